Source: an optimization exercise on an open RTL-to-GDS flow (aim: small area, a short achievable clock period and few clock cycles). Production flows keep margins and buffers that such runs may drop.
RTL that was checked went through simulation tests only; none was proved equivalent to the original.
The runs stand in the order in which they began. Some may have run side by side, so a run need not build on the results above it, and the first need not be the original design.
The series may have gaps, and a smaller design here may also do less where the tests do not look.
Function not checked in runs 3 and 4: the RTL went through the layout flow alone.
Power and IR drop assume default switching activity.

### flow/design.v
`default_nettype none
module addr_decode (
    input  logic [31:0]                      addr,
    output logic [26-1:0]          tag,
    output logic [$clog2(4)-1:0]      index,
    output logic [$clog2(4)-1:0] word_sel,
    output logic [31:0]                      phys_addr,
    output logic                             uncached
);
    logic [3:0]  seg;
    logic [3:0]  phys_seg;
    logic [31:0] folded;
    assign seg = addr[31:28];
    always_comb begin
        case (seg)
            4'h8, 4'ha: phys_seg = 4'h0;
            4'h9, 4'hb: phys_seg = 4'h1;
            default:                            phys_seg = seg;     
        endcase
    end
    assign uncached  = (seg == 4'ha) || (seg == 4'hb);
    assign folded    = {phys_seg, addr[27:0]};
    assign phys_addr = folded;
    assign {tag, index, word_sel} = folded[31:2];
endmodule
`default_nettype wire
`default_nettype none
module cache_way (
    input  logic                                  clk,
    input  logic                                  resetn,     
    input  logic [$clog2(4)-1:0]           index,
    input  logic [26-1:0]               tag,
    input  logic                                  write_en,
    input  logic [4*32-1:0]          fill_line,
    input  logic [26-1:0]               fill_tag,
    input  logic                                  fill_dirty,
    output logic                                  meta_valid,
    output logic                                  meta_dirty,
    output logic [26-1:0]               meta_tag,
    output logic [4*32-1:0]          line,
    output logic                                  hit
);
    localparam int SETS = 4;
    logic [SETS-1:0]                 valid_q;
    logic [SETS-1:0]                 dirty_q;
    logic [26-1:0]         tag_q  [SETS];
    logic [4*32-1:0]    line_q [SETS];
    assign meta_valid = valid_q[index];
    assign meta_dirty = dirty_q[index];
    assign meta_tag   = tag_q[index];
    assign line       = line_q[index];
    assign hit = meta_valid && (meta_tag == tag);
    always_ff @(posedge clk) begin
        if (resetn) begin
            valid_q <= '0;
            dirty_q <= '0;
        end else if (write_en) begin
            valid_q[index] <= 1'b1;
            dirty_q[index] <= fill_dirty;
        end
    end
    always_ff @(posedge clk) begin
        if (write_en) begin
            tag_q[index]  <= fill_tag;
            line_q[index] <= fill_line;     
        end
    end
endmodule
`default_nettype wire
`default_nettype none
module way_select (
    input  logic                                   clk,
    input  logic                                   resetn,     
    input  logic [$clog2(4)-1:0]            index,
    input  logic [4-1:0]                    hits,
    input  logic [4-1:0]                    valids,
    input  logic [4-1:0]                    dirtys,
    input  logic [4*26-1:0]       tags,
    input  logic [4*4*32-1:0]  lines,
    input  logic                                   touch,
    input  logic [1:0]                             touch_way,
    input  logic [$clog2(4)-1:0]            touch_index,
    output logic                                   hit,
    output logic [1:0]                             hit_way,
    output logic [4*32-1:0]           hit_line,
    output logic [1:0]                             victim_way,
    output logic                                   victim_valid,
    output logic                                   victim_dirty,
    output logic [26-1:0]                victim_tag,
    output logic [4*32-1:0]           victim_line
);
    localparam int SETS = 4;
    localparam int LW   = 4 * 32;
    localparam int TB   = 26;
    logic [SETS-1:0][2:0] plru_q;     
    logic [2:0]           cur;
    logic [1:0]           lru_way;
    logic [1:0]           victim;
    assign cur = plru_q[index];
    always_comb begin
        hit_way = '0;
        for (int i = 0; i < 4; i++) begin
            if (hits[i]) hit_way = 2'(i);
        end
    end
    assign lru_way = cur[0] ? {1'b1, cur[2]} : {1'b0, cur[1]};
    always_comb begin
        victim = lru_way;
        for (int i = 4 - 1; i >= 0; i--) begin
            if (!valids[i]) victim = 2'(i);     
        end
    end
    assign hit          = |hits;
    assign hit_line     = lines[hit_way*LW +: LW];
    assign victim_way   = victim;
    assign victim_valid = valids[victim];
    assign victim_dirty = dirtys[victim];
    assign victim_tag   = tags[victim*TB +: TB];
    assign victim_line  = lines[victim*LW +: LW];
    always_ff @(posedge clk) begin
        if (resetn) begin
            plru_q <= '0;
        end else if (touch) begin
            plru_q[touch_index][0] <= ~touch_way[1];     
            if (touch_way[1]) begin
                plru_q[touch_index][2] <= ~touch_way[0];
            end else begin
                plru_q[touch_index][1] <= ~touch_way[0];
            end
        end
    end
endmodule
`default_nettype wire
`default_nettype none
module cache_ctrl (
    input  logic                            clk,
    input  logic                            resetn,     
    input  logic                            req_valid,
    input  logic [3:0]                      req_strobe,
    input  logic [31:0]                     req_data,
    input  logic                            uncached,
    input  logic [31:0]                     phys_addr,
    input  logic [26-1:0]         tag,
    input  logic [1:0]                      index,
    input  logic [1:0]                      word_sel,
    input  logic                            lookup_hit,
    input  logic [1:0]                      lookup_hit_way,
    input  logic [127:0]                    lookup_hit_line,
    input  logic [1:0]                      lookup_victim_way,
    input  logic                            lookup_victim_valid,
    input  logic                            lookup_victim_dirty,
    input  logic [26-1:0]         lookup_victim_tag,
    input  logic [127:0]                    lookup_victim_line,
    output logic                            resp_data_ok,
    output logic [31:0]                     resp_data,
    output logic                            mem_req_valid,
    output logic                            mem_req_is_write,
    output logic [31:0]                     mem_req_addr,
    output logic [3:0]                      mem_req_strobe,
    output logic [31:0]                     mem_req_data,
    output logic                            mem_req_burst,
    input  logic                            mem_resp_ready,
    input  logic                            mem_resp_last,
    input  logic [31:0]                     mem_resp_data,
    output logic [4-1:0]             way_write,
    output logic [127:0]                    fill_line,
    output logic [26-1:0]         fill_tag,
    output logic                            fill_dirty,
    output logic                            touch,
    output logic [1:0]                      touch_way,
    output logic [1:0]                      touch_index
);
    localparam logic [2:0] IDLE      = 3'd0;
    localparam logic [2:0] LOOKUP    = 3'd1;
    localparam logic [2:0] WRITEBACK = 3'd2;
    localparam logic [2:0] REFILL    = 3'd3;
    localparam logic [2:0] UNCACHED  = 3'd4;
    localparam logic [2:0] RESPOND   = 3'd5;
    logic [2:0]              state_q, state_d;
    logic [1:0]              beat_q;
    logic [3:0]              strobe_q;
    logic [31:0]             wdata_q;
    logic [31:0]             paddr_q;
    logic [26-1:0] tag_q;
    logic [26-1:0] wb_tag_q;
    logic [1:0]              index_q;
    logic [1:0]              word_q;
    logic [1:0]              victim_q;
    logic [127:0]            line_q;        
    logic [31:0]             data_q;
    logic [127:0]            merged;
    logic [127:0]            refill_line;
    logic                    beat_done;
    assign beat_done = mem_resp_ready && mem_resp_last;
    always_comb begin
        merged = lookup_hit_line;
        for (int b = 0; b < 4; b++) begin
            if (strobe_q[b]) merged[word_q*32 + 8*b +: 8] = wdata_q[8*b +: 8];
        end
    end
    always_comb begin
        refill_line                 = line_q;
        refill_line[beat_q*32 +: 32] = mem_resp_data;     
    end
    always_comb begin
        state_d          = state_q;
        mem_req_valid    = 1'b0;
        mem_req_is_write = 1'b0;
        mem_req_addr     = '0;
        mem_req_strobe   = '0;
        mem_req_data     = '0;
        mem_req_burst    = 1'b0;
        way_write        = '0;
        fill_line        = merged;
        fill_tag         = tag_q;
        fill_dirty       = 1'b1;
        touch            = 1'b0;
        touch_way        = lookup_hit_way;
        touch_index      = index_q;
        case (state_q)
            IDLE: begin
                if (req_valid) state_d = uncached ? UNCACHED : LOOKUP;
            end
            LOOKUP: begin
                if (lookup_hit) begin
                    touch = 1'b1;
                    if (|strobe_q) way_write = 4'b0001 << lookup_hit_way;
                    state_d = RESPOND;
                end else if (lookup_victim_valid && lookup_victim_dirty) begin
                    state_d = WRITEBACK;
                end else begin
                    state_d = REFILL;
                end
            end
            WRITEBACK: begin
                mem_req_valid    = 1'b1;
                mem_req_is_write = 1'b1;
                mem_req_addr     = {wb_tag_q, index_q, 4'b0000};
                mem_req_strobe   = 4'hf;
                mem_req_data     = line_q[beat_q*32 +: 32];
                mem_req_burst    = 1'b1;
                if (beat_done) state_d = REFILL;
            end
            REFILL: begin
                mem_req_valid = 1'b1;
                mem_req_addr  = {tag_q, index_q, 4'b0000};
                mem_req_burst = 1'b1;
                if (beat_done) begin
                    way_write  = 4'b0001 << victim_q;
                    fill_line  = refill_line;
                    fill_dirty = 1'b0;
                    state_d    = LOOKUP;     
                end
            end
            UNCACHED: begin
                mem_req_valid    = 1'b1;
                mem_req_is_write = |strobe_q;
                mem_req_addr     = paddr_q;
                mem_req_strobe   = strobe_q;
                mem_req_data     = wdata_q;
                if (beat_done) state_d = RESPOND;
            end
            RESPOND: state_d = IDLE;
            default: state_d = IDLE;
        endcase
    end
    always_ff @(posedge clk) begin
        if (resetn) begin
            state_q <= IDLE;
            beat_q  <= '0;
        end else begin
            state_q <= state_d;
            if (mem_req_valid && mem_resp_ready) begin
                beat_q <= mem_resp_last ? 2'b00 : beat_q + 2'b01;
            end
        end
    end
    always_ff @(posedge clk) begin
        case (state_q)
            IDLE: begin
                if (req_valid) begin
                    strobe_q <= req_strobe;
                    wdata_q  <= req_data;
                    paddr_q  <= phys_addr;
                    tag_q    <= tag;
                    index_q  <= index;
                    word_q   <= word_sel;
                end
            end
            LOOKUP: begin
                data_q   <= lookup_hit_line[word_q*32 +: 32];
                victim_q <= lookup_victim_way;
                wb_tag_q <= lookup_victim_tag;
                line_q   <= lookup_victim_line;
            end
            REFILL: begin
                if (mem_resp_ready) line_q <= refill_line;
            end
            UNCACHED: begin
                if (mem_resp_ready) data_q <= mem_resp_data;
            end
            default: ;
        endcase
    end
    assign resp_data_ok = (state_q == RESPOND);
    assign resp_data    = data_q;
endmodule
`default_nettype wire
`default_nettype none
module dcache_top (
    input  logic        clk,
    input  logic        rst,             
    input  logic        dreq_valid,
    input  logic [31:0] dreq_addr,
    input  logic [3:0]  dreq_strobe,     
    input  logic [31:0] dreq_data,
    output logic        dresp_data_ok,   
    output logic [31:0] dresp_data,
    output logic        creq_valid,
    output logic        creq_is_write,
    output logic [31:0] creq_addr,       
    output logic [3:0]  creq_strobe,
    output logic [31:0] creq_data,       
    output logic        creq_burst,      
    input  logic        cresp_ready,
    input  logic        cresp_last,
    input  logic [31:0] cresp_data
);
    localparam int W  = 4;
    localparam int LW = 4 * 32;
    localparam int TB = 26;
    logic [31:0]     phys_addr;
    logic [TB-1:0]   tag;
    logic [1:0]      index;
    logic [1:0]      word_sel;
    logic            uncached;
    logic [W-1:0]    hits;
    logic [W-1:0]    way_write;
    logic [W-1:0]    valids;
    logic [W-1:0]    dirtys;
    logic [W*TB-1:0] tags;
    logic [W*LW-1:0] lines;
    logic [LW-1:0]   fill_line;
    logic [TB-1:0]   fill_tag;
    logic            fill_dirty;
    logic            lookup_hit;
    logic [1:0]      lookup_hit_way;
    logic [LW-1:0]   lookup_hit_line;
    logic [1:0]      lookup_victim_way;
    logic            lookup_victim_valid;
    logic            lookup_victim_dirty;
    logic [TB-1:0]   lookup_victim_tag;
    logic [LW-1:0]   lookup_victim_line;
    logic            touch;
    logic [1:0]      touch_way;
    logic [1:0]      touch_index;
    addr_decode u_decode (
        .addr      (dreq_addr),
        .tag       (tag),
        .index     (index),
        .word_sel  (word_sel),
        .phys_addr (phys_addr),
        .uncached  (uncached)
    );
    for (genvar i = 0; i < W; i++) begin : g_way
        cache_way u_way (
            .clk        (clk),
            .resetn     (rst),
            .index      (index),
            .tag        (tag),
            .write_en   (way_write[i]),
            .fill_line  (fill_line),
            .fill_tag   (fill_tag),
            .fill_dirty (fill_dirty),
            .meta_valid (valids[i]),
            .meta_dirty (dirtys[i]),
            .meta_tag   (tags[i*TB +: TB]),
            .line       (lines[i*LW +: LW]),
            .hit        (hits[i])
        );
    end
    way_select u_select (
        .clk          (clk),
        .resetn       (rst),
        .index        (index),
        .hits         (hits),
        .valids       (valids),
        .dirtys       (dirtys),
        .tags         (tags),
        .lines        (lines),
        .touch        (touch),
        .touch_way    (touch_way),
        .touch_index  (touch_index),
        .hit          (lookup_hit),
        .hit_way      (lookup_hit_way),
        .hit_line     (lookup_hit_line),
        .victim_way   (lookup_victim_way),
        .victim_valid (lookup_victim_valid),
        .victim_dirty (lookup_victim_dirty),
        .victim_tag   (lookup_victim_tag),
        .victim_line  (lookup_victim_line)
    );
    cache_ctrl u_ctrl (
        .clk                 (clk),
        .resetn              (rst),
        .req_valid           (dreq_valid),
        .req_strobe          (dreq_strobe),
        .req_data            (dreq_data),
        .uncached            (uncached),
        .phys_addr           (phys_addr),
        .tag                 (tag),
        .index               (index),
        .word_sel            (word_sel),
        .lookup_hit          (lookup_hit),
        .lookup_hit_way      (lookup_hit_way),
        .lookup_hit_line     (lookup_hit_line),
        .lookup_victim_way   (lookup_victim_way),
        .lookup_victim_valid (lookup_victim_valid),
        .lookup_victim_dirty (lookup_victim_dirty),
        .lookup_victim_tag   (lookup_victim_tag),
        .lookup_victim_line  (lookup_victim_line),
        .resp_data_ok        (dresp_data_ok),
        .resp_data           (dresp_data),
        .mem_req_valid       (creq_valid),
        .mem_req_is_write    (creq_is_write),
        .mem_req_addr        (creq_addr),
        .mem_req_strobe      (creq_strobe),
        .mem_req_data        (creq_data),
        .mem_req_burst       (creq_burst),
        .mem_resp_ready      (cresp_ready),
        .mem_resp_last       (cresp_last),
        .mem_resp_data       (cresp_data),
        .way_write           (way_write),
        .fill_line           (fill_line),
        .fill_tag            (fill_tag),
        .fill_dirty          (fill_dirty),
        .touch               (touch),
        .touch_way           (touch_way),
        .touch_index         (touch_index)
    );
endmodule
`default_nettype wire
### flow/run.sh
#!/bin/bash
# synth_recipe.tcl (not shown) runs the flow's synth.tcl, then flattens the netlist and writes it again
# the make line also repeats each setting of config.mk as NAME=value (left out here)
make -C /OpenROAD-flow-scripts/flow DESIGN_CONFIG=/design/flow/config.mk WORK_HOME=/design/flow/orfs CLKGATE_MAP_FILE= SYNTH_SCRIPT=/design/flow/synth_recipe.tcl finish
### flow/constraint.sdc
create_clock -name core_clock -period 7.0 [get_ports {clk}]
set_input_delay 1.4000 -clock core_clock [delete_from_list [all_inputs] [get_ports {clk}]]
set_output_delay 1.4000 -clock core_clock [all_outputs]
set_load 0.01 [all_outputs]
### flow/config.mk
export PLATFORM = sky130hd
export DESIGN_NAME = dcache_top
export DESIGN_NICKNAME = dcache_top
export VERILOG_FILES = /design/flow/design.v
export SDC_FILE = /design/flow/constraint.sdc
export NUM_CORES = 4
export LEC_CHECK = 0
export CAP_MARGIN = 20
export CORE_MARGIN = 2
export CORE_UTILIZATION = 40
export SLEW_MARGIN = 20
==> impl_metrics.toml, run 1 <==
[power]
power_leakage_nw = 44.0
maximum_vdd_drop_v = 0.000204
cellPowerDensity_nw_per_um2 = 277

[clock_network]
numCtsBuffers = 294
cts_num_sinks = 2769
hold_buf_count_cts = 0
cts_tree = "done"
clock-root-buffer = "clkbuf_16"
clkSlewWorstSetupHoldPaths_ns = 0.06
postCtsSetupBuffers = 0
clk_latency_ns = 0.94
cts_max_path_buffers = 4
post_cts.resized_instances = 0
htree_num_levels = 5

[place]
postPlaceCellArea_um2 = 126000
final_hpwl_dp_um = 213000
placement.io_buffers = 208
gp_routability_congestion = 0.843

[synthesis]
postSynthAreaPerCell_um2 = 16.7
synth_top_cells_by_area = "edfxtp_1, mux4_2, nand2_1"
gate_count_after_technology_mapping = 7048
syn_nets = 7177
post_synth_num_cell_types = 70
synth_fa_ha_area_share_pct = 0.255
synth_simple_gate_area_share_pct = 7.07
post-synth-top-area-cell = "edfxtp_1"
synth.ff_latch_count = 2769
largest_family_of_logic_cells_by_synthesized_area = "multiplexers"
proportion_of_synthesized_area_in_mux_cells_pct = 14.9
post_synthesis_xor_xnor_area_fraction_pct = 0.721
ys_async_sr_fraction_pct = 0
synth_top_cell_area_share_pct = 69.3
synth_sequential_area_ratio_pct = 70.2
syn_std_cell_area_um2 = 118000
synth_edf_count = 2720
synth.yosys.warnings = 4
synth_compound_gate_area_share_pct = 4.82
most_used_dff_post_synth = "edfxtp_1"

[critical_path]
setup.worst_path.start_class = "register"
worst-r2r-setup-slack_ns = 2.13
arrival_ns = 4.39
cp.required_ns = 5.60
regToRegEndpoint = "g_way[1].u_way.line_q[0][98]"
kind_of_end_point_of_the_critical_path = "primary output"
worst-r2r-cell-count = 10
crit_fanout = 17
r2r_start = "g_way[3].u_way.tag_q[1][16]"
timing_worst_setup_path_type = "register to primary output"

[timing]
setup_viol = 0
worst_pin_slew_ns = 1.20
slew-limit-headroom_pct = 20.2
unrepaired_setup_endpoints_after_global_routing = "false"
minimum_clock_period_after_layout_ns = 5.79
drv_slew = 0
final.setup.tns_ns = 0
finalHoldViolations = 0
max_freq_ghz = 0.173
worst_clock_skew_ns = 0.0723
final_period_utilization_pct = 82.7

[drt]
dr_wl_met3_um = 42300
antenna_viol_nets_final = 0
detail_route.drc_violations = 0
route.final.wire_length_um = 381000
detail_route.wl_per_cell_um = 33.2
drt_iter0_drc = 10100
highest_layer = "met5"
drtPass1Iterations = 6
avgViaCountPerCell = 6.30
met2RoutedLength_um = 173000
via_count = 72300
drt-met1-wl_um = 149000

[die]
core-area_um2 = 294000
num_io_pins = 209
fp-row-count = 199
die_area_um2 = 299000
start_util_pct = 40.1
floorplan.die.height_um = 547
floorplan_die_width_um = 547

[global_route]
antenna_found_initial = 23
globalRouteTotalUtil_pct = 24.8
grt_pass1_wl_um = 531000
pin_count_of_the_biggest_net_entering_global_routing = 119
global_route.overflow_total = 0
first_global_vias = 69600

[cells_and_area]
filler_cell_count = 24800
syn2layout_area_growth_pct = 15.4
post_route_cell_area_um2 = 136000
nNetsFinal = 7467
post_route_cells_drive_above_1_share_pct = 20.9

[hold_path]
holdCritPathClass = "register to register"
hp-start = "g_way[2].u_way.valid_q[2]"
hold-path-endpoint = "g_way[2].u_way.valid_q[2]"
hold-path-cell-count = 2

[job]
maxCapViolations = 0

[outcome]
outcome = "no timing/DRC/antenna violations"
## stage by stage
step / setup slack (ns) / instances / power, mW / hold slack, ns / util [%]
floorplan: 0.204 / 7048 / 21.1 / 0.431 / -
global placement: 0.347 / 11000 / 22.6 / 0.445 / 42.9
detailed placement: 0.433 / 11000 / 22.6 / 0.454 / 42.9
CTS: 1.26 / 11500 / 37.7 / 0.467 / 46.1
global route: 1.12 / 11500 / 38.6 / 0.491 / 46.3
finish: 1.21 / 11500 / 37.7 / 0.470 / 46.3
## registers in the layout (all words and copies together), names as in the netlist, 4 cells and up
signal	flops
u_ctrl.wdata_q	32
u_select.plru_q	12
g_way.u_way.valid_q	16
u_ctrl.strobe_q	4
g_way.u_way.dirty_q	16
g_way.u_way.tag_q	416
g_way.u_way.line_q	2048
u_ctrl.data_q	32
u_ctrl.line_q	128
u_ctrl.paddr_q	29
u_ctrl.wb_tag_q	26
## power breakdown
group	total, mW	internal [mW]	switching (mW)
registers	19.2	18.9	0.302
clock network	15.3	8.69	6.56
logic	3.23	1.08	2.15
total	37.7	28.7	9.01
## per-layer routing
metal  track usage (%)  up-vias
met4              10.2       16
met5                 0        -
li1                  -    28800
met2              37.9     4789
met3              6.09      971
met1              34.2    37700
## worst max-delay path, stage by stage (launching register included)
cell and delay, ns:
dfxtp_1 0.83, nand2b_1 0.28, nor2_4 0.49, buf_4 0.59
a22o_1 0.52, clkdlybuf4s50_1 0.73
## final cells by class
class	count	area [um2]	area share [%]
clock inverter	150	1590	1.17
inverter	36	195	0.144
sequential	2769	82700	60.8
antenna	10	25.0	0.0184
multi-input combinational	3755	33600	24.7
tap	3919	4900	3.61
clock buffer	363	7680	5.65
timing repair buffer	482	5300	3.90
## cell usage after synthesis (all sizes together) (13+ instances only)
master	n
buf	170
a21oi	292
nand4	24
nor3	23
and2	13
nor2	234
mux4	646
a31oi	31
mux2	114
o221ai	125
o21ai	164
mux2i	175
xor2	26
clkbuf	318
inv	36
ha	24
nand2	745
dfxtp	49
nor2b	140
xnor2	71
a22o	59
o22ai	34
o211ai	21
or3	23
a222oi	21
edfxtp	2720
a211oi	18
nand3	529
and3	40
a22oi	62
## cell families after synthesis
group | after synthesis
flip-flops | 2769
AND/OR/NAND/NOR | 1822
multiplexers | 935
AO/OA/AOI/OAI | 877
buffers and inverters | 524
XOR/XNOR | 97
adder cells (fa/ha/maj) | 24
## worst max-delay path by stage
stage | cells past startpoint | start | endpoint
after global placement | 15 | dreq_addr[4] | g_way[1].u_way.valid_q[2]
after detailed placement | 12 | dreq_addr[4] | g_way[1].u_way.line_q[3][112]
after floorplan | 16 | dreq_addr[4] | g_way[0].u_way.line_q[0][0]
final | 5 | u_ctrl.state_q[1] | creq_data[24]
after global routing | 5 | u_ctrl.state_q[1] | creq_data[24]
after CTS | 5 | u_ctrl.state_q[1] | creq_data[24]
## placed cells by master (no fill, tap or decap), types with 159 or more instances in the layout
master	instances
o21ai_0	159
mux4_2	643
mux2i_1	175
clkbuf_16	297
nor2_1	227
nand2_1	742
a21oi_1	291
nand3_1	527
edfxtp_1	2720
clkdlybuf4s50_1	205
buf_4	172
Testbench counts, summed over its fixed seeds: cycles 123,009.
==> run 2: changes to the inputs <==
==> flow/design.v (replaced) <==
`default_nettype none
module addr_decode (
    input  logic [31:0]                      addr,
    output logic [26-1:0]          tag,
    output logic [$clog2(4)-1:0]      index,
    output logic [$clog2(4)-1:0] word_sel,
    output logic [31:0]                      phys_addr,
    output logic                             uncached
);
    logic [3:0]  seg;
    logic [3:0]  phys_seg;
    logic [31:0] folded;
    assign seg = addr[31:28];
    always_comb begin
        case (seg)
            4'h8, 4'ha: phys_seg = 4'h0;
            4'h9, 4'hb: phys_seg = 4'h1;
            default:                            phys_seg = seg;     
        endcase
    end
    assign uncached  = (seg == 4'ha) || (seg == 4'hb);
    assign folded    = {phys_seg, addr[27:0]};
    assign phys_addr = folded;
    assign {tag, index, word_sel} = folded[31:2];
endmodule
`default_nettype wire
`default_nettype none
module cache_way (
    input  logic                            clk,
    input  logic                            resetn,     
    input  logic [1:0]                      index,
    input  logic [1:0]                      rd_word,
    output logic                            meta_valid,
    output logic                            meta_dirty,
    output logic [26-1:0]         meta_tag,
    output logic [31:0]                     rd_data,
    input  logic [1:0]                      wr_word,
    input  logic [3:0]                      wr_be,
    input  logic [31:0]                     wr_data,
    input  logic                            meta_we,
    input  logic                            meta_fill,    
    input  logic                            meta_store,   
    input  logic [26-1:0]         fill_tag
);
    localparam int SETS = 4;
    logic [SETS-1:0]         valid_q;
    logic [SETS-1:0]         dirty_q;
    logic [26-1:0] tag_q  [SETS];
    logic [31:0]             data_q [SETS][4];
    assign meta_valid = valid_q[index];
    assign meta_dirty = dirty_q[index];
    assign meta_tag   = tag_q[index];
    assign rd_data    = data_q[index][rd_word];
    always_ff @(posedge clk) begin
        if (resetn) begin
            valid_q <= '0;
            dirty_q <= '0;
        end else if (meta_we) begin
            valid_q[index] <= 1'b1;
            dirty_q[index] <= meta_store | (dirty_q[index] & ~meta_fill);
        end
    end
    always_ff @(posedge clk) begin
        if (meta_we && meta_fill) tag_q[index] <= fill_tag;
    end
    for (genvar s = 0; s < SETS; s++) begin : g_set
        for (genvar k = 0; k < 4; k++) begin : g_word
            for (genvar b = 0; b < 4; b++) begin : g_byte
                always_ff @(posedge clk) begin
                    if (wr_be[b] && index == s && wr_word == k)
                        data_q[s][k][8*b +: 8] <= wr_data[8*b +: 8];
                end
            end
        end
    end
endmodule
`default_nettype wire
`default_nettype none
module way_select (
    input  logic                                   clk,
    input  logic                                   resetn,     
    input  logic [$clog2(4)-1:0]            index,
    input  logic [4-1:0]                    hits,
    input  logic [4-1:0]                    valids,
    input  logic [4-1:0]                    dirtys,
    input  logic [4*26-1:0]       tags,
    input  logic                                   touch,
    input  logic [1:0]                             touch_way,
    output logic                                   hit,
    output logic [1:0]                             hit_way,
    output logic [1:0]                             victim_way,
    output logic                                   victim_dirty,    
    output logic [26-1:0]                victim_tag
);
    localparam int SETS = 4;
    localparam int TB   = 26;
    logic [SETS-1:0][2:0] plru_q;     
    logic [2:0]           cur;
    logic [1:0]           lru_way;
    logic [1:0]           victim;
    assign cur = plru_q[index];
    assign hit     = |hits;
    assign hit_way = {hits[3] | hits[2], hits[3] | hits[1]};
    assign lru_way = cur[0] ? {1'b1, cur[2]} : {1'b0, cur[1]};
    always_comb begin
        victim = lru_way;
        for (int i = 4 - 1; i >= 0; i--) begin
            if (!valids[i]) victim = 2'(i);     
        end
    end
    assign victim_way   = victim;
    assign victim_dirty = valids[victim] && dirtys[victim];
    assign victim_tag   = tags[victim*TB +: TB];
    always_ff @(posedge clk) begin
        if (resetn) begin
            plru_q <= '0;
        end else if (touch) begin
            plru_q[index][0] <= ~touch_way[1];     
            if (touch_way[1]) begin
                plru_q[index][2] <= ~touch_way[0];
            end else begin
                plru_q[index][1] <= ~touch_way[0];
            end
        end
    end
endmodule
`default_nettype wire
`default_nettype none
module cache_ctrl (
    input  logic                            clk,
    input  logic                            resetn,     
    input  logic                            req_valid,
    input  logic [3:0]                      req_strobe,
    input  logic [31:0]                     req_data,
    input  logic                            uncached,
    input  logic [31:0]                     phys_addr,
    input  logic [26-1:0]         tag,
    input  logic [1:0]                      index,
    input  logic [1:0]                      word_sel,
    input  logic                            lookup_hit,
    input  logic [1:0]                      lookup_hit_way,
    input  logic [1:0]                      lookup_victim_way,
    input  logic                            lookup_victim_dirty,
    input  logic [26-1:0]         lookup_victim_tag,
    input  logic [31:0]                     lookup_word,       
    output logic [1:0]                      rd_word,           
    output logic [4-1:0]             wb_way,            
    output logic                            resp_data_ok,
    output logic [31:0]                     resp_data,
    output logic                            mem_req_valid,
    output logic                            mem_req_is_write,
    output logic [31:0]                     mem_req_addr,
    output logic [3:0]                      mem_req_strobe,
    output logic [31:0]                     mem_req_data,
    output logic                            mem_req_burst,
    input  logic                            mem_resp_ready,
    input  logic                            mem_resp_last,
    input  logic [31:0]                     mem_resp_data,
    output logic [1:0]                      wr_word,
    output logic [4*4-1:0]           wr_be,
    output logic [31:0]                     wr_data,
    output logic [4-1:0]             meta_we,
    output logic                            meta_fill,
    output logic                            meta_store,
    output logic                            touch,
    output logic [1:0]                      touch_way
);
    localparam logic [2:0] IDLE      = 3'd0;
    localparam logic [2:0] WRITEBACK = 3'd1;
    localparam logic [2:0] REFILL    = 3'd2;
    localparam logic [2:0] UNCACHED  = 3'd3;
    localparam logic [2:0] RESPOND   = 3'd4;
    logic [2:0]  state_q;
    logic [1:0]  beat_q;       
    logic [1:0]  wb_ptr_q;     
    logic        wb_first_q;
    logic [1:0]  way_q;        
    logic        fill_q;       
    logic        cached_q;
    logic        ok_q;
    logic [31:0] rdata_q;
    logic        cvalid_q, cwrite_q, cburst_q;
    logic [31:0] caddr_q;
    logic [3:0]  cstrobe_q;
    logic [31:0] cdata_q;
    logic [3:0]  way_oh;
    logic        store;
    logic        beat_done;
    assign store     = |req_strobe;
    assign beat_done = mem_resp_ready && mem_resp_last;
    assign way_oh    = 4'b0001 << way_q;
    assign rd_word = (state_q == WRITEBACK) ? wb_ptr_q : word_sel;
    assign wb_way  = (state_q == WRITEBACK) ? way_oh : 4'b0000;
    logic        wr_refill, wr_store;
    logic [3:0]  be;
    assign wr_refill = (state_q == REFILL);
    assign wr_store  = (state_q == RESPOND) && cached_q;
    assign wr_word   = wr_refill ? beat_q : word_sel;
    assign wr_data   = wr_refill ? mem_resp_data : req_data;
    assign be        = wr_refill ? 4'hf : (wr_store ? req_strobe : 4'h0);
    for (genvar w = 0; w < 4; w++) begin : g_be
        assign wr_be[4*w +: 4] = way_oh[w] ? be : 4'h0;
        assign meta_we[w]      = wr_store && way_oh[w];
    end
    assign meta_fill  = fill_q;
    assign meta_store = store;
    assign touch      = wr_store;
    assign touch_way  = way_q;
    always_ff @(posedge clk) begin
        if (resetn) begin
            state_q  <= IDLE;
            ok_q     <= 1'b0;
            cvalid_q <= 1'b0;
        end else begin
            case (state_q)
                IDLE: begin
                    if (req_valid) begin
                        if (uncached) begin
                            cvalid_q <= 1'b1;
                            state_q  <= UNCACHED;
                        end else if (lookup_hit) begin
                            ok_q    <= 1'b1;
                            state_q <= RESPOND;
                        end else begin
                            cvalid_q <= 1'b1;
                            state_q  <= lookup_victim_dirty ? WRITEBACK : REFILL;
                        end
                    end
                end
                WRITEBACK: begin
                    if (beat_done) state_q <= REFILL;
                end
                REFILL, UNCACHED: begin
                    if (beat_done) begin
                        cvalid_q <= 1'b0;
                        ok_q     <= 1'b1;
                        state_q  <= RESPOND;
                    end
                end
                default: begin
                    ok_q    <= 1'b0;
                    state_q <= IDLE;
                end
            endcase
        end
    end
    always_ff @(posedge clk) begin
        case (state_q)
            IDLE: begin
                way_q      <= lookup_hit ? lookup_hit_way : lookup_victim_way;
                fill_q     <= !lookup_hit;
                cached_q   <= !uncached;
                beat_q     <= 2'd0;
                wb_ptr_q   <= 2'd0;
                wb_first_q <= 1'b1;
                rdata_q    <= lookup_word;
                cdata_q    <= req_data;
                cstrobe_q  <= uncached ? req_strobe : 4'hf;
                cburst_q   <= !uncached;
                if (uncached) begin
                    cwrite_q <= store;
                    caddr_q  <= phys_addr;
                end else if (lookup_victim_dirty) begin
                    cwrite_q <= 1'b1;
                    caddr_q  <= {lookup_victim_tag, index, 4'b0000};
                end else begin
                    cwrite_q <= 1'b0;
                    caddr_q  <= {tag, index, 4'b0000};
                end
            end
            WRITEBACK: begin
                if (wb_first_q || mem_resp_ready) begin
                    cdata_q  <= lookup_word;
                    wb_ptr_q <= wb_ptr_q + 2'd1;
                end
                wb_first_q <= 1'b0;
                if (beat_done) begin
                    cwrite_q <= 1'b0;
                    caddr_q  <= {tag, index, 4'b0000};
                end
            end
            REFILL: begin
                if (mem_resp_ready) begin
                    beat_q <= beat_q + 2'd1;
                    if (beat_q == word_sel) rdata_q <= mem_resp_data;
                end
            end
            UNCACHED: begin
                if (mem_resp_ready) rdata_q <= mem_resp_data;
            end
            default: ;
        endcase
    end
    assign resp_data_ok     = ok_q;
    assign resp_data        = rdata_q;
    assign mem_req_valid    = cvalid_q;
    assign mem_req_is_write = cwrite_q;
    assign mem_req_addr     = caddr_q;
    assign mem_req_strobe   = cstrobe_q;
    assign mem_req_data     = cdata_q;
    assign mem_req_burst    = cburst_q;
endmodule
`default_nettype wire
`default_nettype none
module dcache_top (
    input  logic        clk,
    input  logic        rst,             
    input  logic        dreq_valid,
    input  logic [31:0] dreq_addr,
    input  logic [3:0]  dreq_strobe,     
    input  logic [31:0] dreq_data,
    output logic        dresp_data_ok,   
    output logic [31:0] dresp_data,
    output logic        creq_valid,
    output logic        creq_is_write,
    output logic [31:0] creq_addr,       
    output logic [3:0]  creq_strobe,
    output logic [31:0] creq_data,       
    output logic        creq_burst,      
    input  logic        cresp_ready,
    input  logic        cresp_last,
    input  logic [31:0] cresp_data
);
    localparam int W  = 4;
    localparam int TB = 26;
    logic [31:0]     phys_addr;
    logic [TB-1:0]   tag;
    logic [1:0]      index;
    logic [1:0]      word_sel;
    logic            uncached;
    logic [W-1:0]    hits;
    logic [W-1:0]    valids;
    logic [W-1:0]    dirtys;
    logic [W*TB-1:0] tags;
    logic [31:0]     words [W];
    logic [31:0]     lookup_word;
    logic [1:0]      rd_word;
    logic [W-1:0]    wb_way;
    logic            lookup_hit;
    logic [1:0]      lookup_hit_way;
    logic [1:0]      lookup_victim_way;
    logic            lookup_victim_dirty;
    logic [TB-1:0]   lookup_victim_tag;
    logic [1:0]      wr_word;
    logic [4*W-1:0]  wr_be;
    logic [31:0]     wr_data;
    logic [W-1:0]    meta_we;
    logic            meta_fill;
    logic            meta_store;
    logic            touch;
    logic [1:0]      touch_way;
    addr_decode u_decode (
        .addr      (dreq_addr),
        .tag       (tag),
        .index     (index),
        .word_sel  (word_sel),
        .phys_addr (phys_addr),
        .uncached  (uncached)
    );
    for (genvar i = 0; i < W; i++) begin : g_way
        cache_way u_way (
            .clk        (clk),
            .resetn     (rst),
            .index      (index),
            .rd_word    (rd_word),
            .meta_valid (valids[i]),
            .meta_dirty (dirtys[i]),
            .meta_tag   (tags[i*TB +: TB]),
            .rd_data    (words[i]),
            .wr_word    (wr_word),
            .wr_be      (wr_be[4*i +: 4]),
            .wr_data    (wr_data),
            .meta_we    (meta_we[i]),
            .meta_fill  (meta_fill),
            .meta_store (meta_store),
            .fill_tag   (tag)
        );
        assign hits[i] = valids[i] && (tags[i*TB +: TB] == tag);
    end
    always_comb begin
        lookup_word = '0;
        for (int i = 0; i < W; i++) begin
            if (hits[i] || wb_way[i]) lookup_word = lookup_word | words[i];
        end
    end
    way_select u_select (
        .clk          (clk),
        .resetn       (rst),
        .index        (index),
        .hits         (hits),
        .valids       (valids),
        .dirtys       (dirtys),
        .tags         (tags),
        .touch        (touch),
        .touch_way    (touch_way),
        .hit          (lookup_hit),
        .hit_way      (lookup_hit_way),
        .victim_way   (lookup_victim_way),
        .victim_dirty (lookup_victim_dirty),
        .victim_tag   (lookup_victim_tag)
    );
    cache_ctrl u_ctrl (
        .clk                 (clk),
        .resetn              (rst),
        .req_valid           (dreq_valid),
        .req_strobe          (dreq_strobe),
        .req_data            (dreq_data),
        .uncached            (uncached),
        .phys_addr           (phys_addr),
        .tag                 (tag),
        .index               (index),
        .word_sel            (word_sel),
        .lookup_hit          (lookup_hit),
        .lookup_hit_way      (lookup_hit_way),
        .lookup_victim_way   (lookup_victim_way),
        .lookup_victim_dirty (lookup_victim_dirty),
        .lookup_victim_tag   (lookup_victim_tag),
        .lookup_word         (lookup_word),
        .rd_word             (rd_word),
        .wb_way              (wb_way),
        .resp_data_ok        (dresp_data_ok),
        .resp_data           (dresp_data),
        .mem_req_valid       (creq_valid),
        .mem_req_is_write    (creq_is_write),
        .mem_req_addr        (creq_addr),
        .mem_req_strobe      (creq_strobe),
        .mem_req_data        (creq_data),
        .mem_req_burst       (creq_burst),
        .mem_resp_ready      (cresp_ready),
        .mem_resp_last       (cresp_last),
        .mem_resp_data       (cresp_data),
        .wr_word             (wr_word),
        .wr_be               (wr_be),
        .wr_data             (wr_data),
        .meta_we             (meta_we),
        .meta_fill           (meta_fill),
        .meta_store          (meta_store),
        .touch               (touch),
        .touch_way           (touch_way)
    );
endmodule
`default_nettype wire
==> run 2 against run 1 <==
Effect of this change:
- critical path type is now register to register
- largest cell class unchanged
- setup slack better by 0.18 ns
- highest routed layer unchanged
- hold slack better by 0.0048 ns
- largest power group unchanged
- clock-buffer cell count is 14 lower
- still clean on timing, DRC and antenna
- register-to-register slack worse by 0.74 ns
- global-route usage is 1.2 points higher
- first-iteration DRC count is 10% higher
- clock power is 8% lower
- final area is 12% lower
- critical endpoint is now u_ctrl.rdata_q[16]
- die area is 12% lower
- non-clock buffer count is 20 lower
- cell count is 9.7% lower
- utilization is 0.27 points higher
==> impl_metrics.toml, run 2 <==
[place]
post-place-cells = 9893
final_hpwl_dp_um = 212000
gp_routability_congestion = 0.906
postPlaceCellArea_um2 = 111000
pre_cts_slack_ns = 0.938
placement.io_buffers = 208

[synthesis]
synth_commonest_cells = "edfxtp_1, nor2_1, a22oi_1"
gate_count_after_technology_mapping = 6506
post-synth-top-area-cell = "edfxtp_1"
ys_async_sr_fraction_pct = 0
synth.ff_latch_count = 2623
synth_top_cells_by_area = "edfxtp_1, a22oi_1, nor2_1"
syn_std_cell_area_um2 = 104000
synth_sequential_area_ratio_pct = 75.5
synth.yosys.warnings = 7
synth_top_cell_area_share_pct = 74.6
most_used_dff_post_synth = "edfxtp_1"
postSynthAreaPerCell_um2 = 15.9
synth_edf_count = 2574
post_synth_num_cell_types = 88
syn_nets = 6622
yosysMostFrequentCell = "edfxtp_1"

[cells_and_area]
multi_input_comb_area_um2 = 24000
largest_register_ff_count = 2048
most_frequent_standard_cell_in_the_layout_excluding_fill_and_tap_cells = "edfxtp_1"
fin_cells = 10400
layout_common_cells = "edfxtp_1, nor2_1, a22oi_1"
filler_cell_count = 21800
largest_registers_ranked_by_flip_flop_count = "g_way.u_way.data_q x2048, g_way.u_way.tag_q x416"
syn2layout_area_growth_pct = 15.6
finish.utilization_pct = 46.6
nNetsFinal = 6914
regArea_um2 = 78300
post_route_cells_drive_above_1_share_pct = 12.5
post_route_cell_area_um2 = 120000
max_flop_register = "g_way.u_way.data_q"

[clock_network]
clkSlewWorstSetupHoldPaths_ns = 0.06
numCtsBuffers = 284
htree_num_levels = 5
post_cts.resized_instances = 0
clk_latency_ns = 0.98
cts_tree = "done"
clock-root-buffer = "clkbuf_16"
postCtsSetupBuffers = 0
cts_max_path_buffers = 4
cts_num_sinks = 2623
hold_buf_count_cts = 0

[timing]
drv_slew = 0
post-route-worst-setup-slack_ns = 1.39
finalHoldViolations = 0
unrepaired_setup_endpoints_after_global_routing = "false"
slew-limit-headroom_pct = 15.4
setup_viol = 0
final_period_utilization_pct = 80.1
minimum_clock_period_after_layout_ns = 5.61
worst_pin_slew_ns = 1.26
worst_clock_skew_ns = 0.0880
max_freq_ghz = 0.178
final.setup.tns_ns = 0

[die]
floorplan_die_width_um = 513
floorplan.die.height_um = 513
num_io_pins = 209
core-area_um2 = 257000
start_util_pct = 40.3
fp-row-count = 186
die_area_um2 = 263000

[drt]
via_count = 66500
avgViaCountPerCell = 6.41
drtPass1Iterations = 8
route.final.wire_length_um = 351000
drt_iter0_drc = 11100
detail_route.wl_per_cell_um = 33.9
detail_route.drc_violations = 0
antenna_viol_nets_final = 0

[critical_path]
setup.worst_path.start_class = "register"
worst-r2r-setup-slack_ns = 1.39
crit_fanout = 68
arrival_ns = 6.39
kind_of_end_point_of_the_critical_path = "register"
timing_worst_setup_path_type = "register to register"
cp.required_ns = 7.78

[power]
sw_pwr_mw = 7.93
maximum_vdd_drop_v = 0.000311
seq_power_share_pct = 51.4
power_leakage_nw = 37.4
power.internal_mw = 26.4
power.clock.fraction_pct = 41.2
cellPowerDensity_nw_per_um2 = 287
comb_power_share_pct = 7.4
switching_part_of_the_total_pct = 23.1

[global_route]
grt_pass1_wl_um = 491000
global_route.overflow_total = 0
pin_count_of_the_biggest_net_entering_global_routing = 76
antenna_found_initial = 11
first_global_vias = 64000
globalRouteTotalUtil_pct = 26.1

[outcome]
outcome = "no timing/DRC/antenna violations"

[hold_path]
holdCritPathClass = "register to register"

[job]
maxCapViolations = 0
[run 2: final timing paths]
kind | startpoint | endpoint | cells past startpoint
worst max register to register | u_ctrl.state_q[1] | u_ctrl.rdata_q[16] | 12
worst min register to register | g_way[0].u_way.valid_q[2] | g_way[0].u_way.valid_q[2] | 2
worst min-delay path | g_way[0].u_way.valid_q[2] | g_way[0].u_way.valid_q[2] | 2
worst max-delay path | u_ctrl.state_q[1] | u_ctrl.rdata_q[16] | 12
[run 2: final cells by class]
type	instances	share of cell area, %
inverter	33	0.108
clock inverter	118	0.821
multi-input combinational	3394	20.1
sequential	2623	65.4
antenna	2	0.00418
timing repair buffer	462	3.87
clock buffer	349	6.24
tap	3384	3.54
[run 2: power groups by stage]
stage / Combinational (mW) / Sequential [mW] / Clock [mW]
after floorplan: 1.15 / 18.0 / 0
after global placement: 2.43 / 18.0 / 0
after detailed placement: 2.46 / 18.0 / 0
after CTS: 2.47 / 17.6 / 14.2
after global routing: 2.62 / 17.7 / 14.8
final: 2.54 / 17.7 / 14.1
[run 2: logic make-up after synthesis]
kind of cell	count (synthesis)	synth area share [%]
flip-flops	2623	75.5
multiplexers	315	4.31
buffers and inverters	489	1.99
XOR/XNOR	82	0.693
AND/OR/NAND/NOR	1496	6.52
AO/OA/AOI/OAI	1490	10.8
adder cells (fa/ha/maj)	11	0.133
[run 2: per-layer routing]
metal	GRT usage [%]	routed length (um)	vias to the layer above	share of wire [%]
li1	-	-	26900	-
met1	35.4	132000	33800	38
met2	39.8	157000	4841	45
met3	6.96	45600	902	13
met4	10.5	16300	12	4.6
met5	0.0913	84	-	0.024
[run 2: worst max-delay path, cell delays in order (launching register included)]
cell and delay [ns]:
dfxtp_1 0.69, nor3b_2 0.19, inv_6 0.56, buf_4 0.60, mux2i_4 0.80, buf_4 0.51
a222oi_1 0.18, o2111ai_1 0.16, o22ai_1 0.24, a21oi_1 0.75, a2111oi_0 0.22, buf_4 0.22
a21oi_1 0.14
[run 2: stage by stage]
| stage | power, mW | hold slack, ns |
|---|---|---|
| global route | 35.0 | 0.486 |
| finish | 34.3 | 0.475 |
| detailed placement | 20.4 | 0.456 |
| floorplan | 19.1 | 0.427 |
| global placement | 20.4 | 0.443 |
| CTS | 34.3 | 0.471 |
Testbench counts for the RTL of run 2, summed over its fixed seeds: cycles 102,653.
==> run 3: changes to the inputs <==
--- a/flow/design.v
+++ b/flow/design.v
@@ -178,11 +178,10 @@
     logic        fill_q;       
     logic        cached_q;
     logic        ok_q;
-    logic [31:0] rdata_q;
     logic        cvalid_q, cwrite_q, cburst_q;
     logic [31:0] caddr_q;
     logic [3:0]  cstrobe_q;
-    logic [31:0] cdata_q;
+    logic [31:0] data_q;       
     logic [3:0]  way_oh;
     logic        store;
     logic        beat_done;
@@ -253,8 +252,7 @@
                 beat_q     <= 2'd0;
                 wb_ptr_q   <= 2'd0;
                 wb_first_q <= 1'b1;
-                rdata_q    <= lookup_word;
-                cdata_q    <= req_data;
+                data_q     <= lookup_word;
                 cstrobe_q  <= uncached ? req_strobe : 4'hf;
                 cburst_q   <= !uncached;
                 if (uncached) begin
@@ -270,7 +268,7 @@
             end
             WRITEBACK: begin
                 if (wb_first_q || mem_resp_ready) begin
-                    cdata_q  <= lookup_word;
+                    data_q   <= lookup_word;
                     wb_ptr_q <= wb_ptr_q + 2'd1;
                 end
                 wb_first_q <= 1'b0;
@@ -282,22 +280,24 @@
             REFILL: begin
                 if (mem_resp_ready) begin
                     beat_q <= beat_q + 2'd1;
-                    if (beat_q == word_sel) rdata_q <= mem_resp_data;
+                    if (beat_q == word_sel) data_q <= mem_resp_data;
                 end
             end
             UNCACHED: begin
-                if (mem_resp_ready) rdata_q <= mem_resp_data;
+                wb_first_q <= 1'b0;
+                if (wb_first_q) data_q <= req_data;
+                else if (mem_resp_ready) data_q <= mem_resp_data;
             end
             default: ;
         endcase
     end
     assign resp_data_ok     = ok_q;
-    assign resp_data        = rdata_q;
+    assign resp_data        = data_q;
     assign mem_req_valid    = cvalid_q;
     assign mem_req_is_write = cwrite_q;
     assign mem_req_addr     = caddr_q;
     assign mem_req_strobe   = cstrobe_q;
-    assign mem_req_data     = cdata_q;
+    assign mem_req_data     = data_q;
     assign mem_req_burst    = cburst_q;
 endmodule
 `default_nettype wire
--- a/flow/config.mk
+++ b/flow/config.mk
@@ -5,7 +5,9 @@
 export SDC_FILE = /design/flow/constraint.sdc
 export NUM_CORES = 4
 export LEC_CHECK = 0
+export ABC_CLOCK_PERIOD_IN_PS = 3000
 export CAP_MARGIN = 20
 export CORE_MARGIN = 2
-export CORE_UTILIZATION = 40
+export CORE_UTILIZATION = 55
+export SETUP_SLACK_MARGIN = 4.0
 export SLEW_MARGIN = 20
==> run 3 against run 2 <==
Effect of this change:
- cell count down 6.2%
- fmax up 54%
- first-iteration DRC count down 2.6%
- utilization up 23 points
- critical path type is now input pin to register
- die area down 28%
- largest cell class unchanged
- hold slack worse by 0.0099 ns
==> impl_metrics.toml, run 3 <==
[outcome]
outcome = "no timing/DRC/antenna violations"

[drt]
detail_route.drc_violations = 0
detail_route.wl_per_cell_um = 39.6
avgViaCountPerCell = 7.11
antenna_viol_nets_final = 0
drt_iter0_drc = 10800
drtPass1Iterations = 9
route.final.wire_length_um = 385000
via_count = 69200

[cells_and_area]
most_frequent_standard_cell_in_the_layout_excluding_fill_and_tap_cells = "edfxtp_1"
largest_registers_ranked_by_flip_flop_count = "g_way.u_way.data_q x2048, g_way.u_way.tag_q x416"
nNetsFinal = 7175
layout_common_cells = "edfxtp_1, a22oi_1, nand2_1"
max_flop_register = "g_way.u_way.data_q"
syn2layout_area_growth_pct = 25.6
post_route_cells_drive_above_1_share_pct = 27.6
largest_register_ff_count = 2048

[die]
fp-row-count = 157
floorplan_die_width_um = 434
die_area_um2 = 189000
start_util_pct = 55.5
floorplan.die.height_um = 434
core-area_um2 = 183000
num_io_pins = 209

[clock_network]
clock-root-buffer = "clkbuf_16"
cts_num_sinks = 2591
clkSlewWorstSetupHoldPaths_ns = 0.06
cts_max_path_buffers = 4
clk_latency_ns = 0.95
numCtsBuffers = 280
hold_buf_count_cts = 0
htree_num_levels = 5
cts_tree = "done"

[critical_path]
cp.buffers_inverters = 5
setup.worst_path.start = "dreq_addr[4]"
cp_cell_sequence = "clkbuf_16 -> buf_8 -> inv_16 -> ha_4 -> buf_4 -> nor3b_4 -> mux2_8 -> buf_6 -> a22o_1 -> a21oi_1 -> a31oi_1 -> a221oi_2 -> a32oi_1"
cp.required_ns = 7.76
worst_setup_path_endpoint = "u_ctrl.data_q[28]"
slowest_delay_ns = 0.46
crit_fanout = 21
worst-r2r-cell-count = 10
r2r_start = "u_ctrl.state_q[0]"
setup.worst_path.start_class = "input pin"
critical_path.top_delay_family = "compound AO/OA/AOI/OAI gates"
arrival_ns = 4.39
worst-r2r-setup-slack_ns = 3.54
timing_worst_setup_path_type = "input pin to register"
kind_of_end_point_of_the_critical_path = "register"
regToRegEndpoint = "u_ctrl.data_q[0]"
timing.critical_path.slowest_stage_cell = "nor3b_4"
critical_path_cell_count = 13

[job]
maxCapViolations = 0

[timing]
worst_clock_skew_ns = 0.0544
timing.hold.ws_ns = 0.465
max_freq_ghz = 0.275
setup_viol = 0
final_period_utilization_pct = 51.9
unrepaired_setup_endpoints_after_global_routing = "true"
slew-limit-headroom_pct = 25.9
finalHoldViolations = 0
minimum_clock_period_after_layout_ns = 3.63
final.setup.tns_ns = 0
drv_slew = 0
worst_pin_slew_ns = 1.11

[synthesis]
synth.ff_latch_count = 2591
synth_sequential_area_ratio_pct = 75.9
synth_edf_count = 2542
post_synth_num_cell_types = 88
gate_count_after_technology_mapping = 6321
syn_nets = 6437
synth_top_cells_by_area = "edfxtp_1, a22oi_1, mux4_2"
ys_async_sr_fraction_pct = 0
syn_std_cell_area_um2 = 102000
most_used_dff_post_synth = "edfxtp_1"
post-synth-top-area-cell = "edfxtp_1"
synth_top_cell_area_share_pct = 74.9
postSynthAreaPerCell_um2 = 16.1
synth.yosys.warnings = 7
synth_commonest_cells = "edfxtp_1, nand2_1, a22oi_1"
yosysMostFrequentCell = "edfxtp_1"

[place]
placement.io_buffers = 208
gp_routability_congestion = 0.908
final_hpwl_dp_um = 200000

[global_route]
grt_pass1_wl_um = 519000
antenna_found_initial = 17
global_route.overflow_total = 0
pin_count_of_the_biggest_net_entering_global_routing = 79
globalRouteTotalUtil_pct = 40.0
first_global_vias = 65000

[power]
cellPowerDensity_nw_per_um2 = 315
power_leakage_nw = 41.2
comb_power_share_pct = 18.1
power.internal_mw = 28.6
seq_power_share_pct = 48.0
sw_pwr_mw = 11.7
maximum_vdd_drop_v = 0.000409
switching_part_of_the_total_pct = 29.1
power.clock.fraction_pct = 33.8

[hold_path]
holdCritPathClass = "register to register"
-- run 3: cell types whose count changed after synthesis, moves of 21 or more --
cell / change
a221oi_1: +50
a22o_1: -31
a22oi_1: -60
a31oi_1: -28
and3_1: +24
buf_4: +36
edfxtp_1: -32
mux2_2: -42
nand2_1: +67
nand4_1: +40
nor2_1: -139
nor3_1: -42
nor4_1: -21
o211ai_1: +27
-- run 3: metal layers --
layer / wire [um] / track usage [%] / vias to the layer above
met3: 49800 / 9.67 / 1015
met2: 175000 / 60.2 / 5524
met5: 85 / 0 / -
li1: - / - / 27200
met4: 22600 / 20.5 / 14
met1: 138000 / 54.7 / 35400
-- run 3: worst min-delay path, stage by stage (launching register included) --
cell	delay [ns]
dfxtp_1	0.32
a21oi_1	0.04
nor2_1	0.07
-- run 3: final cells by class --
class                      count  area [um2]
timing repair buffer         912       11600
clock inverter               116         646
inverter                      21         120
fill                       12100       55500
tap                         2464        3080
antenna                        9        22.5
multi-input combinational   3253       27700
sequential                  2591       77300
clock buffer                 356        7480
-- run 3: kinds of logic (layout without fill, tap and decap cells) --
kind of cell / Yosys count / after routing / share of synthesized area [%]
adder cells (fa/ha/maj): 11 / 11 / 0.135
flip-flops: 2591 / 2591 / 75.9
other: 0 / 9 / 0
multiplexers: 267 / 275 / 3.85
buffers and inverters: 508 / 1405 / 2.20
AND/OR/NAND/NOR: 1409 / 1430 / 6.33
XOR/XNOR: 96 / 96 / 0.848
AO/OA/AOI/OAI: 1439 / 1441 / 10.7
-- run 3: worst min-delay path by stage --
stage / start / to / cells past startpoint
6_report: g_way[3].u_way.valid_q[2] / g_way[3].u_way.valid_q[2] / 2
5_1_grt: g_way[2].u_way.valid_q[3] / g_way[2].u_way.valid_q[3] / 2
4_1_cts: g_way[2].u_way.valid_q[3] / g_way[2].u_way.valid_q[3] / 2
3_5_place_dp: g_way[0].u_way.valid_q[1] / g_way[0].u_way.valid_q[1] / 2
3_3_place_gp: g_way[0].u_way.valid_q[3] / g_way[0].u_way.valid_q[3] / 2
2_1_floorplan: g_way[0].u_way.valid_q[1] / g_way[0].u_way.valid_q[1] / 2
-- run 3: power by group through the flow --
| stage | clock network [mW] | logic (mW) | registers (mW) |
|---|---|---|---|
| after CTS | 13.6 | 6.89 | 19.4 |
| after global placement | 0 | 6.10 | 19.7 |
| after global routing | 14.3 | 7.43 | 19.4 |
| after detailed placement | 0 | 6.22 | 19.7 |
| after floorplan | 0 | 3.13 | 19.7 |
| final | 13.6 | 7.31 | 19.4 |
-- run 3: timing repair --
action                      CTS  global route
resized for setup           988           163
setup endpoints to repair  4704          1622
setup buffers               319           132
pin swaps                   174           197
gates cloned                 77             9
-- run 3: metrics by stage --
step	cell area (um2)	util [%]	setup slack, ns	cells	power, mW
floorplan	105000	-	2.51	6321	22.8
global placement	110000	59.8	1.33	8701	25.8
detailed placement	110000	59.8	1.28	8704	25.9
CTS	125000	68.2	3.41	9572	39.9
global route	128000	69.7	3.23	9716	41.1
finish	128000	69.7	3.37	9722	40.3
==> run 4: changes to the inputs <==
--- a/flow/design.v
+++ b/flow/design.v
@@ -29,7 +29,10 @@
     input  logic                            clk,
     input  logic                            resetn,     
     input  logic [1:0]                      index,
+    input  logic [26-1:0]         tag,
+    input  logic                            lookup_en,   
     input  logic [1:0]                      rd_word,
+    output logic                            hit,
     output logic                            meta_valid,
     output logic                            meta_dirty,
     output logic [26-1:0]         meta_tag,
@@ -39,18 +42,23 @@
     input  logic [31:0]                     wr_data,
     input  logic                            meta_we,
     input  logic                            meta_fill,    
-    input  logic                            meta_store,   
-    input  logic [26-1:0]         fill_tag
+    input  logic                            meta_store    
 );
-    localparam int SETS = 4;
+    localparam int SETS  = 4;
+    localparam int WORDS = 4;
     logic [SETS-1:0]         valid_q;
     logic [SETS-1:0]         dirty_q;
     logic [26-1:0] tag_q  [SETS];
-    logic [31:0]             data_q [SETS][4];
+    logic [31:0]             data_q [SETS*WORDS];     
+    logic [SETS-1:0]         match;
+    for (genvar s = 0; s < SETS; s++) begin : g_match
+        assign match[s] = valid_q[s] && (tag_q[s] == tag) && (index == s);
+    end
+    assign hit        = lookup_en && |match;
     assign meta_valid = valid_q[index];
     assign meta_dirty = dirty_q[index];
     assign meta_tag   = tag_q[index];
-    assign rd_data    = data_q[index][rd_word];
+    assign rd_data    = data_q[{index, rd_word}];
     always_ff @(posedge clk) begin
         if (resetn) begin
             valid_q <= '0;
@@ -61,15 +69,13 @@
         end
     end
     always_ff @(posedge clk) begin
-        if (meta_we && meta_fill) tag_q[index] <= fill_tag;
+        if (meta_we && meta_fill) tag_q[index] <= tag;
     end
-    for (genvar s = 0; s < SETS; s++) begin : g_set
-        for (genvar k = 0; k < 4; k++) begin : g_word
-            for (genvar b = 0; b < 4; b++) begin : g_byte
-                always_ff @(posedge clk) begin
-                    if (wr_be[b] && index == s && wr_word == k)
-                        data_q[s][k][8*b +: 8] <= wr_data[8*b +: 8];
-                end
+    for (genvar e = 0; e < SETS*WORDS; e++) begin : g_word
+        for (genvar b = 0; b < 4; b++) begin : g_byte
+            always_ff @(posedge clk) begin
+                if (wr_be[b] && {index, wr_word} == e)
+                    data_q[e][8*b +: 8] <= wr_data[8*b +: 8];
             end
         end
     end
@@ -252,7 +258,6 @@
                 beat_q     <= 2'd0;
                 wb_ptr_q   <= 2'd0;
                 wb_first_q <= 1'b1;
-                data_q     <= lookup_word;
                 cstrobe_q  <= uncached ? req_strobe : 4'hf;
                 cburst_q   <= !uncached;
                 if (uncached) begin
@@ -267,10 +272,7 @@
                 end
             end
             WRITEBACK: begin
-                if (wb_first_q || mem_resp_ready) begin
-                    data_q   <= lookup_word;
-                    wb_ptr_q <= wb_ptr_q + 2'd1;
-                end
+                if (wb_first_q || mem_resp_ready) wb_ptr_q <= wb_ptr_q + 2'd1;
                 wb_first_q <= 1'b0;
                 if (beat_done) begin
                     cwrite_q <= 1'b0;
@@ -278,19 +280,28 @@
                 end
             end
             REFILL: begin
-                if (mem_resp_ready) begin
-                    beat_q <= beat_q + 2'd1;
-                    if (beat_q == word_sel) data_q <= mem_resp_data;
-                end
-            end
-            UNCACHED: begin
-                wb_first_q <= 1'b0;
-                if (wb_first_q) data_q <= req_data;
-                else if (mem_resp_ready) data_q <= mem_resp_data;
+                if (mem_resp_ready) beat_q <= beat_q + 2'd1;
             end
             default: ;
         endcase
     end
+    logic        data_en;
+    logic [31:0] data_d;
+    always_comb begin
+        case (state_q)
+            IDLE:      data_en = 1'b1;
+            WRITEBACK: data_en = wb_first_q || mem_resp_ready;
+            REFILL:    data_en = mem_resp_ready && (beat_q == word_sel);
+            UNCACHED:  data_en = mem_resp_ready;
+            default:   data_en = 1'b0;
+        endcase
+    end
+    assign data_d = lookup_word
+                  | ({32{state_q == IDLE && uncached}} & req_data)
+                  | ({32{state_q == REFILL || state_q == UNCACHED}} & mem_resp_data);
+    always_ff @(posedge clk) begin
+        if (data_en) data_q <= data_d;
+    end
     assign resp_data_ok     = ok_q;
     assign resp_data        = data_q;
     assign mem_req_valid    = cvalid_q;
@@ -362,7 +373,10 @@
             .clk        (clk),
             .resetn     (rst),
             .index      (index),
+            .tag        (tag),
+            .lookup_en  (!uncached),
             .rd_word    (rd_word),
+            .hit        (hits[i]),
             .meta_valid (valids[i]),
             .meta_dirty (dirtys[i]),
             .meta_tag   (tags[i*TB +: TB]),
@@ -372,10 +386,8 @@
             .wr_data    (wr_data),
             .meta_we    (meta_we[i]),
             .meta_fill  (meta_fill),
-            .meta_store (meta_store),
-            .fill_tag   (tag)
+            .meta_store (meta_store)
         );
-        assign hits[i] = valids[i] && (tags[i*TB +: TB] == tag);
     end
     always_comb begin
         lookup_word = '0;
--- a/flow/config.mk
+++ b/flow/config.mk
@@ -8,6 +8,9 @@
 export ABC_CLOCK_PERIOD_IN_PS = 3000
 export CAP_MARGIN = 20
 export CORE_MARGIN = 2
-export CORE_UTILIZATION = 55
-export SETUP_SLACK_MARGIN = 4.0
+export CORE_UTILIZATION = 65
+export CTS_CLUSTER_DIAMETER = 80
+export CTS_CLUSTER_SIZE = 30
+export PLACE_DENSITY = 0.75
+export SETUP_SLACK_MARGIN = 3.6
 export SLEW_MARGIN = 20
==> run 4 against run 3 <==
Effect of this change:
- die area down 14%
- global-route usage up 1.5 points
- sequential power down 7%
- clock-buffer cell count down 240
- routed wire length down 7.4%
- cell count down 9.7%
- highest routed layer unchanged
==> impl_metrics.toml, run 4 <==
[outcome]
outcome = "no timing/DRC/antenna violations"

[critical_path]
arrival_ns = 4.37
setup.worst_path.start_class = "input pin"
cp.required_ns = 7.53
crit_fanout = 75
timing_worst_setup_path_type = "input pin to register"
kind_of_end_point_of_the_critical_path = "register"

[power]
maximum_vdd_drop_v = 0.000233
cellPowerDensity_nw_per_um2 = 253
power_leakage_nw = 36.6
design_power_total_mw = 30.0

[cells_and_area]
post_route_cell_area_um2 = 119000
max_flop_register = "g_way.u_way.data_q"
nNetsFinal = 6748
layout_common_cells = "edfxtp_1, a22oi_1, xor2_1"
largest_registers_ranked_by_flip_flop_count = "g_way.u_way.data_q x2048, g_way.u_way.tag_q x416"
syn2layout_area_growth_pct = 15.1
most_frequent_standard_cell_in_the_layout_excluding_fill_and_tap_cells = "edfxtp_1"
largest_register_ff_count = 2048
filler_cell_count = 8979
post_route_cells_drive_above_1_share_pct = 20.2

[global_route]
first_global_vias = 62100
met3_grt_util_pct = 12.5
globalRouteTotalUtil_pct = 41.5
pin_count_of_the_biggest_net_entering_global_routing = 80
global_route.overflow_total = 0
busiest_layer = "met2"
antenna_found_initial = 14
grt_pass1_wl_um = 472000
grt.met2_usage_pct = 60.9
met1_track_demand_over_resource_pct = 57.7

[timing]
slew-limit-headroom_pct = 25.0
drv_slew = 0
final_period_utilization_pct = 54.8
max_freq_ghz = 0.261
timing.hold.ws_ns = 0.480
unrepaired_setup_endpoints_after_global_routing = "true"
worst_clock_skew_ns = 0.0531
worst_pin_slew_ns = 1.12
setup_viol = 0
minimum_clock_period_after_layout_ns = 3.84
final.setup.tns_ns = 0
finalHoldViolations = 0

[synthesis]
syn_nets = 6518
synth_sequential_area_ratio_pct = 74.9
gate_count_after_technology_mapping = 6401
synth_top_cells_by_area = "edfxtp_1, a22oi_1, xor2_1"
most_used_dff_post_synth = "edfxtp_1"
ys_async_sr_fraction_pct = 0
syn_std_cell_area_um2 = 103000
post-synth-top-area-cell = "edfxtp_1"
post_synth_num_cell_types = 75
yosysMostFrequentCell = "edfxtp_1"
synth_edf_count = 2542
synth_top_cell_area_share_pct = 74.0
postSynthAreaPerCell_um2 = 16.1
synth.ff_latch_count = 2591
synth_commonest_cells = "edfxtp_1, a22oi_1, nor2_1"
synth.yosys.warnings = 7

[job]
maxCapViolations = 0

[die]
core-area_um2 = 158000
start_util_pct = 65.3
die_area_um2 = 162000
floorplan.die.height_um = 402
fp-row-count = 146
num_io_pins = 209
floorplan_die_width_um = 402

[drt]
antenna_viol_nets_final = 0
detail_route.wl_per_cell_um = 40.6
drt_iter0_drc = 13300
drtPass1Iterations = 9
via_count = 67500
detail_route.drc_violations = 0
avgViaCountPerCell = 7.69
route.final.wire_length_um = 357000

[clock_network]
numCtsBuffers = 109
htree_num_levels = 3
clkSlewWorstSetupHoldPaths_ns = 0.11
cts_max_path_buffers = 3
cts_num_sinks = 2591
clock-root-buffer = "clkbuf_16"
cts_tree = "done"
hold_buf_count_cts = 0
clk_latency_ns = 0.81

[place]
postPlaceCellArea_um2 = 109000
gp_routability_congestion = 0.993
final_hpwl_dp_um = 192000
placement.io_buffers = 208

[hold_path]
holdCritPathClass = "register to register"
-- run 4: cell types whose count changed after synthesis, sizes merged, moves of 43 or more --
cell	change
and3	-46
nand4	+87
xor2	+339
a221oi	-67
mux2i	-102
a222oi	+83
nor4	+114
nand2	-130
o22ai	+91
a22oi	+43
a21oi	-56
-- run 4: worst max-delay path, cell delays in order --
cell and delay, ns:
buf_8 0.20, ha_4 0.26, buf_4 0.17, inv_8 0.04, ha_4 0.17, inv_4 0.14
a211oi_4 0.07, buf_12 0.21, a221oi_2 0.42, nand4_1 0.17, o22ai_2 0.21, o22ai_1 0.12
or4_1 0.50
-- run 4: routing by layer --
| layer | routed length, um | share of wire, % |
|---|---|---|
| met2 | 155000 | 43 |
| met5 | 73 | 0.020 |
| met3 | 60400 | 17 |
| met1 | 117000 | 33 |
| met4 | 23700 | 6.6 |
-- run 4: cells by family after synthesis --
group | Yosys count | share of synthesized area (%)
AOI/OAI and AO/OA | 1258 | 9.27
adders and majority gates | 12 | 0.145
xor gates and xnor gates | 398 | 3.38
muxes | 184 | 3.24
and+or+nand+nor | 1466 | 6.97
buffers and inverters | 492 | 2.10
DFF | 2591 | 74.9
-- run 4: final timing paths --
kind / endpoint / cells past startpoint / slack [ns] / start
min reg2reg: u_select.plru_q[7] / 2 / 0.48 / u_select.plru_q[7]
max: u_ctrl.data_q[20] / 13 / 3.16 / dreq_addr[5]
min: u_select.plru_q[7] / 2 / 0.48 / u_select.plru_q[7]
max reg2reg: u_ctrl.data_q[20] / 10 / 3.30 / u_ctrl.state_q[0]
-- run 4: timing repair --
action,in CTS,in global routing
gates cloned,37,31
setup endpoints to repair,2877,1245
setup buffers,94,73
gates resized for setup,430,231
pin swaps,97,156
-- run 4: cell type report --
cell class	count	area (um2)	share of cell area [%]
clock buffer	116	2820	2.37
timing repair buffer	572	6840	5.76
tap	2072	2590	2.18
inverter	18	90.1	0.0758
sequential	2591	77300	65.1
multi-input combinational	3339	28400	23.9
clock inverter	58	728	0.613
antenna	12	30.0	0.0253
-- run 4: through the flow --
stage | instances | utilization [%] | setup WS [ns]
after global routing | 8767 | 75.2 | 3.19
after floorplan | 6401 | - | 2.73
after detailed placement | 8357 | 69.0 | 0.864
after CTS | 8662 | 73.6 | 3.33
after global placement | 8357 | 69.0 | 0.852
final | 8778 | 75.2 | 3.16
-- run 4: report_power, final --
part / internal (mW) / leakage, nW / switching [mW]
sequential: 17.9 / 23.4 / 0.157
clock: 3.24 / 1.71 / 4.90
combinational: 1.04 / 11.5 / 2.83
total: 22.2 / 36.6 / 7.88
==> run 5: changes to the inputs <==
--- a/flow/design.v
+++ b/flow/design.v
@@ -50,11 +50,7 @@
     logic [SETS-1:0]         dirty_q;
     logic [26-1:0] tag_q  [SETS];
     logic [31:0]             data_q [SETS*WORDS];     
-    logic [SETS-1:0]         match;
-    for (genvar s = 0; s < SETS; s++) begin : g_match
-        assign match[s] = valid_q[s] && (tag_q[s] == tag) && (index == s);
-    end
-    assign hit        = lookup_en && |match;
+    assign hit        = lookup_en && meta_valid && (meta_tag == tag);
     assign meta_valid = valid_q[index];
     assign meta_dirty = dirty_q[index];
     assign meta_tag   = tag_q[index];
@@ -175,14 +171,14 @@
     localparam logic [2:0] WRITEBACK = 3'd1;
     localparam logic [2:0] REFILL    = 3'd2;
     localparam logic [2:0] UNCACHED  = 3'd3;
-    localparam logic [2:0] RESPOND   = 3'd4;
+    localparam logic [2:0] RESPOND   = 3'd4;     
     logic [2:0]  state_q;
     logic [1:0]  beat_q;       
     logic [1:0]  wb_ptr_q;     
     logic        wb_first_q;
     logic [1:0]  way_q;        
-    logic        fill_q;       
-    logic        cached_q;
+    logic        bypass_q;     
+    logic        wb_q;         
     logic        ok_q;
     logic        cvalid_q, cwrite_q, cburst_q;
     logic [31:0] caddr_q;
@@ -191,29 +187,36 @@
     logic [3:0]  way_oh;
     logic        store;
     logic        beat_done;
+    logic        mem_done;     
     assign store     = |req_strobe;
     assign beat_done = mem_resp_ready && mem_resp_last;
+    assign mem_done  = (state_q == REFILL || state_q == UNCACHED) && beat_done;
     assign way_oh    = 4'b0001 << way_q;
-    assign rd_word = (state_q == WRITEBACK) ? wb_ptr_q : word_sel;
-    assign wb_way  = (state_q == WRITEBACK) ? way_oh : 4'b0000;
-    logic        wr_refill, wr_store;
+    assign rd_word = wb_q ? wb_ptr_q : word_sel;
+    assign wb_way  = wb_q ? way_oh : 4'b0000;
+    logic        wr_refill, wr_hit, meta_up;
     logic [3:0]  be;
     assign wr_refill = (state_q == REFILL);
-    assign wr_store  = (state_q == RESPOND) && cached_q;
+    assign wr_hit    = (state_q == RESPOND);
+    assign meta_up   = wr_hit || (wr_refill && beat_done);
     assign wr_word   = wr_refill ? beat_q : word_sel;
-    assign wr_data   = wr_refill ? mem_resp_data : req_data;
-    assign be        = wr_refill ? 4'hf : (wr_store ? req_strobe : 4'h0);
+    assign be        = wr_refill ? 4'hf : (wr_hit ? req_strobe : 4'h0);
+    for (genvar b = 0; b < 4; b++) begin : g_wdata
+        assign wr_data[8*b +: 8] = (req_strobe[b] && (wr_hit || beat_q == word_sel))
+                                 ? req_data[8*b +: 8] : mem_resp_data[8*b +: 8];
+    end
     for (genvar w = 0; w < 4; w++) begin : g_be
         assign wr_be[4*w +: 4] = way_oh[w] ? be : 4'h0;
-        assign meta_we[w]      = wr_store && way_oh[w];
+        assign meta_we[w]      = meta_up && way_oh[w];
     end
-    assign meta_fill  = fill_q;
+    assign meta_fill  = wr_refill;
     assign meta_store = store;
-    assign touch      = wr_store;
+    assign touch      = meta_up;
     assign touch_way  = way_q;
     always_ff @(posedge clk) begin
         if (resetn) begin
             state_q  <= IDLE;
+            wb_q     <= 1'b0;
             ok_q     <= 1'b0;
             cvalid_q <= 1'b0;
         end else begin
@@ -229,17 +232,20 @@
                         end else begin
                             cvalid_q <= 1'b1;
                             state_q  <= lookup_victim_dirty ? WRITEBACK : REFILL;
+                            wb_q     <= lookup_victim_dirty;
                         end
                     end
                 end
                 WRITEBACK: begin
-                    if (beat_done) state_q <= REFILL;
+                    if (beat_done) begin
+                        state_q <= REFILL;
+                        wb_q    <= 1'b0;
+                    end
                 end
                 REFILL, UNCACHED: begin
                     if (beat_done) begin
                         cvalid_q <= 1'b0;
-                        ok_q     <= 1'b1;
-                        state_q  <= RESPOND;
+                        state_q  <= IDLE;
                     end
                 end
                 default: begin
@@ -253,8 +259,7 @@
         case (state_q)
             IDLE: begin
                 way_q      <= lookup_hit ? lookup_hit_way : lookup_victim_way;
-                fill_q     <= !lookup_hit;
-                cached_q   <= !uncached;
+                bypass_q   <= uncached || (!lookup_hit && word_sel == 2'd3);
                 beat_q     <= 2'd0;
                 wb_ptr_q   <= 2'd0;
                 wb_first_q <= 1'b1;
@@ -292,18 +297,17 @@
             IDLE:      data_en = 1'b1;
             WRITEBACK: data_en = wb_first_q || mem_resp_ready;
             REFILL:    data_en = mem_resp_ready && (beat_q == word_sel);
-            UNCACHED:  data_en = mem_resp_ready;
             default:   data_en = 1'b0;
         endcase
     end
     assign data_d = lookup_word
                   | ({32{state_q == IDLE && uncached}} & req_data)
-                  | ({32{state_q == REFILL || state_q == UNCACHED}} & mem_resp_data);
+                  | ({32{state_q == REFILL}} & mem_resp_data);
     always_ff @(posedge clk) begin
         if (data_en) data_q <= data_d;
     end
-    assign resp_data_ok     = ok_q;
-    assign resp_data        = data_q;
+    assign resp_data_ok     = ok_q || mem_done;
+    assign resp_data        = bypass_q ? mem_resp_data : data_q;
     assign mem_req_valid    = cvalid_q;
     assign mem_req_is_write = cwrite_q;
     assign mem_req_addr     = caddr_q;
==> flow/flow/run.sh (new file) <==
#!/bin/bash
# The standard layout (standard.sh, standard synthesis included), with two
# changes to how it is made: the port buffers are buf_4 cells rather than the
# delay-type buffer buffer_ports picks by itself, and timing repair may resize a
# cell to one of another footprint. Make's full output goes to standard.log.
set -euo pipefail
bash standard.sh \
    "BUFFER_PORTS_ARGS=-buffer_cell sky130_fd_sc_hd__buf_4" \
    MATCH_CELL_FOOTPRINT=0 \
    finish > standard.log 2>&1
==> flow/standard.sh (new file) <==
#!/bin/bash
# synth_recipe.tcl (not shown) runs the flow's synth.tcl, then flattens the netlist and writes it again
# the make line also repeats each setting of config.mk as NAME=value (left out here)
make -C /OpenROAD-flow-scripts/flow DESIGN_CONFIG=/design/flow/config.mk WORK_HOME=/design/flow/orfs CLKGATE_MAP_FILE= SYNTH_SCRIPT=/design/flow/synth_recipe.tcl "${@:-finish}"
==> flow/config.mk (replaced) <==
export PLATFORM = sky130hd
export DESIGN_NAME = dcache_top
export DESIGN_NICKNAME = dcache_top
export VERILOG_FILES = /design/flow/design.v
export SDC_FILE = /design/flow/constraint.sdc
export NUM_CORES = 4
export LEC_CHECK = 0
export CAP_MARGIN = 20
export CORE_MARGIN = 2
export CORE_UTILIZATION = 65
export CTS_CLUSTER_DIAMETER = 70
export CTS_CLUSTER_SIZE = 24
export PLACE_DENSITY = 0.75
export SETUP_SLACK_MARGIN = 3.6
export SLEW_MARGIN = 20
removed: flow/run.sh
==> run 5 against run 4 <==
Effect of this change:
- synthesized cell count is 10% lower
- critical path depth rose by 1
- utilization shrank 1.5 points
- clock-buffer cell count is 36 higher
- clock skew fell by 0.021 ns
- flip-flop and latch count rose by 1
- cell count is 8.3% lower
- combinational power decreased by 42%
- sequential share of layout area up 4.1 points
- largest power group unchanged
- non-clock buffer count shrank 95
- global-route usage decreased by 4.4 points
- first-iteration DRC count fell by 17%
==> impl_metrics.toml, run 5 <==
[drt]
detail_route.wl_per_cell_um = 37.1
antenna_viol_nets_final = 0
drtPass1Iterations = 8
drt_iter0_drc = 11000
route.final.wire_length_um = 298000
via_count = 60200
avgViaCountPerCell = 7.48
detail_route.drc_violations = 0

[job]
maxCapViolations = 0

[global_route]
antenna_found_initial = 10
first_global_vias = 57600
grt_pass1_wl_um = 413000
pin_count_of_the_biggest_net_entering_global_routing = 97
globalRouteTotalUtil_pct = 37.1
global_route.overflow_total = 0

[timing]
unrepaired_setup_endpoints_after_global_routing = "true"
worst_pin_slew_ns = 1.23
max_freq_ghz = 0.284
minimum_clock_period_after_layout_ns = 3.52
drv_slew = 0
final_period_utilization_pct = 50.2
final.setup.tns_ns = 0
worst_clock_skew_ns = 0.0322
slew-limit-headroom_pct = 17.8
finalHoldViolations = 0
setup_viol = 0

[outcome]
outcome = "no timing/DRC/antenna violations"

[place]
final_hpwl_dp_um = 158000
postPlaceCellArea_um2 = 104000
placement.io_buffers = 208
post-place-cells = 7689
gp_routability_congestion = 0.880

[hold_path]
holdCritPathClass = "register to register"
hp-start = "g_way[1].u_way.valid_q[2]"

[cells_and_area]
nNetsFinal = 6072
filler_cell_count = 8674
post_route_cell_area_um2 = 112000
syn2layout_area_growth_pct = 12.9
post_route_cells_drive_above_1_share_pct = 20.9
fin_cells = 8046
most_frequent_standard_cell_in_the_layout_excluding_fill_and_tap_cells = "edfxtp_1"
layout_common_cells = "edfxtp_1, a22oi_1, buf_4"
largest_registers_ranked_by_flip_flop_count = "g_way.u_way.data_q x2048, g_way.u_way.tag_q x416"
regArea_um2 = 77300
multi_input_comb_area_um2 = 22600
max_flop_register = "g_way.u_way.data_q"
largest_register_ff_count = 2048
finish.utilization_pct = 73.7

[die]
die_area_um2 = 155000
core-area_um2 = 152000
floorplan_die_width_um = 394
start_util_pct = 65.3
num_io_pins = 209
fp-row-count = 143
floorplan.die.height_um = 394

[synthesis]
syn_std_cell_area_um2 = 98900
synth_commonest_cells = "edfxtp_1, a22oi_1, nor2_1"
synth_top_cell_area_share_pct = 77.2
syn_nets = 5855
most_used_dff_post_synth = "edfxtp_1"
gate_count_after_technology_mapping = 5739
synth_edf_count = 2542
ys_async_sr_fraction_pct = 0
post-synth-top-area-cell = "edfxtp_1"
post_synth_num_cell_types = 72
synth_top_cells_by_area = "edfxtp_1, a22oi_1, mux4_2"
synth.ff_latch_count = 2592
synth.yosys.warnings = 7
postSynthAreaPerCell_um2 = 17.2
yosysMostFrequentCell = "edfxtp_1"
synth_sequential_area_ratio_pct = 78.2

[critical_path]
timing_worst_setup_path_type = "input pin to register"
setup.worst_path.start = "dreq_addr[4]"
r2r_start = "u_ctrl.way_q[0]"
kind_of_end_point_of_the_critical_path = "register"
arrival_ns = 4.05
cp.required_ns = 7.53
crit_fanout = 33
worst-r2r-setup-slack_ns = 3.55
setup.worst_path.start_class = "input pin"

[power]
design_power_total_mw = 28.5
cellPowerDensity_nw_per_um2 = 255
power_leakage_nw = 34.5
maximum_vdd_drop_v = 0.000279

[clock_network]
numCtsBuffers = 137
clkSlewWorstSetupHoldPaths_ns = 0.10
cts_max_path_buffers = 3
htree_num_levels = 4
clock-root-buffer = "clkbuf_16"
hold_buf_count_cts = 0
cts_tree = "done"
cts_num_sinks = 2592
clk_latency_ns = 0.80
[run 5: changes by cell type after synthesis, sizes merged, moves of 74 or more]
cell,previous run,this run
nand2,352,240
a22o,64,138
buf,193,97
o22ai,134,1
xor2,348,21
nor4,130,9
o211ai,4,97
[run 5: metrics by stage]
stage,worst slack [ns],hold WS (ns)
floorplan,2.89,0.422
global placement,1.38,0.439
detailed placement,1.36,0.436
CTS,3.32,0.448
global route,3.47,0.474
finish,3.48,0.446
[run 5: worst paths after layout]
path	endpoint	cells after the start
worst max register to register	g_way[3].u_way.tag_q[0][20]	3
worst max-delay path	u_ctrl.data_q[22]	14
worst min-delay path	g_way[1].u_way.valid_q[2]	2
worst min register to register	g_way[1].u_way.valid_q[2]	2
[run 5: report_power, final]
part	internal [mW]	leakage [nW]	total, mW	switching (mW)
Combinational	0.648	9.16	2.23	1.58
Sequential	17.3	23.4	17.4	0.0670
Clock	4.04	2.00	8.88	4.84
Total	22.0	34.5	28.5	6.49
[run 5: cell type report]
type	instances	area share [%]
clock buffers	152	3.23
inverters	13	0.0661
flip-flops and latches	2592	69.2
well taps	2030	2.27
diodes	5	0.0112
clock inverters	42	0.489
multi-input cells	2735	20.2
repair buffers	477	4.46
[run 5: what timing repair did]
action / in CTS / in global routing
cloned: 22 / 16
resized for setup: 251 / 125
setup buffers: 78 / 40
endpoints found under the setup margin: 2635 / 1085
pin swaps: 46 / 71
[run 5: cell families (layout without fill, tap and decap cells)]
group / after synthesis / count (layout) / share of synthesized area [%]
adder cells (fa/ha/maj): 11 / 11 / 0.139
multiplexers: 217 / 217 / 3.60
XOR/XNOR: 102 / 102 / 0.903
other: 0 / 5 / 0
buffers and inverters: 420 / 684 / 1.76
flip-flops: 2592 / 2592 / 78.2
AO/OA/AOI/OAI: 1279 / 1282 / 10.1
AND/OR/NAND/NOR: 1118 / 1123 / 5.34
[run 5: critical path, cell delays in order]
cell and delay, ns:
buf_16 0.13, buf_12 0.14, buf_12 0.13, ha_4 0.18
a21boi_4 0.15, buf_6 0.14, buf_4 0.15, clkbuf_16 0.23
a22o_1 0.28, a221oi_1 0.43, and3_1 0.26, nand4_1 0.12
o211ai_1 0.14, nand4_1 0.12
[run 5: metal layers]
layer  share of wire, %  track usage [%]  routed length, um  vias to the layer above
met4                5.1             15.9              15200                       12
met3                 16             10.5              46600                      858
met1                 34             51.4             101000                    30100
met2                 45             56.1             136000                     5314
li1                   -                -                  -                    24000
met5              0.041                0                123                        -
Testbench counts for the RTL of run 5, summed over its fixed seeds: cycles 95,055.
==> run 6: changes to the inputs <==
==> flow/run.sh (new file) <==
#!/bin/bash
# synth_recipe.tcl (not shown) runs the flow's synth.tcl, then flattens the netlist and writes it again
# the make line also repeats each setting of config.mk as NAME=value (left out here)
make -C /OpenROAD-flow-scripts/flow DESIGN_CONFIG=/design/flow/config.mk WORK_HOME=/design/flow/orfs CLKGATE_MAP_FILE= SYNTH_SCRIPT=/design/flow/synth_recipe.tcl finish
removed: flow/flow/run.sh
removed: flow/standard.sh
==> run 6 against run 5 <==
Effect of this change:
- clock skew rose by 0.0024 ns
- still clean
- highest routed layer unchanged
- non-clock buffer count rose by 70
- hold slack improved by 0.013 ns
- final area rose by 1.5%
- power rose by 0.74%
==> impl_metrics.toml, run 6 <==
[outcome]
outcome = "no timing/DRC/antenna violations"

[power]
sw_pwr_mw = 6.60
maximum_vdd_drop_v = 0.000254
design_power_total_mw = 28.7
seq_power_share_pct = 60.6
power.internal_mw = 22.1
comb_power_share_pct = 8.3
switching_part_of_the_total_pct = 23.0
cellPowerDensity_nw_per_um2 = 253
power.clock.fraction_pct = 31.1
power_leakage_nw = 35.2

[synthesis]
post_synth_num_cell_types = 72
ys_async_sr_fraction_pct = 0
most_used_dff_post_synth = "edfxtp_1"
synth_edf_count = 2542
synth_top_cells_by_area = "edfxtp_1, a22oi_1, mux4_2"
synth.yosys.warnings = 7
syn_std_cell_area_um2 = 98900
syn_nets = 5855
gate_count_after_technology_mapping = 5739
synth.ff_latch_count = 2592
synth_commonest_cells = "edfxtp_1, a22oi_1, nor2_1"
postSynthAreaPerCell_um2 = 17.2
post-synth-top-area-cell = "edfxtp_1"
yosysMostFrequentCell = "edfxtp_1"
synth_sequential_area_ratio_pct = 78.2
synth_top_cell_area_share_pct = 77.2

[cells_and_area]
max_flop_register = "g_way.u_way.data_q"
layout_common_cells = "edfxtp_1, a22oi_1, buf_4"
most_frequent_standard_cell_in_the_layout_excluding_fill_and_tap_cells = "edfxtp_1"
largest_register_ff_count = 2048
post_route_cells_drive_above_1_share_pct = 20.0
nNetsFinal = 6150
finish.utilization_pct = 74.8
filler_cell_count = 8575
syn2layout_area_growth_pct = 14.6
largest_registers_ranked_by_flip_flop_count = "g_way.u_way.data_q x2048, g_way.u_way.tag_q x416"

[die]
num_io_pins = 209
core-area_um2 = 152000
floorplan.die.height_um = 394
die_area_um2 = 155000
start_util_pct = 65.3
floorplan_die_width_um = 394
fp-row-count = 143

[hold_path]
holdCritPathClass = "register to register"
hold-path-cell-count = 2

[clock_network]
cts_max_path_buffers = 3
clk_latency_ns = 0.81
htree_num_levels = 4
numCtsBuffers = 137
clock-root-buffer = "clkbuf_16"
cts_tree = "done"
clkSlewWorstSetupHoldPaths_ns = 0.08
cts_num_sinks = 2592

[global_route]
first_global_vias = 58100
grt_pass1_wl_um = 420000
pin_count_of_the_biggest_net_entering_global_routing = 110
antenna_found_initial = 6
globalRouteTotalUtil_pct = 38.0
global_route.overflow_total = 0

[place]
pre_cts_slack_ns = 1.43
gp_routability_congestion = 0.904
final_hpwl_dp_um = 162000
placement.io_buffers = 208

[timing]
setup_viol = 0
slew-limit-headroom_pct = 14.9
worst_clock_skew_ns = 0.0347
max_freq_ghz = 0.276
final.setup.tns_ns = 0
worst_pin_slew_ns = 1.28
post-route-worst-setup-slack_ns = 3.38
minimum_clock_period_after_layout_ns = 3.62
unrepaired_setup_endpoints_after_global_routing = "true"
drv_slew = 0
final_period_utilization_pct = 51.7
finalHoldViolations = 0

[drt]
drtPass1Iterations = 10
route.final.wire_length_um = 305000
detail_route.wl_per_cell_um = 37.5
highest_layer = "met5"
antenna_viol_nets_final = 0
drt_iter0_drc = 11400
via_count = 60800
dr_wl_met3_um = 48300
detail_route.drc_violations = 0
avgViaCountPerCell = 7.48
met2RoutedLength_um = 138000
drt-met1-wl_um = 102000

[critical_path]
worst-r2r-cell-count = 4
cp.required_ns = 5.60
timing_worst_setup_path_type = "register to primary output"
setup.worst_path.start_class = "register"
kind_of_end_point_of_the_critical_path = "primary output"
arrival_ns = 2.22
crit_fanout = 6

[job]
maxCapViolations = 0
run 6: cell types whose count changed in the layout (fill, tap and decap cells not counted), moves of 7 or more:
cell,delta
buf_16,+8
buf_4,-134
dlygate4sd2_1,+19
clkdlybuf4s15_2,+8
clkdlybuf4s50_1,+119
clkdlybuf4s15_1,+11
nor2_2,-7
mux2_2,-25
mux2_4,+25
nor2_4,+12
buf_6,+25
run 6: what timing repair did:
| action | 4_1_cts | 5_1_grt |
|---|---|---|
| hold buffers | 0 | 0 |
| cloned | 26 | 21 |
| setup buffers | 80 | 68 |
| gates resized for setup | 568 | 172 |
| pin swaps | 50 | 83 |
| hold endpoints to repair | 0 | 0 |
| setup endpoints to repair | 4439 | 1273 |
run 6: worst max-delay path: stages (launching register included):
cell and delay [ns]:
edfxtp_1 0.45, buf_6 0.15, buf_12 0.15, buf_4 0.14
buf_4 0.13, mux2_2 0.27, buf_6 0.12
run 6: routing by layer:
metal  vias to the layer above  GRT usage, %
met3                       943          11.4
li1                      24100             -
met5                         -             0
met1                     30400          52.5
met2                      5302          57.0
met4                        14          16.1
run 6: cell families (layout without fill, tap and decap cells):
family / Yosys count / in the layout / share of synthesized area (%)
XOR/XNOR: 102 / 102 / 0.903
adder cells (fa/ha/maj): 11 / 11 / 0.139
other: 0 / 6 / 0
AND/OR/NAND/NOR: 1118 / 1133 / 5.34
multiplexers: 217 / 217 / 3.60
flip-flops: 2592 / 2592 / 78.2
AO/OA/AOI/OAI: 1279 / 1280 / 10.1
buffers and inverters: 420 / 763 / 1.76
run 6: worst paths after layout:
path                              from                     endpoint  slack, ns
max                    u_ctrl.bypass_q               dresp_data[23]       3.38
max reg2reg            u_ctrl.way_q[0]  g_way[3].u_way.tag_q[2][17]       3.43
min          g_way[0].u_way.valid_q[2]    g_way[0].u_way.valid_q[2]       0.46
min reg2reg  g_way[0].u_way.valid_q[2]    g_way[0].u_way.valid_q[2]       0.46
run 6: final cells by class:
type | instances | area, um2 | share of cell area, %
Inverter | 13 | 71.3 | 0.0629
Tap cell | 2030 | 2540 | 2.24
Clock inverter | 51 | 567 | 0.500
Multi-Input combinational cell | 2743 | 23000 | 20.3
Clock buffer | 152 | 3650 | 3.22
Antenna cell | 6 | 15.0 | 0.0132
Sequential cell | 2592 | 77300 | 68.2
Timing Repair Buffer | 547 | 6240 | 5.50
run 6: through the flow:
stage | cell area [um2] | hold slack (ns) | instances
CTS | 112000 | 0.463 | 8037
global route | 113000 | 0.480 | 8129
finish | 113000 | 0.459 | 8134
floorplan | 101000 | 0.422 | 5739
detailed placement | 105000 | 0.444 | 7728
global placement | 105000 | 0.434 | 7727
run 6: power by group through the flow:
stage          sequential [mW]  combinational (mW)  clock [mW]
3_5_place_dp              17.8                2.03           0
4_1_cts                   17.4                2.20        8.87
6_report                  17.4                2.39        8.94
3_3_place_gp              17.8                1.99           0
5_1_grt                   17.4                2.45        9.38
2_1_floorplan             17.8                1.07           0
==> run 7: changes to the inputs <==
--- a/flow/design.v
+++ b/flow/design.v
@@ -37,11 +37,13 @@
     output logic                            meta_dirty,
     output logic [26-1:0]         meta_tag,
     output logic [31:0]                     rd_data,
-    input  logic [1:0]                      wr_word,
-    input  logic [3:0]                      wr_be,
+    input  logic                            refill,       
+    input  logic [3:0]                      refill_word,  
+    input  logic                            store_en,     
+    input  logic [1:0]                      store_word,
+    input  logic [3:0]                      store_be,
     input  logic [31:0]                     wr_data,
-    input  logic                            meta_we,
-    input  logic                            meta_fill,    
+    input  logic                            meta_we,      
     input  logic                            meta_store    
 );
     localparam int SETS  = 4;
@@ -61,16 +63,18 @@
             dirty_q <= '0;
         end else if (meta_we) begin
             valid_q[index] <= 1'b1;
-            dirty_q[index] <= meta_store | (dirty_q[index] & ~meta_fill);
+            dirty_q[index] <= meta_store | (dirty_q[index] & ~refill);
         end
     end
     always_ff @(posedge clk) begin
-        if (meta_we && meta_fill) tag_q[index] <= tag;
+        if (meta_we && refill) tag_q[index] <= tag;
     end
     for (genvar e = 0; e < SETS*WORDS; e++) begin : g_word
         for (genvar b = 0; b < 4; b++) begin : g_byte
             always_ff @(posedge clk) begin
-                if (wr_be[b] && {index, wr_word} == e)
+                if (index == e / WORDS &&
+                    ((refill && refill_word[e % WORDS]) ||
+                     (store_en && store_word == e % WORDS && store_be[b])))
                     data_q[e][8*b +: 8] <= wr_data[8*b +: 8];
             end
         end
@@ -140,6 +144,7 @@
     input  logic [1:0]                      index,
     input  logic [1:0]                      word_sel,
     input  logic                            lookup_hit,
+    input  logic [4-1:0]             lookup_hits,
     input  logic [1:0]                      lookup_hit_way,
     input  logic [1:0]                      lookup_victim_way,
     input  logic                            lookup_victim_dirty,
@@ -158,12 +163,11 @@
     input  logic                            mem_resp_ready,
     input  logic                            mem_resp_last,
     input  logic [31:0]                     mem_resp_data,
-    output logic [1:0]                      wr_word,
-    output logic [4*4-1:0]           wr_be,
+    output logic [4-1:0]             refill_way,
+    output logic [3:0]                      refill_word,
+    output logic [4-1:0]             store_way,
     output logic [31:0]                     wr_data,
     output logic [4-1:0]             meta_we,
-    output logic                            meta_fill,
-    output logic                            meta_store,
     output logic                            touch,
     output logic [1:0]                      touch_way
 );
@@ -179,6 +183,10 @@
     logic [1:0]  way_q;        
     logic        bypass_q;     
     logic        wb_q;         
+    logic [3:0]  rf_way_q;     
+    logic [3:0]  rf_word_q;    
+    logic [3:0]  hit_way_q;    
+    logic        merge_q;      
     logic        ok_q;
     logic        cvalid_q, cwrite_q, cburst_q;
     logic [31:0] caddr_q;
@@ -187,36 +195,37 @@
     logic [3:0]  way_oh;
     logic        store;
     logic        beat_done;
-    logic        mem_done;     
+    logic        mem_q;        
     assign store     = |req_strobe;
     assign beat_done = mem_resp_ready && mem_resp_last;
-    assign mem_done  = (state_q == REFILL || state_q == UNCACHED) && beat_done;
     assign way_oh    = 4'b0001 << way_q;
     assign rd_word = wb_q ? wb_ptr_q : word_sel;
     assign wb_way  = wb_q ? way_oh : 4'b0000;
-    logic        wr_refill, wr_hit, meta_up;
-    logic [3:0]  be;
-    assign wr_refill = (state_q == REFILL);
-    assign wr_hit    = (state_q == RESPOND);
-    assign meta_up   = wr_hit || (wr_refill && beat_done);
-    assign wr_word   = wr_refill ? beat_q : word_sel;
-    assign be        = wr_refill ? 4'hf : (wr_hit ? req_strobe : 4'h0);
+    assign refill_way  = rf_way_q;
+    assign refill_word = rf_word_q;
+    assign store_way   = hit_way_q;
     for (genvar b = 0; b < 4; b++) begin : g_wdata
-        assign wr_data[8*b +: 8] = (req_strobe[b] && (wr_hit || beat_q == word_sel))
+        assign wr_data[8*b +: 8] = (req_strobe[b] && merge_q)
                                  ? req_data[8*b +: 8] : mem_resp_data[8*b +: 8];
     end
-    for (genvar w = 0; w < 4; w++) begin : g_be
-        assign wr_be[4*w +: 4] = way_oh[w] ? be : 4'h0;
-        assign meta_we[w]      = meta_up && way_oh[w];
-    end
-    assign meta_fill  = wr_refill;
-    assign meta_store = store;
-    assign touch      = meta_up;
-    assign touch_way  = way_q;
+    assign meta_we   = hit_way_q | (beat_done ? rf_way_q : 4'b0000);
+    assign touch     = |meta_we;
+    assign touch_way = way_q;
     always_ff @(posedge clk) begin
         if (resetn) begin
-            state_q  <= IDLE;
-            wb_q     <= 1'b0;
+            mem_q <= 1'b0;
+        end else if (state_q == IDLE) begin
+            mem_q <= req_valid && (uncached || (!lookup_hit && !lookup_victim_dirty));
+        end else if (beat_done) begin
+            mem_q <= (state_q == WRITEBACK);
+        end
+    end
+    always_ff @(posedge clk) begin
+        if (resetn) begin
+            state_q   <= IDLE;
+            wb_q      <= 1'b0;
+            rf_way_q  <= 4'b0000;
+            hit_way_q <= 4'b0000;
             ok_q     <= 1'b0;
             cvalid_q <= 1'b0;
         end else begin
@@ -227,30 +236,36 @@
                             cvalid_q <= 1'b1;
                             state_q  <= UNCACHED;
                         end else if (lookup_hit) begin
-                            ok_q    <= 1'b1;
-                            state_q <= RESPOND;
+                            ok_q      <= 1'b1;
+                            hit_way_q <= lookup_hits;
+                            state_q   <= RESPOND;
                         end else begin
                             cvalid_q <= 1'b1;
                             state_q  <= lookup_victim_dirty ? WRITEBACK : REFILL;
                             wb_q     <= lookup_victim_dirty;
+                            rf_way_q <= lookup_victim_dirty ? 4'b0000
+                                      : 4'b0001 << lookup_victim_way;
                         end
                     end
                 end
                 WRITEBACK: begin
                     if (beat_done) begin
-                        state_q <= REFILL;
-                        wb_q    <= 1'b0;
+                        state_q  <= REFILL;
+                        wb_q     <= 1'b0;
+                        rf_way_q <= way_oh;
                     end
                 end
                 REFILL, UNCACHED: begin
                     if (beat_done) begin
                         cvalid_q <= 1'b0;
+                        rf_way_q <= 4'b0000;
                         state_q  <= IDLE;
                     end
                 end
                 default: begin
-                    ok_q    <= 1'b0;
-                    state_q <= IDLE;
+                    ok_q      <= 1'b0;
+                    hit_way_q <= 4'b0000;
+                    state_q   <= IDLE;
                 end
             endcase
         end
@@ -261,6 +276,8 @@
                 way_q      <= lookup_hit ? lookup_hit_way : lookup_victim_way;
                 bypass_q   <= uncached || (!lookup_hit && word_sel == 2'd3);
                 beat_q     <= 2'd0;
+                merge_q    <= lookup_hit || word_sel == 2'd0;
+                rf_word_q  <= 4'b0001;
                 wb_ptr_q   <= 2'd0;
                 wb_first_q <= 1'b1;
                 cstrobe_q  <= uncached ? req_strobe : 4'hf;
@@ -285,7 +302,11 @@
                 end
             end
             REFILL: begin
-                if (mem_resp_ready) beat_q <= beat_q + 2'd1;
+                if (mem_resp_ready) begin
+                    beat_q    <= beat_q + 2'd1;
+                    merge_q   <= beat_q + 2'd1 == word_sel;
+                    rf_word_q <= {rf_word_q[2:0], rf_word_q[3]};
+                end
             end
             default: ;
         endcase
@@ -306,7 +327,7 @@
     always_ff @(posedge clk) begin
         if (data_en) data_q <= data_d;
     end
-    assign resp_data_ok     = ok_q || mem_done;
+    assign resp_data_ok     = ok_q || (mem_q && beat_done);
     assign resp_data        = bypass_q ? mem_resp_data : data_q;
     assign mem_req_valid    = cvalid_q;
     assign mem_req_is_write = cwrite_q;
@@ -356,12 +377,11 @@
     logic [1:0]      lookup_victim_way;
     logic            lookup_victim_dirty;
     logic [TB-1:0]   lookup_victim_tag;
-    logic [1:0]      wr_word;
-    logic [4*W-1:0]  wr_be;
+    logic [W-1:0]    refill_way;
+    logic [3:0]      refill_word;
+    logic [W-1:0]    store_way;
     logic [31:0]     wr_data;
     logic [W-1:0]    meta_we;
-    logic            meta_fill;
-    logic            meta_store;
     logic            touch;
     logic [1:0]      touch_way;
     addr_decode u_decode (
@@ -385,12 +405,14 @@
             .meta_dirty (dirtys[i]),
             .meta_tag   (tags[i*TB +: TB]),
             .rd_data    (words[i]),
-            .wr_word    (wr_word),
-            .wr_be      (wr_be[4*i +: 4]),
-            .wr_data    (wr_data),
-            .meta_we    (meta_we[i]),
-            .meta_fill  (meta_fill),
-            .meta_store (meta_store)
+            .refill      (refill_way[i]),
+            .refill_word (refill_word),
+            .store_en    (store_way[i]),
+            .store_word  (word_sel),
+            .store_be    (dreq_strobe),
+            .wr_data     (wr_data),
+            .meta_we     (meta_we[i]),
+            .meta_store  (|dreq_strobe)
         );
     end
     always_comb begin
@@ -445,12 +467,12 @@
         .mem_resp_ready      (cresp_ready),
         .mem_resp_last       (cresp_last),
         .mem_resp_data       (cresp_data),
-        .wr_word             (wr_word),
-        .wr_be               (wr_be),
+        .lookup_hits         (hits),
+        .refill_way          (refill_way),
+        .refill_word         (refill_word),
+        .store_way           (store_way),
         .wr_data             (wr_data),
         .meta_we             (meta_we),
-        .meta_fill           (meta_fill),
-        .meta_store          (meta_store),
         .touch               (touch),
         .touch_way           (touch_way)
     );
==> flow/flow/run.sh (new file) <==
#!/bin/bash
# The standard layout (standard.sh, standard synthesis included), with two
# changes to how it is made: the port buffers are buf_4 cells rather than the
# delay-type buffer buffer_ports picks by itself, and timing repair may resize a
# cell to one of another footprint. Make's full output goes to standard.log.
set -euo pipefail
bash standard.sh \
    "BUFFER_PORTS_ARGS=-buffer_cell sky130_fd_sc_hd__buf_4" \
    MATCH_CELL_FOOTPRINT=0 \
    finish > standard.log 2>&1
==> flow/standard.sh (new file) <==
#!/bin/bash
# synth_recipe.tcl (not shown) runs the flow's synth.tcl, then flattens the netlist and writes it again
# the make line also repeats each setting of config.mk as NAME=value (left out here)
make -C /OpenROAD-flow-scripts/flow DESIGN_CONFIG=/design/flow/config.mk WORK_HOME=/design/flow/orfs CLKGATE_MAP_FILE= SYNTH_SCRIPT=/design/flow/synth_recipe.tcl "${@:-finish}"
removed: flow/run.sh
==> run 7 against run 6 <==
Effect of this change:
- critical path type is now input pin to register
- largest cell class unchanged
- first-iteration DRC count decreased by 1.1%
- highest routed layer unchanged
- clock-buffer cell count decreased by 2
- global-route usage increased by 2.3 points
- flip-flop and latch count increased by 14
- clock power decreased by 0.7%
- final area increased by 1.2%
- cell count increased by 3.0%
==> impl_metrics.toml, run 7 <==
[outcome]
outcome = "no timing/DRC/antenna violations"

[global_route]
global_route.overflow_total = 0
grt_pass1_wl_um = 446000
antenna_found_initial = 13
globalRouteTotalUtil_pct = 40.3
first_global_vias = 60100
pin_count_of_the_biggest_net_entering_global_routing = 65

[timing]
max_freq_ghz = 0.263
minimum_clock_period_after_layout_ns = 3.81
timing.hold.ws_ns = 0.477
final.setup.tns_ns = 0
final_period_utilization_pct = 54.4
finalHoldViolations = 0
unrepaired_setup_endpoints_after_global_routing = "true"
worst_clock_skew_ns = 0.0321
drv_slew = 0
post-route-worst-setup-slack_ns = 3.19
worst_pin_slew_ns = 1.39
slew-limit-headroom_pct = 6.09
setup_viol = 0

[clock_network]
clock-root-buffer = "clkbuf_16"
clkSlewWorstSetupHoldPaths_ns = 0.09
cts_tree = "done"
clk_latency_ns = 0.83
cts_num_sinks = 2606
htree_num_levels = 4
cts_max_path_buffers = 3
numCtsBuffers = 138

[drt]
via_count = 63200
detail_route.wl_per_cell_um = 38.5
avgViaCountPerCell = 7.54
drt_iter0_drc = 11200
route.final.wire_length_um = 322000
detail_route.drc_violations = 0
drtPass1Iterations = 10
antenna_viol_nets_final = 0

[synthesis]
post-synth-top-area-cell = "edfxtp_1"
synth_top_cell_area_share_pct = 75.7
syn_std_cell_area_um2 = 101000
synth_edf_count = 2547
postSynthAreaPerCell_um2 = 17.0
most_used_dff_post_synth = "edfxtp_1"
synth.yosys.warnings = 7
synth_commonest_cells = "edfxtp_1, a22oi_1, clkbuf_1"
gate_count_after_technology_mapping = 5958
synth_sequential_area_ratio_pct = 76.9
ys_async_sr_fraction_pct = 0
post_synth_num_cell_types = 85
yosysMostFrequentCell = "edfxtp_1"
synth_top_cells_by_area = "edfxtp_1, a22oi_1, mux4_2"
syn_nets = 6074
synth.ff_latch_count = 2606

[die]
floorplan.die.height_um = 398
core-area_um2 = 154000
floorplan_die_width_um = 398
start_util_pct = 65.5
die_area_um2 = 159000
num_io_pins = 209
fp-row-count = 144

[place]
post-place-cells = 7948
postPlaceCellArea_um2 = 106000
final_hpwl_dp_um = 175000
gp_routability_congestion = 1.02
placement.io_buffers = 208
pre_cts_slack_ns = 1.37

[cells_and_area]
largest_registers_ranked_by_flip_flop_count = "g_way.u_way.data_q x2048, g_way.u_way.tag_q x416"
nNetsFinal = 6387
layout_common_cells = "edfxtp_1, a22oi_1, buf_4"
most_frequent_standard_cell_in_the_layout_excluding_fill_and_tap_cells = "edfxtp_1"
syn2layout_area_growth_pct = 13.6
post_route_cell_area_um2 = 115000
post_route_cells_drive_above_1_share_pct = 21.9
finish.utilization_pct = 74.4
fin_cells = 8378
largest_register_ff_count = 2048
filler_cell_count = 8814
max_flop_register = "g_way.u_way.data_q"

[critical_path]
timing_worst_setup_path_type = "input pin to register"
arrival_ns = 4.37
setup.worst_path.start_class = "input pin"
cp.required_ns = 7.56
kind_of_end_point_of_the_critical_path = "register"
crit_fanout = 28

[power]
power_leakage_nw = 36.8
cellPowerDensity_nw_per_um2 = 253
maximum_vdd_drop_v = 0.000256
design_power_total_mw = 29.0

[hold_path]
holdCritPathClass = "register to register"

[job]
maxCapViolations = 0
-- run 7: metal layers --
metal | part of all wire, % | track usage [%]
met5 | 0.036 | 0.242
met4 | 7.4 | 24.7
met3 | 15 | 11.2
met2 | 45 | 60.6
met1 | 32 | 52.8
-- run 7: power breakdown --
group	internal (mW)	switching [mW]	leakage, nW
logic	0.817	1.73	11.2
registers	17.5	0.111	23.5
clock network	3.94	4.95	2.04
-- run 7: final cells by class --
cell class,instances,area [um2],share of cell area (%)
Sequential cell,2606,77700,67.7
Multi-Input combinational cell,2955,24400,21.3
Timing Repair Buffer,551,5860,5.11
Clock buffer,150,3670,3.20
Tap cell,2044,2560,2.23
Clock inverter,49,487,0.424
Inverter,19,88.8,0.0774
Antenna cell,4,10.0,0.00872
-- run 7: worst max-delay path, cell delays in order --
cell	delay, ns
buf_16	0.18
inv_8	0.14
ha_4	0.26
clkbuf_4	0.21
o21a_4	0.24
buf_4	0.24
buf_4	0.25
a221oi_1	0.44
a31oi_1	0.22
a21oi_1	0.16
o21ai_0	0.08
or4_1	0.53
-- run 7: final timing paths --
path                        startpoint                   endpoint  slack, ns  depth (start not counted)
max                       dreq_addr[4]          u_ctrl.data_q[28]       3.19                         12
min          g_way[1].u_way.valid_q[2]  g_way[1].u_way.valid_q[2]       0.48                          2
max reg2reg         u_ctrl.wb_ptr_q[0]           u_ctrl.data_q[6]       3.28                          9
min reg2reg  g_way[1].u_way.valid_q[2]  g_way[1].u_way.valid_q[2]       0.48                          2
-- run 7: cell families (layout without fill, tap and decap cells) --
logic type	Yosys count	after routing	share of synthesized area [%]
adder cells (fa/ha/maj)	11	11	0.136
multiplexers	239	239	3.78
XOR/XNOR	90	90	0.803
buffers and inverters	424	769	1.75
other	0	4	0
AND/OR/NAND/NOR	1288	1288	6.78
AO/OA/AOI/OAI	1300	1327	9.87
flip-flops	2606	2606	76.9
-- run 7: what timing repair did --
action                     in CTS  in global routing
setup endpoints to repair     707                132
resized for setup             339                 88
hold buffers                    0                  0
setup buffers                 136                 30
cloned                         55                  5
pin swaps                      65                 36
Testbench counts for the RTL of run 7, summed over its fixed seeds: cycles 95,055.
==> run 8: changes to the inputs <==
--- a/flow/design.v
+++ b/flow/design.v
@@ -186,7 +186,6 @@
     logic [3:0]  rf_way_q;     
     logic [3:0]  rf_word_q;    
     logic [3:0]  hit_way_q;    
-    logic        merge_q;      
     logic        ok_q;
     logic        cvalid_q, cwrite_q, cburst_q;
     logic [31:0] caddr_q;
@@ -195,9 +194,10 @@
     logic [3:0]  way_oh;
     logic        store;
     logic        beat_done;
-    logic        mem_q;        
+    logic        mem_done;     
     assign store     = |req_strobe;
     assign beat_done = mem_resp_ready && mem_resp_last;
+    assign mem_done  = (state_q == REFILL || state_q == UNCACHED) && beat_done;
     assign way_oh    = 4'b0001 << way_q;
     assign rd_word = wb_q ? wb_ptr_q : word_sel;
     assign wb_way  = wb_q ? way_oh : 4'b0000;
@@ -205,7 +205,7 @@
     assign refill_word = rf_word_q;
     assign store_way   = hit_way_q;
     for (genvar b = 0; b < 4; b++) begin : g_wdata
-        assign wr_data[8*b +: 8] = (req_strobe[b] && merge_q)
+        assign wr_data[8*b +: 8] = (req_strobe[b] && (ok_q || beat_q == word_sel))
                                  ? req_data[8*b +: 8] : mem_resp_data[8*b +: 8];
     end
     assign meta_we   = hit_way_q | (beat_done ? rf_way_q : 4'b0000);
@@ -213,15 +213,6 @@
     assign touch_way = way_q;
     always_ff @(posedge clk) begin
         if (resetn) begin
-            mem_q <= 1'b0;
-        end else if (state_q == IDLE) begin
-            mem_q <= req_valid && (uncached || (!lookup_hit && !lookup_victim_dirty));
-        end else if (beat_done) begin
-            mem_q <= (state_q == WRITEBACK);
-        end
-    end
-    always_ff @(posedge clk) begin
-        if (resetn) begin
             state_q   <= IDLE;
             wb_q      <= 1'b0;
             rf_way_q  <= 4'b0000;
@@ -276,7 +267,6 @@
                 way_q      <= lookup_hit ? lookup_hit_way : lookup_victim_way;
                 bypass_q   <= uncached || (!lookup_hit && word_sel == 2'd3);
                 beat_q     <= 2'd0;
-                merge_q    <= lookup_hit || word_sel == 2'd0;
                 rf_word_q  <= 4'b0001;
                 wb_ptr_q   <= 2'd0;
                 wb_first_q <= 1'b1;
@@ -304,7 +294,6 @@
             REFILL: begin
                 if (mem_resp_ready) begin
                     beat_q    <= beat_q + 2'd1;
-                    merge_q   <= beat_q + 2'd1 == word_sel;
                     rf_word_q <= {rf_word_q[2:0], rf_word_q[3]};
                 end
             end
@@ -327,7 +316,7 @@
     always_ff @(posedge clk) begin
         if (data_en) data_q <= data_d;
     end
-    assign resp_data_ok     = ok_q || (mem_q && beat_done);
+    assign resp_data_ok     = ok_q || mem_done;
     assign resp_data        = bypass_q ? mem_resp_data : data_q;
     assign mem_req_valid    = cvalid_q;
     assign mem_req_is_write = cwrite_q;
==> run 8 against run 7 <==
Effect of this change:
- setup slack improved by 0.056 ns
- first-iteration DRC count fell by 0.62%
- power fell by 0.27%
- clock skew fell by 0.00064 ns
- sequential power barely moved
- global-route usage barely moved
- non-clock buffer count fell by 26
- critical endpoint is now u_ctrl.rf_way_q[1]
- clock-buffer cell count rose by 5
- sequential share of layout area rose by 0.12 points
==> impl_metrics.toml, run 8 <==
[drt]
drt_iter0_drc = 11200
detail_route.wl_per_cell_um = 39.2
route.final.wire_length_um = 325000
via_count = 63400
drtPass1Iterations = 10
antenna_viol_nets_final = 0
detail_route.drc_violations = 0
avgViaCountPerCell = 7.66

[synthesis]
syn_std_cell_area_um2 = 101000
gate_count_after_technology_mapping = 5897
postSynthAreaPerCell_um2 = 17.2
synth.ff_latch_count = 2604
synth_commonest_cells = "edfxtp_1, a22oi_1, clkbuf_1"
ys_async_sr_fraction_pct = 0
yosysMostFrequentCell = "edfxtp_1"
most_used_dff_post_synth = "edfxtp_1"
post_synth_num_cell_types = 92
synth_sequential_area_ratio_pct = 76.5
synth.yosys.warnings = 7
post-synth-top-area-cell = "edfxtp_1"
synth_top_cells_by_area = "edfxtp_1, a22oi_1, mux4_2"
synth_edf_count = 2546
syn_nets = 6013
synth_top_cell_area_share_pct = 75.4

[die]
die_area_um2 = 159000
start_util_pct = 65.6
num_io_pins = 209
fp-row-count = 144
floorplan.die.height_um = 399
core-area_um2 = 155000
floorplan_die_width_um = 399

[global_route]
grt_pass1_wl_um = 449000
global_route.overflow_total = 0
pin_count_of_the_biggest_net_entering_global_routing = 65
antenna_found_initial = 11
first_global_vias = 59800
globalRouteTotalUtil_pct = 40.3

[critical_path]
timing_worst_setup_path_type = "input pin to register"
cp_cell_sequence = "buf_16 -> buf_16 -> buf_12 -> buf_4 -> mux4_2 -> xnor2_2 -> nand4_1 -> nor4b_1 -> and4_4 -> a2111oi_4 -> buf_6 -> a21oi_4 -> mux2_1"
crit_fanout = 7
kind_of_end_point_of_the_critical_path = "register"
setup.worst_path.start_class = "input pin"
arrival_ns = 4.44
cp.required_ns = 7.69
slowest_delay_ns = 0.57
timing.critical_path.slowest_stage_cell = "mux4_2"
crit_path_frequent_cell = "buf_16"

[cells_and_area]
syn2layout_area_growth_pct = 12.9
most_frequent_standard_cell_in_the_layout_excluding_fill_and_tap_cells = "edfxtp_1"
largest_registers_ranked_by_flip_flop_count = "g_way.u_way.data_q x2048, g_way.u_way.tag_q x416"
layout_common_cells = "edfxtp_1, a22oi_1, buf_4"
largest_register_ff_count = 2048
post_route_cells_drive_above_1_share_pct = 20.7
fin_cells = 8285
finish.utilization_pct = 74.0
nNetsFinal = 6290
filler_cell_count = 8826
max_flop_register = "g_way.u_way.data_q"
post_route_cell_area_um2 = 114000

[power]
design_power_total_mw = 28.9
cellPowerDensity_nw_per_um2 = 253
maximum_vdd_drop_v = 0.000298
power_leakage_nw = 36.3

[clock_network]
cts_max_path_buffers = 3
clkSlewWorstSetupHoldPaths_ns = 0.09
htree_num_levels = 4
clk_latency_ns = 0.80
cts_tree = "done"
cts_num_sinks = 2604
numCtsBuffers = 137
clock-root-buffer = "clkbuf_16"

[place]
final_hpwl_dp_um = 174000
postPlaceCellArea_um2 = 106000
placement.io_buffers = 208
gp_routability_congestion = 0.935
post-place-cells = 7854

[hold_path]
holdCritPathClass = "register to register"

[timing]
worst_pin_slew_ns = 1.28
final_period_utilization_pct = 53.6
worst_clock_skew_ns = 0.0315
unrepaired_setup_endpoints_after_global_routing = "true"
finalHoldViolations = 0
final.setup.tns_ns = 0
setup_viol = 0
slew-limit-headroom_pct = 13.7
max_freq_ghz = 0.267
minimum_clock_period_after_layout_ns = 3.75
drv_slew = 0

[outcome]
outcome = "no timing/DRC/antenna violations"

[job]
maxCapViolations = 0
## run 8: cell types whose count changed after synthesis, sizes merged, moves of 43 or more
cell    before  now
nor2       224  126
nor3       211   22
nand2      116  171
o211ai       9   52
and3        44   90
a22oi      617  572
nand4       92  165
mux2i       35   85
nand3      195   84
## run 8: final cells by class
cell class / instances / area, um2 / share of cell area [%]
Antenna cell: 8 / 20.0 / 0.0175
Clock inverter: 43 / 489 / 0.427
Tap cell: 2044 / 2560 / 2.23
Multi-Input combinational cell: 2885 / 24200 / 21.2
Timing Repair Buffer: 525 / 5830 / 5.09
Inverter: 21 / 93.8 / 0.0820
Clock buffer: 155 / 3590 / 3.14
Sequential cell: 2604 / 77600 / 67.8
## run 8: logic make-up after synthesis
group           synth area share, %
buf+inv                        1.80
fa+ha+maj                     0.136
simple gates                   5.85
flops                          76.5
mux                            3.76
xor+xnor                      0.837
compound gates                 11.1
## run 8: worst max-delay path, delay by kind of cell
kind	cells	cell delay (ns)
AOI/OAI and AO/OA	2	0.31
xor gates and xnor gates	1	0.28
buffers and inverters	5	0.73
muxes	2	0.92
and+or+nand+nor	3	0.78
## run 8: final timing paths
kind                        startpoint  slack [ns]                   endpoint  cells past startpoint
min          g_way[2].u_way.valid_q[3]        0.48  g_way[2].u_way.valid_q[3]                      2
max                       dreq_addr[4]        3.25         u_ctrl.rf_way_q[1]                     13
min reg2reg  g_way[2].u_way.valid_q[3]        0.48  g_way[2].u_way.valid_q[3]                      2
max reg2reg                u_ctrl.wb_q        3.29          u_ctrl.data_q[24]                      6
## run 8: stage by stage
stage,setup slack (ns),hold WS [ns]
2_1_floorplan,2.85,0.431
3_3_place_gp,1.34,0.443
3_5_place_dp,1.28,0.453
4_1_cts,3.38,0.470
5_1_grt,3.22,0.492
6_report,3.25,0.477
## run 8: what timing repair did
action,4_1_cts,5_1_grt
endpoints found under the setup margin,2925,613
pin swaps,49,56
hold buffers,0,0
gates cloned,49,11
gates resized for setup,252,107
setup buffers,127,38
## run 8: routing by layer
metal | track usage [%] | share of wire (%) | vias to the layer above
li1 | - | - | 24900
met1 | 53.9 | 33 | 31500
met2 | 60.8 | 45 | 5873
met3 | 12.2 | 16 | 1156
met4 | 20.2 | 6.4 | 15
met5 | 0.0303 | 0.039 | -
## run 8: report_power, final
| part | switching [mW] | internal, mW |
|---|---|---|
| registers | 0.102 | 17.5 |
| clock network | 4.90 | 3.94 |
| logic | 1.72 | 0.790 |
Testbench counts for the RTL of run 8, summed over its fixed seeds: cycles 95,055.
==> run 9: changes to the inputs <==
--- a/flow/design.v
+++ b/flow/design.v
@@ -186,6 +186,7 @@
     logic [3:0]  rf_way_q;     
     logic [3:0]  rf_word_q;    
     logic [3:0]  hit_way_q;    
+    logic        merge_q;      
     logic        ok_q;
     logic        cvalid_q, cwrite_q, cburst_q;
     logic [31:0] caddr_q;
@@ -205,7 +206,7 @@
     assign refill_word = rf_word_q;
     assign store_way   = hit_way_q;
     for (genvar b = 0; b < 4; b++) begin : g_wdata
-        assign wr_data[8*b +: 8] = (req_strobe[b] && (ok_q || beat_q == word_sel))
+        assign wr_data[8*b +: 8] = (req_strobe[b] && merge_q)
                                  ? req_data[8*b +: 8] : mem_resp_data[8*b +: 8];
     end
     assign meta_we   = hit_way_q | (beat_done ? rf_way_q : 4'b0000);
@@ -267,6 +268,7 @@
                 way_q      <= lookup_hit ? lookup_hit_way : lookup_victim_way;
                 bypass_q   <= uncached || (!lookup_hit && word_sel == 2'd3);
                 beat_q     <= 2'd0;
+                merge_q    <= lookup_hit || word_sel == 2'd0;
                 rf_word_q  <= 4'b0001;
                 wb_ptr_q   <= 2'd0;
                 wb_first_q <= 1'b1;
@@ -294,6 +296,7 @@
             REFILL: begin
                 if (mem_resp_ready) begin
                     beat_q    <= beat_q + 2'd1;
+                    merge_q   <= beat_q + 2'd1 == word_sel;
                     rf_word_q <= {rf_word_q[2:0], rf_word_q[3]};
                 end
             end
==> run 9 against run 8 <==
Effect of this change:
- critical path depth down 2
- first-iteration DRC count up 11%
- critical endpoint is now u_ctrl.data_q[14]
- register-to-register slack better by 0.24 ns
- via count down 0.98%
- critical path type unchanged
- combinational power down 4%
- cell count up 0.16%
- clock skew up 0.016 ns
==> impl_metrics.toml, run 9 <==
[power]
power.clock.fraction_pct = 30.1
power.internal_mw = 22.0
sw_pwr_mw = 6.63
cellPowerDensity_nw_per_um2 = 253
comb_power_share_pct = 8.4
switching_part_of_the_total_pct = 23.2
maximum_vdd_drop_v = 0.000314
power_leakage_nw = 35.9
seq_power_share_pct = 61.5

[die]
die_area_um2 = 158000
num_io_pins = 209
floorplan_die_width_um = 397
floorplan.die.height_um = 397
start_util_pct = 65.3
fp-row-count = 144
core-area_um2 = 154000

[timing]
timing.hold.ws_ns = 0.479
final.setup.tns_ns = 0
post-route-worst-setup-slack_ns = 3.18
worst_clock_skew_ns = 0.0476
worst_pin_slew_ns = 1.14
minimum_clock_period_after_layout_ns = 3.82
setup_viol = 0
max_freq_ghz = 0.262
final_period_utilization_pct = 54.6
finalHoldViolations = 0
slew-limit-headroom_pct = 23.1
drv_slew = 0
unrepaired_setup_endpoints_after_global_routing = "true"

[cells_and_area]
regArea_um2 = 77600
post_route_cells_drive_above_1_share_pct = 20.2
most_frequent_standard_cell_in_the_layout_excluding_fill_and_tap_cells = "edfxtp_1"
finish.utilization_pct = 73.6
nNetsFinal = 6276
max_flop_register = "g_way.u_way.data_q"
syn2layout_area_growth_pct = 12.6
filler_cell_count = 8883
largest_registers_ranked_by_flip_flop_count = "g_way.u_way.data_q x2048, g_way.u_way.tag_q x416"
fin_cells = 8298
largest_register_ff_count = 2048
layout_common_cells = "edfxtp_1, a22oi_1, buf_4"
multi_input_comb_area_um2 = 23200

[global_route]
antenna_found_initial = 21
pin_count_of_the_biggest_net_entering_global_routing = 87
grt_pass1_wl_um = 444000
global_route.overflow_total = 0
first_global_vias = 59200
globalRouteTotalUtil_pct = 40.3

[critical_path]
cp.required_ns = 7.69
arrival_ns = 4.51
timing_worst_setup_path_type = "input pin to register"
kind_of_end_point_of_the_critical_path = "register"
crit_fanout = 9
setup.worst_path.start_class = "input pin"

[clock_network]
clk_latency_ns = 0.83
htree_num_levels = 4
numCtsBuffers = 133
clkSlewWorstSetupHoldPaths_ns = 0.10
cts_tree = "done"
hold_buf_count_cts = 0
cts_num_sinks = 2605
cts_max_path_buffers = 3
clock-root-buffer = "clkbuf_16"

[synthesis]
yosysMostFrequentCell = "edfxtp_1"
post_synth_num_cell_types = 73
synth_top_cell_area_share_pct = 76.1
postSynthAreaPerCell_um2 = 17.2
syn_std_cell_area_um2 = 101000
most_used_dff_post_synth = "edfxtp_1"
synth_top_cells_by_area = "edfxtp_1, a22oi_1, mux4_2"
synth_sequential_area_ratio_pct = 77.2
syn_nets = 5973
synth.ff_latch_count = 2605
synth_edf_count = 2547
ys_async_sr_fraction_pct = 0
synth.yosys.warnings = 7
gate_count_after_technology_mapping = 5857
post-synth-top-area-cell = "edfxtp_1"
synth_commonest_cells = "edfxtp_1, a22oi_1, clkbuf_1"

[outcome]
outcome = "no timing/DRC/antenna violations"

[job]
maxCapViolations = 0

[place]
post-place-cells = 7849
final_hpwl_dp_um = 179000
gp_routability_congestion = 0.919
placement.io_buffers = 208
pre_cts_slack_ns = 1.38

[drt]
via_count = 62800
detail_route.drc_violations = 0
detail_route.wl_per_cell_um = 38.7
avgViaCountPerCell = 7.57
drt_iter0_drc = 12400
antenna_viol_nets_final = 0
drtPass1Iterations = 10
route.final.wire_length_um = 321000

[hold_path]
holdCritPathClass = "register to register"
run 9: timing repair:
item,in CTS,in global routing
gates cloned,38,5
gates resized for setup,169,119
pin swaps,60,43
setup endpoints to repair,1013,142
setup buffers,123,53
run 9: critical path, cell delays in order:
cell and delay (ns):
buf_16 0.15, buf_16 0.13, buf_4 0.11, buf_12 0.12
mux4_2 0.55, xor2_1 0.21, o211ai_1 0.12, or4_4 0.72
o32a_4 0.43, or3_1 0.44, nand4_1 0.10
run 9: layout make-up:
cell class / count / area share, %
inverter: 15 / 0.0696
clock buffer: 162 / 3.15
clock inverter: 35 / 0.318
timing repair buffer: 552 / 5.02
sequential: 2605 / 68.6
antenna: 32 / 0.0707
tap: 2044 / 2.26
multi-input combinational: 2853 / 20.5
run 9: worst paths after layout:
kind / startpoint / to / slack (ns) / cells past startpoint
min reg2reg: g_way[1].u_way.valid_q[3] / g_way[1].u_way.valid_q[3] / 0.48 / 2
min: g_way[1].u_way.valid_q[3] / g_way[1].u_way.valid_q[3] / 0.48 / 2
max: dreq_addr[4] / u_ctrl.data_q[14] / 3.18 / 11
max reg2reg: u_ctrl.wb_ptr_q[0] / u_ctrl.data_q[16] / 3.53 / 9
run 9: kinds of logic after synthesis:
family,synth area share (%)
AO/OA/AOI/OAI,10.3
AND/OR/NAND/NOR,6.00
flip-flops,77.2
adder cells (fa/ha/maj),0.137
XOR/XNOR,0.898
buffers and inverters,1.69
multiplexers,3.68
run 9: metrics by stage:
| step | power (mW) | area, um2 |
|---|---|---|
| CTS | 28.3 | 112000 |
| global route | 29.1 | 113000 |
| finish | 28.6 | 113000 |
| global placement | 19.9 | 105000 |
| detailed placement | 20.0 | 105000 |
| floorplan | 18.9 | 102000 |
run 9: power groups by stage:
stage	clock network (mW)	logic [mW]	registers [mW]
floorplan	0	1.06	17.9
finish	8.60	2.40	17.6
global route	9.05	2.44	17.6
detailed placement	0	2.03	17.9
global placement	0	1.99	17.9
CTS	8.53	2.20	17.6
run 9: routing by layer:
metal,track usage [%],wire length [um],vias up
li1,-,-,24600
met1,52.7,103000,30900
met2,60.0,145000,6085
met3,13.2,51100,1139
met4,22.9,21700,30
met5,0.666,414,-
Testbench counts for the RTL of run 9, summed over its fixed seeds: cycles 95,055.
==> run 10: changes to the inputs <==
==> flow/design.v: back to that of run 5 <==
--- a/flow/config.mk
+++ b/flow/config.mk
@@ -8,8 +8,8 @@
 export CAP_MARGIN = 20
 export CORE_MARGIN = 2
 export CORE_UTILIZATION = 65
-export CTS_CLUSTER_DIAMETER = 70
-export CTS_CLUSTER_SIZE = 24
+export CTS_CLUSTER_DIAMETER = 80
+export CTS_CLUSTER_SIZE = 30
 export PLACE_DENSITY = 0.75
 export SETUP_SLACK_MARGIN = 3.6
 export SLEW_MARGIN = 20
==> run 10 against run 9 <==
Effect of this change:
- still clean
- clock skew fell by 0.010 ns
- register-to-register slack worse by 0.04 ns
- cell count is 3.1% lower
- flip-flop and latch count down 13
- area after synthesis shrank 1.6%
- first-iteration DRC count is 10% lower
- power down 2.7%
- clock power fell by 5.7%
- critical endpoint is now g_way[3].u_way.tag_q[0][2]
- largest cell class unchanged
- largest power group unchanged
==> impl_metrics.toml, run 10 <==
[drt]
detail_route.wl_per_cell_um = 37.3
via_count = 60300
detail_route.drc_violations = 0
drt_iter0_drc = 11100
antenna_viol_nets_final = 0
drtPass1Iterations = 9
avgViaCountPerCell = 7.50
route.final.wire_length_um = 300000

[cells_and_area]
post_route_cell_area_um2 = 112000
layout_common_cells = "edfxtp_1, a22oi_1, buf_4"
finish.utilization_pct = 73.6
syn2layout_area_growth_pct = 12.8
nNetsFinal = 6059
largest_register_ff_count = 2048
max_flop_register = "g_way.u_way.data_q"
most_frequent_standard_cell_in_the_layout_excluding_fill_and_tap_cells = "edfxtp_1"
post_route_cells_drive_above_1_share_pct = 21.1
largest_registers_ranked_by_flip_flop_count = "g_way.u_way.data_q x2048, g_way.u_way.tag_q x416"
filler_cell_count = 8696

[die]
start_util_pct = 65.3
floorplan.die.height_um = 394
core-area_um2 = 152000
die_area_um2 = 155000
num_io_pins = 209
floorplan_die_width_um = 394
fp-row-count = 143

[clock_network]
clk_latency_ns = 0.80
clock-root-buffer = "clkbuf_16"
numCtsBuffers = 110
hold_buf_count_cts = 0
cts_max_path_buffers = 3
clkSlewWorstSetupHoldPaths_ns = 0.11
cts_num_sinks = 2592
htree_num_levels = 3
cts_tree = "done"

[power]
switching_part_of_the_total_pct = 23.5
maximum_vdd_drop_v = 0.000268
sw_pwr_mw = 6.53
power.clock.fraction_pct = 29.1
cellPowerDensity_nw_per_um2 = 249
seq_power_share_pct = 62.6
power.internal_mw = 21.3
comb_power_share_pct = 8.3
power_leakage_nw = 34.5

[place]
placement.io_buffers = 208
pre_cts_slack_ns = 1.36
gp_routability_congestion = 0.880
postPlaceCellArea_um2 = 104000
final_hpwl_dp_um = 158000

[synthesis]
gate_count_after_technology_mapping = 5739
synth_top_cell_area_share_pct = 77.2
synth_commonest_cells = "edfxtp_1, a22oi_1, nor2_1"
synth.ff_latch_count = 2592
most_used_dff_post_synth = "edfxtp_1"
synth_sequential_area_ratio_pct = 78.2
ys_async_sr_fraction_pct = 0
yosysMostFrequentCell = "edfxtp_1"
postSynthAreaPerCell_um2 = 17.2
synth.yosys.warnings = 7
synth_top_cells_by_area = "edfxtp_1, a22oi_1, mux4_2"
synth_edf_count = 2542
post_synth_num_cell_types = 72
post-synth-top-area-cell = "edfxtp_1"
syn_std_cell_area_um2 = 98900
syn_nets = 5855

[critical_path]
slowest_delay_ns = 1.00
crit_fanout = 26
cp.required_ns = 7.40
timing_worst_setup_path_type = "register to register"
setup.worst_path.start_class = "register"
timing.critical_path.slowest_stage_cell = "nor2_4"
cp_cell_sequence = "and2_1 -> nand2_1 -> nor2_4"
arrival_ns = 3.91
kind_of_end_point_of_the_critical_path = "register"

[timing]
slew-limit-headroom_pct = 11.5
final.setup.tns_ns = 0
unrepaired_setup_endpoints_after_global_routing = "true"
finalHoldViolations = 0
final_period_utilization_pct = 50.1
setup_viol = 0
drv_slew = 0
post-route-worst-setup-slack_ns = 3.49
minimum_clock_period_after_layout_ns = 3.51
timing.hold.ws_ns = 0.452
worst_pin_slew_ns = 1.32
max_freq_ghz = 0.285
worst_clock_skew_ns = 0.0374

[global_route]
first_global_vias = 57500
antenna_found_initial = 15
global_route.overflow_total = 0
grt_pass1_wl_um = 412000
globalRouteTotalUtil_pct = 37.0
pin_count_of_the_biggest_net_entering_global_routing = 97

[job]
maxCapViolations = 0

[outcome]
outcome = "no timing/DRC/antenna violations"

[hold_path]
holdCritPathClass = "register to register"
## run 10: cell types whose count changed in the layout (fill, tap and decap cells not counted), moves of 35 or more
cell / delta
nor2_2: +95
buf_4: -67
o211ai_1: +35
nor2_1: +43
a22o_1: +35
and2_1: -90
nor2_4: +151
o21ai_0: -53
a22oi_1: -86
and2_2: -92
## run 10: power by group through the flow
| stage | Combinational (mW) | Sequential, mW | Clock (mW) |
|---|---|---|---|
| floorplan | 1.06 | 17.8 | 0 |
| global placement | 1.93 | 17.8 | 0 |
| detailed placement | 1.98 | 17.8 | 0 |
| CTS | 2.10 | 17.4 | 8.07 |
| global route | 2.37 | 17.4 | 8.56 |
| finish | 2.30 | 17.4 | 8.11 |
## run 10: area by class of cell
| class | count | area, um2 | share of cell area (%) |
|---|---|---|---|
| Antenna cell | 7 | 17.5 | 0.0157 |
| Clock buffer | 118 | 2800 | 2.51 |
| Clock inverter | 55 | 772 | 0.692 |
| Inverter | 13 | 68.8 | 0.0617 |
| Multi-Input combinational cell | 2735 | 22700 | 20.4 |
| Sequential cell | 2592 | 77300 | 69.3 |
| Tap cell | 2030 | 2540 | 2.28 |
| Timing Repair Buffer | 491 | 5310 | 4.76 |
## run 10: kinds of logic (layout without fill, tap and decap cells)
| logic type | Yosys count | in the layout | share of synthesized area, % |
|---|---|---|---|
| AOI/OAI and AO/OA | 1279 | 1282 | 10.1 |
| adders and majority gates | 11 | 11 | 0.139 |
| other | 0 | 7 | 0 |
| buffers and inverters | 420 | 677 | 1.76 |
| muxes | 217 | 217 | 3.60 |
| xor gates and xnor gates | 102 | 102 | 0.903 |
| DFF | 2592 | 2592 | 78.2 |
| and+or+nand+nor | 1118 | 1123 | 5.34 |
## run 10: timing repair
action	CTS	global route
pin swaps	46	85
setup buffers	81	46
cloned	23	20
endpoints found under the setup margin	2447	719
gates resized for setup	254	175
## run 10: metal layers
metal,up-vias,GRT usage [%],part of all wire [%]
met4,18,15.2,4.9
met2,5398,56.1,45
met5,-,0,0.041
li1,23900,-,-
met1,30200,51.7,34
met3,798,9.92,16
## run 10: final timing paths
check	start	endpoint	slack (ns)	depth (start not counted)
max	u_ctrl.way_q[0]	g_way[3].u_way.tag_q[0][2]	3.49	3
min	g_way[1].u_way.valid_q[2]	g_way[1].u_way.valid_q[2]	0.45	2
max reg2reg	u_ctrl.way_q[0]	g_way[3].u_way.tag_q[0][2]	3.49	3
min reg2reg	g_way[1].u_way.valid_q[2]	g_way[1].u_way.valid_q[2]	0.45	2
## run 10: through the flow
stage,instances,power (mW)
4_1_cts,7966,27.6
3_3_place_gp,7687,19.7
2_1_floorplan,5739,18.8
6_report,8041,27.8
5_1_grt,8035,28.3
3_5_place_dp,7689,19.8
## run 10: critical path, delay by kind of cell, from the launching register on
family	cells	cell delay [ns]
flops	1	0.82
simple gates	3	2.27
Testbench counts for the RTL of run 10, summed over its fixed seeds: cycles 95,055.
==> run 11: changes to the inputs <==
--- a/flow/config.mk
+++ b/flow/config.mk
@@ -7,9 +7,9 @@
 export LEC_CHECK = 0
 export CAP_MARGIN = 20
 export CORE_MARGIN = 2
-export CORE_UTILIZATION = 65
-export CTS_CLUSTER_DIAMETER = 80
-export CTS_CLUSTER_SIZE = 30
-export PLACE_DENSITY = 0.75
+export CORE_UTILIZATION = 58
+export CTS_CLUSTER_DIAMETER = 70
+export CTS_CLUSTER_SIZE = 24
+export PLACE_DENSITY = 0.68
 export SETUP_SLACK_MARGIN = 3.6
 export SLEW_MARGIN = 20
==> run 11 against run 10 <==
Effect of this change:
- final area rose by 0.61%
- cell count rose by 3.0%
- clock power rose by 12%
- largest cell class unchanged
- flip-flop and latch count did not move
- first-iteration DRC count fell by 9.2%
- power rose by 3.4%
- sequential power barely moved
- register-to-register slack improved by 0.096 ns
- combinational power barely moved
- still clean on timing, DRC and antenna
- hold slack got worse by 0.0031 ns
- area after synthesis did not move
- routed wire length rose by 1.4%
==> impl_metrics.toml, run 11 <==
[outcome]
outcome = "no timing/DRC/antenna violations"

[clock_network]
numCtsBuffers = 137
clkSlewWorstSetupHoldPaths_ns = 0.09
cts_tree = "done"
cts_max_path_buffers = 3
cts_num_sinks = 2592
htree_num_levels = 4
clk_latency_ns = 0.84
clock-root-buffer = "clkbuf_16"

[cells_and_area]
finish.utilization_pct = 66.2
syn2layout_area_growth_pct = 13.5
nNetsFinal = 6111
layout_common_cells = "edfxtp_1, a22oi_1, buf_4"
most_frequent_standard_cell_in_the_layout_excluding_fill_and_tap_cells = "edfxtp_1"
filler_cell_count = 11200
post_route_cells_drive_above_1_share_pct = 21.2
max_flop_register = "g_way.u_way.data_q"
largest_registers_ranked_by_flip_flop_count = "g_way.u_way.data_q x2048, g_way.u_way.tag_q x416"
largest_register_ff_count = 2048

[global_route]
globalRouteTotalUtil_pct = 34.3
grt_pass1_wl_um = 423000
global_route.overflow_total = 0
pin_count_of_the_biggest_net_entering_global_routing = 76
first_global_vias = 56200
antenna_found_initial = 6

[hold_path]
holdCritPathClass = "register to register"
hp-start = "g_way[2].u_way.valid_q[2]"

[synthesis]
postSynthAreaPerCell_um2 = 17.2
post-synth-top-area-cell = "edfxtp_1"
syn_std_cell_area_um2 = 98900
largest_family_of_logic_cells_by_synthesized_area = "compound AO/OA/AOI/OAI gates"
yosysMostFrequentCell = "edfxtp_1"
synth_top_cell_area_share_pct = 77.2
synth.ff_latch_count = 2592
synth_edf_count = 2542
proportion_of_synthesized_area_in_mux_cells_pct = 3.60
post_synthesis_xor_xnor_area_fraction_pct = 0.903
synth.yosys.warnings = 7
synth_fa_ha_area_share_pct = 0.139
gate_count_after_technology_mapping = 5739
synth_simple_gate_area_share_pct = 5.34
synth_sequential_area_ratio_pct = 78.2
post_synth_num_cell_types = 72
most_used_dff_post_synth = "edfxtp_1"
synth_top_cells_by_area = "edfxtp_1, a22oi_1, mux4_2"
synth_commonest_cells = "edfxtp_1, a22oi_1, nor2_1"
synth_compound_gate_area_share_pct = 10.1
ys_async_sr_fraction_pct = 0
syn_nets = 5855

[timing]
unrepaired_setup_endpoints_after_global_routing = "true"
setup_viol = 0
post-route-worst-setup-slack_ns = 3.39
final.setup.tns_ns = 0
drv_slew = 0
finalHoldViolations = 0
timing.hold.ws_ns = 0.448
final_period_utilization_pct = 51.6
minimum_clock_period_after_layout_ns = 3.61
slew-limit-headroom_pct = 23.8
worst_clock_skew_ns = 0.0377
worst_pin_slew_ns = 1.14
max_freq_ghz = 0.277

[drt]
detail_route.wl_per_cell_um = 36.7
avgViaCountPerCell = 7.18
detail_route.drc_violations = 0
drtPass1Iterations = 9
route.final.wire_length_um = 304000
drt_iter0_drc = 10100
via_count = 59500
antenna_viol_nets_final = 0

[die]
fp-row-count = 151
core-area_um2 = 169000
start_util_pct = 58.4
floorplan_die_width_um = 417
floorplan.die.height_um = 417
num_io_pins = 209
die_area_um2 = 174000

[place]
placement.io_buffers = 208
gp_routability_congestion = 0.861
pre_cts_slack_ns = 1.54
final_hpwl_dp_um = 164000

[job]
maxCapViolations = 0

[critical_path]
arrival_ns = 4.18
setup.worst_path.start_class = "input pin"
slowest_delay_ns = 0.54
setup.worst_path.start = "dreq_addr[4]"
r2r_start = "u_ctrl.wb_q"
crit_path_frequent_cell = "nand4_1"
crit_fanout = 8
cp_cell_sequence = "buf_16 -> buf_16 -> buf_12 -> buf_4 -> mux4_2 -> xnor2_2 -> nand4_1 -> a2111oi_4 -> nand4_1 -> buf_6 -> nand2_4 -> a222oi_1 -> nand4_1"
kind_of_end_point_of_the_critical_path = "register"
timing_worst_setup_path_type = "input pin to register"
timing.critical_path.slowest_stage_cell = "mux4_2"
cp.required_ns = 7.57
worst-r2r-setup-slack_ns = 3.59

[power]
power_leakage_nw = 34.9
cellPowerDensity_nw_per_um2 = 256
design_power_total_mw = 28.8
maximum_vdd_drop_v = 0.000308
## run 11: cell counts after synthesis
Identical to the previous run, type by type.
## run 11: through the flow
| step | instances | cell area, um2 |
|---|---|---|
| 3_5_place_dp | 7923 | 105000 |
| 3_3_place_gp | 7918 | 105000 |
| 2_1_floorplan | 5739 | 101000 |
| 4_1_cts | 8240 | 111000 |
| 5_1_grt | 8284 | 112000 |
| 6_report | 8285 | 112000 |
## run 11: report_power, final
part / switching (mW) / leakage [nW] / internal [mW]
registers: 0.0660 / 23.4 / 17.3
clock network: 4.96 / 2.10 / 4.13
logic: 1.59 / 9.42 / 0.683
total: 6.61 / 34.9 / 22.2
## run 11: logic make-up (layout without fill, tap and decap cells)
kind of cell,after synthesis,in the layout
and+or+nand+nor,1118,1125
adders and majority gates,11,11
other,0,2
AOI/OAI and AO/OA,1279,1282
buffers and inverters,420,736
DFF,2592,2592
muxes,217,217
xor gates and xnor gates,102,102
## run 11: layout make-up
cell class              count  area (um2)  share of cell area, %
diodes                      2        5.00                0.00446
clock buffers             160        3690                   3.29
clock inverters            49         603                  0.537
inverters                  13        65.1                 0.0580
multi-input cells        2737       22500                   20.0
flip-flops and latches   2592       77300                   68.9
well taps                2218        2780                   2.47
repair buffers            514        5280                   4.70
## run 11: layer usage
| layer | global-route usage [%] | up-vias | share of wire [%] |
|---|---|---|---|
| li1 | - | 24100 | - |
| met1 | 48.3 | 30400 | 36 |
| met2 | 52.5 | 4361 | 46 |
| met3 | 7.43 | 666 | 13 |
| met4 | 15.0 | 2 | 5.0 |
| met5 | 0 | - | 0.0049 |
## run 11: path summary, 6_finish.rpt
check / endpoint / cells after the start
max: u_ctrl.data_q[31] / 13
min: g_way[2].u_way.valid_q[2] / 2
max reg2reg: u_ctrl.data_q[23] / 11
min reg2reg: g_way[2].u_way.valid_q[2] / 2
## run 11: worst max-delay path, delay by kind of cell
kind	cells	cell delay, ns
xor+xnor	1	0.15
mux	1	0.54
simple gates	4	0.75
buf+inv	5	0.77
compound gates	2	0.51
## run 11: timing repair
| action | CTS | global route |
|---|---|---|
| cloned | 29 | 8 |
| hold buffers | 0 | 0 |
| endpoints found under the setup margin | 2624 | 834 |
| resized for setup | 209 | 92 |
| pin swaps | 40 | 34 |
| setup buffers | 79 | 34 |

-- afterwards: timing with drivers on the ports --
The results above use ideal ports. As a check the final layouts listed here were re-extracted and re-timed, cells and wires unchanged. Step 1: set_driving_cell puts a clkbuf_16 on clk and a buf_2 on each other input, an assumption about the parent block. Step 2 times the ports against the registers' clock, not the clock port: input delays grow and output delays shrink by t, the midpoint of the rising clock arrivals with the driver on. Slacks: ideal ports / drivers / drivers and shift; pairs: ideal ports / drivers.
run	t, ns	setup slack, ns	worst register clock-pin slew, ns	worst slew at a driven data input, ns
run 1	1.015	1.214 / 1.107 / 0.318	0.07 / 0.07	0.26
run 2	1.028	1.390 / 1.390 / 0.707	0.07 / 0.07	0.14
run 3	1.022	3.368 / 3.084 / 2.061	0.07 / 0.07	0.40
run 4	0.881	3.163 / 3.110 / 2.229	0.12 / 0.12	0.14
run 5	0.873	3.484 / 3.269 / 2.396	0.10 / 0.10	0.39
run 6	0.880	3.379 / 3.152 / 2.272	0.10 / 0.10	0.41
run 7	0.903	3.192 / 2.921 / 2.018	0.10 / 0.10	0.41
run 8	0.887	3.248 / 3.075 / 2.188	0.10 / 0.10	0.29
run 9	0.888	3.177 / 2.866 / 1.978	0.10 / 0.10	0.44
run 10	0.875	3.494 / 3.225 / 2.350	0.12 / 0.12	0.47
run 11	0.906	3.389 / 3.166 / 2.260	0.10 / 0.10	0.35
After both steps setup and hold are still met in every run listed. For run 3, which loses most, drivers alone change the setup slack by -0.284 ns; drivers and shift together by -1.307 ns.
